What follows belongs to an exercise in optimizing a design on an open flow for small area; a production flow would make more cautious choices. Function was checked by simulation only, so behaviour that the tests miss may differ from the original. The runs stand in the order in which they began. Some may have run side by side, so a run need not build on the results above it, and the first need not be the original design. The series may have gaps, and a smaller design here may also do less where the tests do not look. The clock port is modelled as an ideal driver; clocking choices that lean on that would not hold on a real chip.

`design.v`:
```
module avc_sps_header_parser
(
    input  logic          clk,
    input  logic          rst_n,
    input  logic          in_valid,
    output logic          in_ready,
    input  logic [7:0]    in_data_byte,
    input  logic          in_last_byte,
    output logic          out_valid,
    input  logic          out_ready,
    output logic [2:0]    out_status,
    output logic [7:0]    out_profile,
    output logic [7:0]    out_compat,
    output logic [7:0]    out_level,
    output logic [2:0]    out_nal_length_size,
    output logic [7:0]    out_ref_frames,
    output logic [15:0]   out_pixel_width,
    output logic [15:0]   out_pixel_height
);
    localparam logic [2:0] STS_OK          = 3'd0;
    localparam logic [2:0] STS_NO_SPS      = 3'd1;
    localparam logic [2:0] STS_NOT_SPS_NAL = 3'd2;
    localparam logic [2:0] STS_TRUNC       = 3'd3;
    localparam logic [2:0] STS_SCALING     = 3'd4;
    localparam logic [2:0] STS_GOLOMB      = 3'd5;
    localparam logic [2:0] STS_BAD_SIZE    = 3'd6;
    localparam logic [5:0] S_HDR    = 6'd0;
    localparam logic [5:0] S_ID     = 6'd1;
    localparam logic [5:0] S_CHROMA = 6'd2;
    localparam logic [5:0] S_SEP    = 6'd3;
    localparam logic [5:0] S_DEPL   = 6'd4;
    localparam logic [5:0] S_DEPC   = 6'd5;
    localparam logic [5:0] S_BYP    = 6'd6;
    localparam logic [5:0] S_MATRIX = 6'd7;
    localparam logic [5:0] S_LISTS  = 6'd8;
    localparam logic [5:0] S_LOG2   = 6'd9;
    localparam logic [5:0] S_POC    = 6'd10;
    localparam logic [5:0] S_POC1   = 6'd11;
    localparam logic [5:0] S_POCX   = 6'd12;
    localparam logic [5:0] S_MAXPOC = 6'd13;
    localparam logic [5:0] S_DELTA0 = 6'd14;
    localparam logic [5:0] S_OFFNR  = 6'd15;
    localparam logic [5:0] S_OFFTB  = 6'd16;
    localparam logic [5:0] S_CYCLE  = 6'd17;
    localparam logic [5:0] S_CYCOFF = 6'd18;
    localparam logic [5:0] S_REF    = 6'd19;
    localparam logic [5:0] S_REFSAT = 6'd20;
    localparam logic [5:0] S_GAPS   = 6'd21;
    localparam logic [5:0] S_W      = 6'd22;
    localparam logic [5:0] S_H      = 6'd23;
    localparam logic [5:0] S_FMO    = 6'd24;
    localparam logic [5:0] S_MBAFF  = 6'd25;
    localparam logic [5:0] S_DIRECT = 6'd26;
    localparam logic [5:0] S_CROPF  = 6'd27;
    localparam logic [5:0] S_CL     = 6'd28;
    localparam logic [5:0] S_CR     = 6'd29;
    localparam logic [5:0] S_CT     = 6'd30;
    localparam logic [5:0] S_CB     = 6'd31;
    localparam logic [5:0] S_CHECK  = 6'd32;
    localparam logic [5:0] S_DONE   = 6'd33;
    localparam logic [5:0] S_FIN    = 6'd34;
    logic [5:0]  step, step_n;
    logic [4:0]  zc, zc_n;            
    logic        suffix, suffix_n;
    logic [2:0]  idx, idx_n;          
    logic [4:0]  slot;                
    logic        act;                 
    logic        c_reg, z_reg;        
    logic [1:0]  chroma, chroma_n;
    logic        hp, hp_n;
    logic        fonly, fonly_n;
    logic [2:0]  status, status_n;
    logic        ov, ov_n;
    logic [7:0]  prof, compat, level;
    logic [2:0]  nal;
    logic [3:0]  rfe, rfo;            
    logic [18:0] we, wo, he, ho;      
    function automatic logic high_profile(input logic [7:0] p);
        case (p)
            8'd100, 8'd110, 8'd122, 8'd244, 8'd44, 8'd83, 8'd86, 8'd118: high_profile = 1'b1;
            default: high_profile = 1'b0;
        endcase
    endfunction
    logic hold, bit_in, slot0, slot_last, is_bitstep, act_now, commit;
    logic zc0, lead, g_done, g_ovf;
    assign hold       = ov & ~out_ready;
    assign bit_in     = in_data_byte[~idx];
    assign slot0      = (slot == 5'd0);
    assign slot_last  = (slot == 5'd18);
    assign is_bitstep = (step >= S_ID) && (step <= S_CB);
    assign act_now    = slot0 ? ((is_bitstep & in_valid) | (step == S_CHECK) | (step == S_FIN))
                              : act;
    assign commit     = act_now & slot_last & is_bitstep;
    assign zc0    = (zc == 5'd0);
    assign lead   = ~suffix & bit_in;
    assign g_done = zc0 & (suffix | bit_in);
    assign g_ovf  = ~suffix & ~bit_in & (zc == 5'd31);
    logic       op_add, op_load, op_dbl, sel_h, a_en, b_en, xfer;
    logic [5:0] a_pos, b_pos;
    logic [1:0] shw, shh, sh;
    assign shw = ((chroma == 2'd1) || (chroma == 2'd2)) ? 2'd1 : 2'd0;
    assign shh = {1'b0, (chroma == 2'd1)} + {1'b0, ~fonly};
    always_comb
    begin
        op_add  = 1'b0;
        op_load = 1'b0;
        op_dbl  = 1'b0;
        sel_h   = 1'b0;
        a_en    = 1'b0;
        b_en    = 1'b0;
        xfer    = 1'b0;
        a_pos   = {1'b0, zc};
        b_pos   = 6'd0;
        sh      = 2'd0;
        case (step)
            S_REF:
            begin
                if (lead)
                begin
                    op_load = 1'b1;
                    if (zc0)
                        xfer = 1'b1;
                    else
                    begin
                        a_en = 1'b1;
                        if (zc >= 5'd8)
                            a_pos = 6'd8;
                    end
                end
                else if (suffix)
                begin
                    op_add = 1'b1;
                    if (zc0)
                    begin
                        b_en = ~bit_in;
                        xfer = 1'b1;
                    end
                    else
                        a_en = bit_in;
                end
            end
            S_REFSAT:
            begin
                if (suffix & zc0)
                begin
                    op_add = 1'b1;
                    b_en   = 1'b1;
                    xfer   = 1'b1;
                end
            end
            S_CYCLE:
            begin
                sel_h = 1'b1;
                if (lead & ~zc0)
                begin
                    op_load = 1'b1;
                    a_en    = 1'b1;
                end
                else if (suffix)
                begin
                    op_add = 1'b1;
                    if (zc0)
                        b_en = ~bit_in;
                    else
                        a_en = bit_in;
                end
            end
            S_CYCOFF:
            begin
                sel_h = 1'b1;
                if (g_done)
                begin
                    op_add = 1'b1;
                    b_en   = 1'b1;
                end
            end
            S_W, S_H:
            begin
                sel_h = (step == S_H);
                a_pos = {1'b0, zc} + 6'd4;
                if (lead)
                begin
                    op_load = 1'b1;
                    a_en    = 1'b1;
                end
                else if (suffix)
                begin
                    op_add = 1'b1;
                    a_en   = bit_in;
                end
            end
            S_FMO:
            begin
                sel_h = 1'b1;
                if (~bit_in)
                begin
                    op_add = 1'b1;
                    op_dbl = 1'b1;
                end
            end
            S_CL, S_CR, S_CT, S_CB:
            begin
                sel_h = (step == S_CT) || (step == S_CB);
                sh    = sel_h ? shh : shw;
                a_pos = {4'd0, sh};
                b_pos = {1'b0, zc} + {4'd0, sh};
                if (lead & ~zc0)
                begin
                    op_add = 1'b1;
                    a_en   = 1'b1;
                    b_en   = 1'b1;
                end
                else if (suffix)
                begin
                    op_add = 1'b1;
                    b_en   = bit_in;
                end
            end
            default: ;
        endcase
    end
    logic [1:0] rw, rh, r, ypat, y, res;
    logic [5:0] j0, j1;
    logic       cin, op_on, fin_zero, ref_shift;
    logic [2:0] sum;
    logic [1:0] wd_w, wd_h;
    logic       z_in, z_out, fw_in, fh_in, fw_n, fh_n, low;
    assign rw   = {wo[18], we[18]};
    assign rh   = {ho[18], he[18]};
    assign r    = sel_h ? rh : rw;
    assign j0   = {slot, 1'b0};
    assign j1   = {slot, 1'b1};
    assign ypat = {(a_en & (j1 == a_pos)) | (b_en & (j1 >= b_pos)),
                   (a_en & (j0 == a_pos)) | (b_en & (j0 >= b_pos))};
    assign y    = op_dbl ? r : ypat;
    assign cin  = ~slot0 & c_reg;
    assign sum  = {1'b0, r} + {1'b0, y} + {2'b00, cin};
    assign res  = op_load ? ypat : sum[1:0];
    assign op_on    = act_now & is_bitstep & (op_add | op_load);
    assign fin_zero = act_now & (step == S_FIN) & (slot < 5'd8) & (status != STS_OK);
    assign wd_w     = fin_zero ? 2'b00 : (op_on & ~sel_h) ? res : rw;
    assign wd_h     = fin_zero ? 2'b00 : (op_on &  sel_h) ? res : rh;
    assign ref_shift = (slot < 5'd4) &
                       ((act_now & is_bitstep & xfer) | fin_zero);
    assign z_in  = slot0 | z_reg;
    assign z_out = z_in & (res == 2'b00);
    assign low   = (slot < 5'd8);
    assign fw_in = ~slot0 & z_reg;
    assign fh_in = ~slot0 & c_reg;
    assign fw_n  = low ? (fw_in | (rw != 2'b00)) : (fw_in & (rw == 2'b00));
    assign fh_n  = low ? (fh_in | (rh != 2'b00)) : (fh_in & (rh == 2'b00));
    logic acc, clr_hdr, ld_prof, ld_compat, ld_level, ld_nal;
    always_comb
    begin
        step_n    = step;
        zc_n      = zc;
        suffix_n  = suffix;
        idx_n     = idx;
        status_n  = status;
        chroma_n  = chroma;
        hp_n      = hp;
        fonly_n   = fonly;
        ov_n      = ov & ~out_ready;
        acc       = 1'b0;
        clr_hdr   = 1'b0;
        ld_prof   = 1'b0;
        ld_compat = 1'b0;
        ld_level  = 1'b0;
        ld_nal    = 1'b0;
        case (step)
            S_HDR:
            begin
                acc = ~hold;
                if (acc & in_valid)
                begin
                    zc_n = zc + 5'd1;
                    case (zc)
                        5'd0: clr_hdr   = 1'b1;
                        5'd1: ld_prof   = 1'b1;
                        5'd2: ld_compat = 1'b1;
                        5'd3: ld_level  = 1'b1;
                        5'd4: ld_nal    = 1'b1;
                        5'd5:
                            if (in_data_byte[4:0] == 5'd0)
                            begin
                                status_n = STS_NO_SPS;
                                step_n   = S_DONE;
                            end
                        5'd8:
                            if (in_data_byte != 8'h67)
                            begin
                                status_n = STS_NOT_SPS_NAL;
                                step_n   = S_DONE;
                            end
                        5'd9: hp_n = high_profile(in_data_byte);
                        5'd11:
                        begin
                            step_n   = S_ID;
                            zc_n     = 5'd0;
                            suffix_n = 1'b0;
                        end
                        default: ;
                    endcase
                end
            end
            S_DONE: acc = 1'b1;
            S_CHECK:
            begin
                if (act_now & slot_last)
                begin
                    status_n = (fw_n & fh_n) ? STS_OK : STS_BAD_SIZE;
                    step_n   = S_DONE;
                end
            end
            S_FIN:
            begin
                if (act_now & (slot == 5'd7))
                begin
                    ov_n   = 1'b1;
                    step_n = S_HDR;
                    zc_n   = 5'd0;
                end
            end
            default:
            begin
                if (commit)
                begin
                    if (~suffix)
                    begin
                        if (~bit_in)
                            zc_n = zc + 5'd1;
                        else if (~zc0)
                        begin
                            zc_n     = zc - 5'd1;
                            suffix_n = 1'b1;
                        end
                    end
                    else
                    begin
                        if (~zc0)
                            zc_n = zc - 5'd1;
                        else
                            suffix_n = 1'b0;
                    end
                    case (step)
                        S_ID:
                            if (g_done)
                            begin
                                step_n = hp ? S_CHROMA : S_LOG2;
                                if (~hp)
                                    chroma_n = 2'd1;
                            end
                        S_CHROMA:
                        begin
                            if (lead)
                                chroma_n = (zc == 5'd0) ? 2'd0 :
                                           (zc == 5'd1) ? 2'd2 :
                                           (zc == 5'd2) ? 2'd3 : 2'd1;
                            else if (suffix)
                            begin
                                if (((chroma == 2'd3) & bit_in) | ((chroma == 2'd2) & ~bit_in))
                                    chroma_n = 2'd1;
                            end
                            if (g_done)
                                step_n = (chroma_n == 2'd3) ? S_SEP : S_DEPL;
                        end
                        S_SEP:    step_n = S_DEPL;
                        S_DEPL:   if (g_done) step_n = S_DEPC;
                        S_DEPC:   if (g_done) step_n = S_BYP;
                        S_BYP:    step_n = S_MATRIX;
                        S_MATRIX: step_n = bit_in ? S_LISTS : S_LOG2;
                        S_LISTS:
                        begin
                            if (bit_in)
                            begin
                                status_n = STS_SCALING;
                                step_n   = S_DONE;
                            end
                            else if (zc == ((chroma == 2'd3) ? 5'd11 : 5'd7))
                            begin
                                step_n = S_LOG2;
                                zc_n   = 5'd0;
                            end
                        end
                        S_LOG2:   if (g_done) step_n = S_POC;
                        S_POC:
                        begin
                            if (g_done)
                                step_n = S_MAXPOC;
                            else if (lead)
                                step_n = (zc == 5'd1) ? S_POC1 : S_POCX;
                        end
                        S_POC1:   if (g_done) step_n = bit_in ? S_REF : S_DELTA0;
                        S_POCX:   if (g_done) step_n = S_REF;
                        S_MAXPOC: if (g_done) step_n = S_REF;
                        S_DELTA0: step_n = S_OFFNR;
                        S_OFFNR:  if (g_done) step_n = S_OFFTB;
                        S_OFFTB:  if (g_done) step_n = S_CYCLE;
                        S_CYCLE:  if (g_done) step_n = lead ? S_REF : S_CYCOFF;
                        S_CYCOFF: if (g_done & z_out) step_n = S_REF;
                        S_REF:
                        begin
                            if (g_done)
                                step_n = S_GAPS;
                            else if (lead & (zc >= 5'd8))
                                step_n = S_REFSAT;
                        end
                        S_REFSAT: if (g_done) step_n = S_GAPS;
                        S_GAPS:   step_n = S_W;
                        S_W:      if (g_done) step_n = S_H;
                        S_H:      if (g_done) step_n = S_FMO;
                        S_FMO:
                        begin
                            fonly_n = bit_in;
                            step_n  = bit_in ? S_DIRECT : S_MBAFF;
                        end
                        S_MBAFF:  step_n = S_DIRECT;
                        S_DIRECT: step_n = S_CROPF;
                        S_CROPF:  step_n = bit_in ? S_CL : S_CHECK;
                        S_CL:     if (g_done) step_n = S_CR;
                        S_CR:     if (g_done) step_n = S_CT;
                        S_CT:     if (g_done) step_n = S_CB;
                        S_CB:     if (g_done) step_n = S_CHECK;
                        default: ;
                    endcase
                    if ((step == S_SEP) || (step == S_BYP) || (step == S_MATRIX) ||
                        (step == S_DELTA0) || (step == S_GAPS) || (step == S_FMO) ||
                        (step == S_MBAFF) || (step == S_DIRECT) || (step == S_CROPF))
                    begin
                        zc_n     = zc;
                        suffix_n = suffix;
                    end
                    if (step == S_LISTS)
                    begin
                        suffix_n = suffix;
                        if (bit_in)
                            zc_n = zc;
                    end
                    if (g_ovf & (step != S_LISTS) & (step != S_SEP) & (step != S_BYP) &
                        (step != S_MATRIX) & (step != S_DELTA0) & (step != S_GAPS) &
                        (step != S_FMO) & (step != S_MBAFF) & (step != S_DIRECT) &
                        (step != S_CROPF))
                    begin
                        status_n = STS_GOLOMB;
                        step_n   = S_DONE;
                    end
                    idx_n = idx + 3'd1;
                    acc   = (idx == 3'd7) & (step_n != S_CHECK);
                end
            end
        endcase
        if (acc & in_valid)
        begin
            idx_n = 3'd0;
            if (in_last_byte)
            begin
                if (step_n != S_DONE)
                    status_n = STS_TRUNC;
                step_n = S_FIN;
            end
        end
    end
    assign in_ready = acc;
    always_ff @(posedge clk or negedge rst_n)
    begin
        if (!rst_n)
        begin
            step   <= S_HDR;
            zc     <= 5'd0;
            idx    <= 3'd0;
            slot   <= 5'd0;
            ov     <= 1'b0;
        end
        else
        begin
            step   <= step_n;
            zc     <= zc_n;
            idx    <= idx_n;
            slot   <= slot_last ? 5'd0 : slot + 5'd1;
            ov     <= ov_n;
        end
    end
    always_ff @(posedge clk)
    begin
        suffix <= suffix_n;
        status <= status_n;
        chroma <= chroma_n;
        hp     <= hp_n;
        fonly  <= fonly_n;
        act    <= act_now & ~((step == S_FIN) & (slot == 5'd7));
        c_reg  <= (step == S_CHECK) ? fh_n : sum[2];
        z_reg  <= (step == S_CHECK) ? fw_n : z_out;
    end
    logic [7:0] hdr_d;
    assign hdr_d = clr_hdr ? 8'd0 : in_data_byte;
    always_ff @(posedge clk)
    begin
        if (clr_hdr | ld_prof)
            prof <= hdr_d;
        if (clr_hdr | ld_compat)
            compat <= hdr_d;
        if (clr_hdr | ld_level)
            level <= hdr_d;
        if (clr_hdr | ld_nal)
            nal <= clr_hdr ? 3'd0 : ({1'b0, in_data_byte[1:0]} + 3'd1);
        if (ref_shift)
        begin
            rfe <= {rfe[2:0], res[0] & ~fin_zero};
            rfo <= {rfo[2:0], res[1] & ~fin_zero};
        end
    end
    always_ff @(posedge clk)
    begin
        if (!ov)
        begin
            we[7:0] <= {we[6:0], wd_w[0]};
            wo[7:0] <= {wo[6:0], wd_w[1]};
            he[7:0] <= {he[6:0], wd_h[0]};
            ho[7:0] <= {ho[6:0], wd_h[1]};
        end
        we[18:8] <= we[17:7];
        wo[18:8] <= wo[17:7];
        he[18:8] <= he[17:7];
        ho[18:8] <= ho[17:7];
    end
    assign out_valid           = ov;
    assign out_status          = status;
    assign out_profile         = prof;
    assign out_compat          = compat;
    assign out_level           = level;
    assign out_nal_length_size = nal;
    genvar m;
    generate
        for (m = 0; m < 4; m++)
        begin : g_ref
            assign out_ref_frames[2*m]     = rfe[3-m];
            assign out_ref_frames[2*m + 1] = rfo[3-m];
        end
        for (m = 0; m < 8; m++)
        begin : g_size
            assign out_pixel_width[2*m]      = we[7-m];
            assign out_pixel_width[2*m + 1]  = wo[7-m];
            assign out_pixel_height[2*m]     = he[7-m];
            assign out_pixel_height[2*m + 1] = ho[7-m];
        end
    endgenerate
endmodule
```
`run.sh`:
```
#!/bin/bash
# synth_recipe.tcl (not shown) runs the flow's synth.tcl, then flattens the netlist and writes it again
# the make line also repeats each setting of config.mk as NAME=value (left out here)
make -C /OpenROAD-flow-scripts/flow DESIGN_CONFIG=/design/flow/config.mk WORK_HOME=/design/flow/orfs CLKGATE_MAP_FILE= SYNTH_SCRIPT=/design/flow/synth_recipe.tcl finish
```
`config.mk`:
```
export PLATFORM = sky130hd
export DESIGN_NAME = avc_sps_header_parser
export DESIGN_NICKNAME = avc_sps_header_parser
export VERILOG_FILES = /design/flow/design.v
export SDC_FILE = /design/flow/constraint.sdc
export NUM_CORES = 4
export LEC_CHECK = 0
export CAP_MARGIN = 20
export CORE_MARGIN = 2
export CORE_UTILIZATION = 40
export SLEW_MARGIN = 20
```
`constraint.sdc`:
```
create_clock -name core_clock -period 20.0 [get_ports {clk}]
set_input_delay 4.0000 -clock core_clock [delete_from_list [all_inputs] [get_ports {clk}]]
set_output_delay 4.0000 -clock core_clock [all_outputs]
set_load 0.01 [all_outputs]
```
==> results_dict.tcl, run 1 <==
set metrics [dict create \
    status "finished clean" \
    synthFlopType "edfxtp_1" \
    rows 52 \
    hold_viol 0 \
    start_util_pct 40.7 \
    layout_min_cycle_time_ps 11670 \
    timing.final.crit_share_pct 58.3 \
    cts_setup_buffers 0 \
    wl_per_cell_microns 21.2 \
    syn_avg_cell_area_sq_um 9.61 \
    antenna_found_initial 0 \
    rsz0062_at_grt "no" \
    cp.arrival_ps 7670 \
    final-setup-viol-count 0 \
    route.detailed.drc 0 \
    synth_cells 858 \
    area_growth_pct 16.4 \
    yosys.area.top_type_share_pct 26.2 \
    grt_pass1_wl_microns 38900 \
    syn_area_sq_um 8250 \
    die_area_sq_um 21800 \
    die-width_microns 148 \
    synth_nets 905 \
    tns_ps 0 \
    layout_common_cells "nor2_1, clkdlybuf4s50_1, edfxtp_1" \
    ys_ff_latch 142 \
    fin_cells 1173 \
    async_flop_share_pct 14.1 \
    routed_wl_microns 24900 \
    path_max_fanout 16 \
    via_per_inst 5.95 \
    htreeDepth 4 \
    cts.sinks 142 \
    grtUsageTotal_pct 23.2 \
    worst_slew_margin_rel_pct 27.8 \
    port_buffers 84 \
    first_pass_iters 6 \
    grt_max_degree 46 \
    dp.cells 1141 \
    drt-initial-drc-count 807 \
    cts_tree "done" \
    finalWeightedCongestion 1.03 \
    crit_required_ps 16000 \
    end_kind "output port" \
    cts_root_buf "clkbuf_16" \
    yosysSeqAreaShare_pct 44.4 \
    tightest_slew_ps 1070 \
    dpl.hpwl_microns 17800 \
    start_kind "primary input" \
    grt_overflow 0 \
    cts_resized 0 \
    clk_path_buf_depth 2 \
    max_cap_violations 0 \
    insertion_delay_ps 420 \
    synth_top_area_cell "edfxtp_1" \
    cts_buffers 17 \
    num_antenna_cells 0 \
    drive_gt1_share_pct 7.75 \
    finalClockSkew_ps 15.5 \
    critPathKind "primary input to output port" \
    hp-class "flop to flop" \
    ant_nets 0 \
    core_sq_um 20200 \
    grt_pass1_vias 6646 \
    path_clk_slew_ps 60 \
    num_vias 6984 \
    hold_slack_ps 318 \
    ys_top_cells_by_area "edfxtp_1, dfxtp_1, dfrtp_1" \
    io_pins 85 \
    nets 937 \
    yosysUniqueCellTypes 88 \
    synth-edff-count 72 \
    slew_viol_final 0 \
    ys.warnings.count 1 \
    die_h_microns 148 \
    cts_hold_buf 0 \
    max_freq_ghz 0.0857 \
]
==> layer usage <==
| metal | up-vias | GRT usage, % | wire length (microns) |
|---|---|---|---|
| li1 | 3240 | - | - |
| met3 | 58 | 5.22 | 1900 |
| met4 | 0 | 9.76 | 874 |
| met1 | 3354 | 32.4 | 11000 |
| met2 | 332 | 34.7 | 11100 |
| met5 | - | 0 | 0 |
==> path summary, 6_finish.rpt <==
path / cells after the start / endpoint / slack [ps] / start
worst max-delay path: 12 / in_ready / 8330 / in_data_byte[2]
worst min-delay path: 0 / ho[12] / 320 / ho[11]
worst max register to register: 25 / status[0] / 14270 / step[3]
worst min register to register: 0 / ho[12] / 320 / ho[11]
max in group asynchronous: 1 / step[0] / 16050 / rst_n
min in group asynchronous: 1 / slot[2] / 3570 / rst_n
==> Yosys cell counts, drive strengths merged, types with 5 or more instances <==
cell type / number
o221ai: 5
dfrtp: 20
nor3: 21
or2: 5
a221oi: 7
a22oi: 8
mux2: 8
and3: 7
o22ai: 17
o21ai: 43
nand2b: 21
nand3b: 6
o21a: 7
a32oi: 5
nor2b: 24
nand2: 59
ha: 31
dfxtp: 50
nor4b: 5
o211ai: 7
o31a: 6
buf: 59
a31oi: 11
nand4: 7
clkbuf: 23
nand3: 21
o22a: 6
o31ai: 6
or3: 9
nor2: 83
inv: 23
xnor2: 10
edfxtp: 72
a21o: 6
a21oi: 54
nor4: 8
and2: 12
a211oi: 13
==> final cells by class <==
cell class | count | area (sq um)
Clock buffer | 19 | 464
Clock inverter | 13 | 109
Fill cell | 1922 | 10600
Inverter | 24 | 90.1
Multi-Input combinational cell | 610 | 4020
Sequential cell | 142 | 3660
Tap cell | 270 | 338
Timing Repair Buffer | 95 | 918
==> logic make-up (layout without fill, tap and decap cells) <==
family,count (synthesis),in the layout,share of synthesized area (%)
buffers and inverters,106,151,6.87
flip-flops,142,142,44.4
XOR/XNOR,14,14,1.49
AO/OA/AOI/OAI,244,244,20.7
AND/OR/NAND/NOR,308,308,19.8
adder cells (fa/ha/maj),34,34,5.43
multiplexers,10,10,1.34
==> worst max-delay path, cell delays in order <==
cell and delay [ps]:
clkdlybuf4s50_1 610, mux2_2 230, o22a_1 380, nand2_2 310
inv_2 360, o221ai_1 200, or3_1 430, o21ai_2 210
o21ai_1 160, nor3_1 200, nor2_1 90, clkdlybuf4s50_1 490
==> through the flow <==
stage | cell area [sq um] | worst slack [ps] | util [%]
3_5_place_dp | 9020 | 8390 | 44.6
6_report | 9600 | 8330 | 47.4
4_1_cts | 9600 | 8380 | 47.4
5_1_grt | 9600 | 8040 | 47.4
3_3_place_gp | 9030 | 8510 | 44.6
2_1_floorplan | 8250 | 10160 | -
Power of run 1 is not shown: the default activity estimate is doubtful for this run.
==> run 2: changes to the inputs <==
--- a/design.v
+++ b/design.v
@@ -25,40 +25,39 @@
     localparam logic [2:0] STS_GOLOMB      = 3'd5;
     localparam logic [2:0] STS_BAD_SIZE    = 3'd6;
     localparam logic [5:0] S_HDR    = 6'd0;
-    localparam logic [5:0] S_ID     = 6'd1;
-    localparam logic [5:0] S_CHROMA = 6'd2;
-    localparam logic [5:0] S_SEP    = 6'd3;
-    localparam logic [5:0] S_DEPL   = 6'd4;
-    localparam logic [5:0] S_DEPC   = 6'd5;
-    localparam logic [5:0] S_BYP    = 6'd6;
-    localparam logic [5:0] S_MATRIX = 6'd7;
-    localparam logic [5:0] S_LISTS  = 6'd8;
-    localparam logic [5:0] S_LOG2   = 6'd9;
-    localparam logic [5:0] S_POC    = 6'd10;
-    localparam logic [5:0] S_POC1   = 6'd11;
-    localparam logic [5:0] S_POCX   = 6'd12;
-    localparam logic [5:0] S_MAXPOC = 6'd13;
-    localparam logic [5:0] S_DELTA0 = 6'd14;
-    localparam logic [5:0] S_OFFNR  = 6'd15;
-    localparam logic [5:0] S_OFFTB  = 6'd16;
-    localparam logic [5:0] S_CYCLE  = 6'd17;
-    localparam logic [5:0] S_CYCOFF = 6'd18;
-    localparam logic [5:0] S_REF    = 6'd19;
-    localparam logic [5:0] S_REFSAT = 6'd20;
-    localparam logic [5:0] S_GAPS   = 6'd21;
-    localparam logic [5:0] S_W      = 6'd22;
-    localparam logic [5:0] S_H      = 6'd23;
-    localparam logic [5:0] S_FMO    = 6'd24;
-    localparam logic [5:0] S_MBAFF  = 6'd25;
-    localparam logic [5:0] S_DIRECT = 6'd26;
-    localparam logic [5:0] S_CROPF  = 6'd27;
-    localparam logic [5:0] S_CL     = 6'd28;
-    localparam logic [5:0] S_CR     = 6'd29;
-    localparam logic [5:0] S_CT     = 6'd30;
-    localparam logic [5:0] S_CB     = 6'd31;
-    localparam logic [5:0] S_CHECK  = 6'd32;
-    localparam logic [5:0] S_DONE   = 6'd33;
-    localparam logic [5:0] S_FIN    = 6'd34;
+    localparam logic [5:0] S_SEP    = 6'd1;
+    localparam logic [5:0] S_BYP    = 6'd2;
+    localparam logic [5:0] S_MATRIX = 6'd3;
+    localparam logic [5:0] S_LISTS  = 6'd4;
+    localparam logic [5:0] S_DELTA0 = 6'd5;
+    localparam logic [5:0] S_GAPS   = 6'd6;
+    localparam logic [5:0] S_FMO    = 6'd7;
+    localparam logic [5:0] S_MBAFF  = 6'd8;
+    localparam logic [5:0] S_DIRECT = 6'd9;
+    localparam logic [5:0] S_CROPF  = 6'd10;
+    localparam logic [5:0] S_CHECK  = 6'd11;
+    localparam logic [5:0] S_DONE   = 6'd12;
+    localparam logic [5:0] S_FIN    = 6'd13;
+    localparam logic [5:0] S_ID     = 6'd32;
+    localparam logic [5:0] S_CHROMA = 6'd33;
+    localparam logic [5:0] S_DEPL   = 6'd34;
+    localparam logic [5:0] S_DEPC   = 6'd35;
+    localparam logic [5:0] S_LOG2   = 6'd36;
+    localparam logic [5:0] S_POC    = 6'd37;
+    localparam logic [5:0] S_POC1   = 6'd38;
+    localparam logic [5:0] S_MAXPOC = 6'd39;
+    localparam logic [5:0] S_OFFNR  = 6'd40;
+    localparam logic [5:0] S_OFFTB  = 6'd41;
+    localparam logic [5:0] S_CYCLE  = 6'd42;
+    localparam logic [5:0] S_CYCOFF = 6'd43;
+    localparam logic [5:0] S_REF    = 6'd44;
+    localparam logic [5:0] S_REFSAT = 6'd45;
+    localparam logic [5:0] S_W      = 6'd46;
+    localparam logic [5:0] S_H      = 6'd47;
+    localparam logic [5:0] S_CL     = 6'd48;
+    localparam logic [5:0] S_CR     = 6'd49;
+    localparam logic [5:0] S_CT     = 6'd50;
+    localparam logic [5:0] S_CB     = 6'd51;
     logic [5:0]  step, step_n;
     logic [4:0]  zc, zc_n;            
     logic        suffix, suffix_n;
@@ -81,13 +80,14 @@
             default: high_profile = 1'b0;
         endcase
     endfunction
-    logic hold, bit_in, slot0, slot_last, is_bitstep, act_now, commit;
+    logic is_ue, hold, bit_in, slot0, slot_last, is_bitstep, act_now, commit;
     logic zc0, lead, g_done, g_ovf;
     assign hold       = ov & ~out_ready;
     assign bit_in     = in_data_byte[~idx];
     assign slot0      = (slot == 5'd0);
     assign slot_last  = (slot == 5'd18);
-    assign is_bitstep = (step >= S_ID) && (step <= S_CB);
+    assign is_ue      = step[5];
+    assign is_bitstep = step[5] | ((step != S_HDR) && (step <= S_CROPF));
     assign act_now    = slot0 ? ((is_bitstep & in_valid) | (step == S_CHECK) | (step == S_FIN))
                               : act;
     assign commit     = act_now & slot_last & is_bitstep;
@@ -95,129 +95,102 @@
     assign lead   = ~suffix & bit_in;
     assign g_done = zc0 & (suffix | bit_in);
     assign g_ovf  = ~suffix & ~bit_in & (zc == 5'd31);
-    logic       op_add, op_load, op_dbl, sel_h, a_en, b_en, xfer;
-    logic [5:0] a_pos, b_pos;
-    logic [1:0] shw, shh, sh;
+    logic       op_on_b, op_load, op_sub, op_dbl, y_en, sel_h, xfer;
+    logic [5:0] pos;
+    logic [1:0] shw, shh, off;
     assign shw = ((chroma == 2'd1) || (chroma == 2'd2)) ? 2'd1 : 2'd0;
     assign shh = {1'b0, (chroma == 2'd1)} + {1'b0, ~fonly};
     always_comb
     begin
-        op_add  = 1'b0;
+        op_on_b = 1'b0;
         op_load = 1'b0;
+        op_sub  = 1'b0;
         op_dbl  = 1'b0;
+        y_en    = 1'b0;
         sel_h   = 1'b0;
-        a_en    = 1'b0;
-        b_en    = 1'b0;
         xfer    = 1'b0;
-        a_pos   = {1'b0, zc};
-        b_pos   = 6'd0;
-        sh      = 2'd0;
+        off     = 2'd0;
         case (step)
             S_REF:
             begin
                 if (lead)
                 begin
+                    op_on_b = 1'b1;
                     op_load = 1'b1;
-                    if (zc0)
-                        xfer = 1'b1;
-                    else
-                    begin
-                        a_en = 1'b1;
-                        if (zc >= 5'd8)
-                            a_pos = 6'd8;
-                    end
+                    y_en    = ~zc0 & (zc < 5'd8);
+                    xfer    = zc0;
                 end
                 else if (suffix)
                 begin
-                    op_add = 1'b1;
-                    if (zc0)
-                    begin
-                        b_en = ~bit_in;
-                        xfer = 1'b1;
-                    end
-                    else
-                        a_en = bit_in;
+                    op_on_b = 1'b1;
+                    y_en    = zc0 ? ~bit_in : bit_in;
+                    op_sub  = zc0;
+                    xfer    = zc0;
                 end
             end
             S_REFSAT:
             begin
-                if (suffix & zc0)
-                begin
-                    op_add = 1'b1;
-                    b_en   = 1'b1;
-                    xfer   = 1'b1;
-                end
+                op_on_b = suffix & zc0;
+                y_en    = 1'b1;
+                op_sub  = 1'b1;
+                xfer    = 1'b1;
             end
             S_CYCLE:
             begin
                 sel_h = 1'b1;
-                if (lead & ~zc0)
+                if (lead)
                 begin
+                    op_on_b = ~zc0;
                     op_load = 1'b1;
-                    a_en    = 1'b1;
+                    y_en    = 1'b1;
                 end
                 else if (suffix)
                 begin
-                    op_add = 1'b1;
-                    if (zc0)
-                        b_en = ~bit_in;
-                    else
-                        a_en = bit_in;
+                    op_on_b = 1'b1;
+                    y_en    = zc0 ? ~bit_in : bit_in;
+                    op_sub  = zc0;
                 end
             end
             S_CYCOFF:
             begin
-                sel_h = 1'b1;
-                if (g_done)
-                begin
-                    op_add = 1'b1;
-                    b_en   = 1'b1;
-                end
+                sel_h   = 1'b1;
+                op_on_b = g_done;
+                y_en    = 1'b1;
+                op_sub  = 1'b1;
             end
             S_W, S_H:
             begin
-                sel_h = (step == S_H);
-                a_pos = {1'b0, zc} + 6'd4;
-                if (lead)
-                begin
-                    op_load = 1'b1;
-                    a_en    = 1'b1;
-                end
-                else if (suffix)
-                begin
-                    op_add = 1'b1;
-                    a_en   = bit_in;
-                end
+                sel_h   = step[0];
+                off     = 2'd3;
+                op_on_b = bit_in;
+                op_load = lead;
+                y_en    = 1'b1;
             end
             S_FMO:
             begin
-                sel_h = 1'b1;
-                if (~bit_in)
-                begin
-                    op_add = 1'b1;
-                    op_dbl = 1'b1;
-                end
+                sel_h   = 1'b1;
+                op_on_b = ~bit_in;
+                op_dbl  = 1'b1;
             end
             S_CL, S_CR, S_CT, S_CB:
             begin
-                sel_h = (step == S_CT) || (step == S_CB);
-                sh    = sel_h ? shh : shw;
-                a_pos = {4'd0, sh};
-                b_pos = {1'b0, zc} + {4'd0, sh};
-                if (lead & ~zc0)
+                sel_h = step[1];
+                off   = sel_h ? shh : shw;
+                if (suffix & zc0)
                 begin
-                    op_add = 1'b1;
-                    a_en   = 1'b1;
-                    b_en   = 1'b1;
+                    op_on_b = ~bit_in;
+                    y_en    = 1'b1;
                 end
-                else if (suffix)
+                else
                 begin
-                    op_add = 1'b1;
-                    b_en   = bit_in;
+                    op_on_b = bit_in & ~zc0;
+                    y_en    = 1'b1;
+                    op_sub  = 1'b1;
                 end
             end
             default: ;
         endcase
+        pos = {1'b0, zc} + ((off == 2'd3) ? 6'd4 : {4'd0, off});
     end
     logic [1:0] rw, rh, r, ypat, y, res;
     logic [5:0] j0, j1;
@@ -230,13 +203,12 @@
     assign r    = sel_h ? rh : rw;
     assign j0   = {slot, 1'b0};
     assign j1   = {slot, 1'b1};
-    assign ypat = {(a_en & (j1 == a_pos)) | (b_en & (j1 >= b_pos)),
-                   (a_en & (j0 == a_pos)) | (b_en & (j0 >= b_pos))};
-    assign y    = op_dbl ? r : ypat;
-    assign cin  = ~slot0 & c_reg;
+    assign ypat = {2{y_en & (slot == pos[5:1])}} & {pos[0], ~pos[0]};
+    assign y    = op_dbl ? r : (ypat ^ {2{op_sub}});
+    assign cin  = slot0 ? op_sub : c_reg;
     assign sum  = {1'b0, r} + {1'b0, y} + {2'b00, cin};
     assign res  = op_load ? ypat : sum[1:0];
-    assign op_on    = act_now & is_bitstep & (op_add | op_load);
+    assign op_on    = act_now & is_bitstep & op_on_b;
     assign fin_zero = act_now & (step == S_FIN) & (slot < 5'd8) & (status != STS_OK);
     assign wd_w     = fin_zero ? 2'b00 : (op_on & ~sel_h) ? res : rw;
     assign wd_h     = fin_zero ? 2'b00 : (op_on &  sel_h) ? res : rh;
@@ -388,10 +360,9 @@
                             if (g_done)
                                 step_n = S_MAXPOC;
                             else if (lead)
-                                step_n = (zc == 5'd1) ? S_POC1 : S_POCX;
+                                step_n = (zc == 5'd1) ? S_POC1 : S_MAXPOC;
                         end
                         S_POC1:   if (g_done) step_n = bit_in ? S_REF : S_DELTA0;
-                        S_POCX:   if (g_done) step_n = S_REF;
                         S_MAXPOC: if (g_done) step_n = S_REF;
                         S_DELTA0: step_n = S_OFFNR;
                         S_OFFNR:  if (g_done) step_n = S_OFFTB;
@@ -423,23 +394,13 @@
                         S_CB:     if (g_done) step_n = S_CHECK;
                         default: ;
                     endcase
-                    if ((step == S_SEP) || (step == S_BYP) || (step == S_MATRIX) ||
-                        (step == S_DELTA0) || (step == S_GAPS) || (step == S_FMO) ||
-                        (step == S_MBAFF) || (step == S_DIRECT) || (step == S_CROPF))
-                    begin
-                        zc_n     = zc;
-                        suffix_n = suffix;
-                    end
-                    if (step == S_LISTS)
+                    if (~is_ue)
                     begin
                         suffix_n = suffix;
-                        if (bit_in)
+                        if ((step != S_LISTS) | bit_in)
                             zc_n = zc;
                     end
-                    if (g_ovf & (step != S_LISTS) & (step != S_SEP) & (step != S_BYP) &
-                        (step != S_MATRIX) & (step != S_DELTA0) & (step != S_GAPS) &
-                        (step != S_FMO) & (step != S_MBAFF) & (step != S_DIRECT) &
-                        (step != S_CROPF))
+                    else if (g_ovf)
                     begin
                         status_n = STS_GOLOMB;
                         step_n   = S_DONE;
==> run 2 against run 1 <==
Against the previous run:
- flip-flop and latch count unchanged
- sequential share of layout area up 1.0 points
- largest cell class unchanged
- cell area is 2.7% lower
- cell count decreased by 3.2%
- synthesized area shrank 3.4%
- synthesized cell count fell by 4.2%
- critical path type unchanged
- routed wire length down 6.6%
- setup slack worse by 2200 ps
- clock-buffer cell count is 1 lower
- critical path depth rose by 10
- core utilization up 0.41 points
==> results_dict.tcl, run 2 <==
set metrics [dict create \
    ant_nets 0 \
    cts.sinks 142 \
    grt_pass1_wl_microns 36100 \
    start_kind "primary input" \
    yosys.area.top_type_share_pct 27.1 \
    die_h_microns 145 \
    grt_pass1_vias 6119 \
    cts_setup_buffers 0 \
    tightest_slew_ps 821 \
    core_sq_um 19500 \
    critPathKind "primary input to output port" \
    fin_util_pct 47.8 \
    timing.final.crit_share_pct 69.3 \
    synthTopCellsByCount "edfxtp_1, nor2_1, nand2_1" \
    path_max_fanout 14 \
    grt_max_degree 36 \
    cts_tree "done" \
    finalWeightedCongestion 0.958 \
    antenna_found_initial 0 \
    route.detailed.drc 0 \
    hp-class "flop to flop" \
    nets 895 \
    cp.arrival_ps 9860 \
    grt_overflow 0 \
    num_antenna_cells 0 \
    start_util_pct 40.8 \
    num_vias 6689 \
    hold_viol 0 \
    first_pass_iters 6 \
    synth_top_area_cell "edfxtp_1" \
    final-setup-viol-count 0 \
    synth_nets 859 \
    dpl.hpwl_microns 16400 \
    pre_cts_ws_ps 6270 \
    cts_resized 0 \
    via_per_inst 5.89 \
    yosysSeqAreaShare_pct 46.0 \
    insertion_delay_ps 420 \
    routed_wl_microns 23200 \
    die-width_microns 145 \
    rows 51 \
    setup_ws_ps 6140 \
    htreeDepth 4 \
    ys.warnings.count 1 \
    register_area_sq_um 3660 \
    ys_top_cells_by_area "edfxtp_1, dfxtp_1, dfrtp_1" \
    layout_min_cycle_time_ps 13860 \
    worst_slew_margin_rel_pct 43.8 \
    async_flop_share_pct 14.1 \
    status "finished clean" \
    max_cap_violations 0 \
    synthFlopType "edfxtp_1" \
    area_growth_pct 17.3 \
    drt-initial-drc-count 1016 \
    syn_avg_cell_area_sq_um 9.69 \
    syn_area_sq_um 7970 \
    multi_input_area_sq_um 3720 \
    die_area_sq_um 21100 \
    rsz0062_at_grt "no" \
    yosysUniqueCellTypes 93 \
    grtUsageTotal_pct 22.0 \
    final_common_cell "clkdlybuf4s50_1" \
    clk_path_buf_depth 2 \
    tns_ps 0 \
    cts_hold_buf 0 \
    end_kind "output port" \
    crit_required_ps 16000 \
    fillers 1876 \
    io_pins 85 \
    wl_per_cell_microns 20.5 \
    slew_viol_final 0 \
    layout_common_cells "clkdlybuf4s50_1, nor2_1, edfxtp_1" \
    ys_ff_latch 142 \
    synth_cells 822 \
    cts_buffers 17 \
    max_freq_ghz 0.0722 \
    synth-edff-count 72 \
    finalClockSkew_ps 8.56 \
    path_clk_slew_ps 70 \
    cts_root_buf "clkbuf_16" \
    port_buffers 84 \
    drive_gt1_share_pct 9.41 \
]
-- run 2: changes by cell type after synthesis, sizes merged, moves of 5 or more --
cell and delta:
a21oi -6, nor3 +7, o21ai +11, nand2 +6, o31a -5, mux2i +7
nor2 -9, nand2b -10, o22ai -8, o22a -6, ha -10, inv +6
-- run 2: per-stage QoR --
step	cells	area, sq um	hold WS (ps)
global route	1136	9340	332
detailed placement	1104	8770	312
floorplan	822	7970	310
CTS	1136	9350	324
global placement	1104	8770	312
finish	1136	9340	319
-- run 2: kinds of logic (layout without fill, tap and decap cells) --
group,after synthesis,after routing,synth area share [%]
buffers and inverters,110,159,7.30
DFF,142,142,46.0
xor gates and xnor gates,12,12,1.32
and+or+nand+nor,295,295,19.8
adders and majority gates,28,28,4.55
muxes,13,13,1.70
AOI/OAI and AO/OA,222,222,19.4
-- run 2: metal layers --
| layer | GRT usage [%] | vias to the layer above | wire length, microns | part of all wire (%) |
|---|---|---|---|---|
| met3 | 3.99 | 81 | 1800 | 7.7 |
| met4 | 10.2 | 0 | 938 | 4.0 |
| li1 | - | 3088 | - | - |
| met2 | 32.2 | 331 | 10200 | 44 |
| met1 | 31.4 | 3189 | 10300 | 44 |
| met5 | 0 | - | 0 | 0 |
-- run 2: final cells by class --
class / instances / share of cell area, %
Clock buffer: 18 / 4.59
Clock inverter: 14 / 1.61
Inverter: 30 / 1.21
Multi-Input combinational cell: 570 / 39.8
Sequential cell: 142 / 39.2
Tap cell: 265 / 3.55
Timing Repair Buffer: 97 / 9.99
-- run 2: critical path: stages --
cell and delay, ps:
clkdlybuf4s50_1 620, mux2i_1 160, a22oi_2 370, nand2_2 320
inv_2 330, ha_1 280, nand2_1 70, a32o_1 160
and3_1 180, nor2b_1 200, xnor2_1 140, a21oi_1 100
fa_1 420, fa_1 500, or2_2 170, a211oi_2 90
nor4_2 260, o21ai_0 210, nor4b_4 380, nand3_1 130
a31o_2 260, clkdlybuf4s50_1 470
-- run 2: final timing paths --
| check | start | to | slack [ps] | cells after the start |
|---|---|---|---|---|
| max | in_data_byte[2] | in_ready | 6140 | 22 |
| min | he[8] | he[9] | 320 | 0 |
| max reg2reg | step[5] | step[0] | 12820 | 25 |
| min reg2reg | he[8] | he[9] | 320 | 0 |
| max in group asynchronous | rst_n | slot[1] | 16050 | 1 |
| min in group asynchronous | rst_n | slot[4] | 3570 | 1 |
Power of run 2 is not shown: the default activity estimate is doubtful for this run.
==> run 3: changes to the inputs <==
==> design.v (replaced) <==
module avc_sps_header_parser
(
    input  logic          clk,
    input  logic          rst_n,
    input  logic          in_valid,
    output logic          in_ready,
    input  logic [7:0]    in_data_byte,
    input  logic          in_last_byte,
    output logic          out_valid,
    input  logic          out_ready,
    output logic [2:0]    out_status,
    output logic [7:0]    out_profile,
    output logic [7:0]    out_compat,
    output logic [7:0]    out_level,
    output logic [2:0]    out_nal_length_size,
    output logic [7:0]    out_ref_frames,
    output logic [15:0]   out_pixel_width,
    output logic [15:0]   out_pixel_height
);
    localparam logic [2:0] STS_OK          = 3'd0;
    localparam logic [2:0] STS_NO_SPS      = 3'd1;
    localparam logic [2:0] STS_NOT_SPS_NAL = 3'd2;
    localparam logic [2:0] STS_TRUNC       = 3'd3;
    localparam logic [2:0] STS_SCALING     = 3'd4;
    localparam logic [2:0] STS_GOLOMB      = 3'd5;
    localparam logic [2:0] STS_BAD_SIZE    = 3'd6;
    localparam logic [4:0] S_HDR    = 5'd0;
    localparam logic [4:0] S_ID     = 5'd1;
    localparam logic [4:0] S_CHROMA = 5'd2;
    localparam logic [4:0] S_SEP    = 5'd3;
    localparam logic [4:0] S_DEPL   = 5'd4;
    localparam logic [4:0] S_DEPC   = 5'd5;
    localparam logic [4:0] S_BYP    = 5'd6;
    localparam logic [4:0] S_MATRIX = 5'd7;
    localparam logic [4:0] S_LISTS  = 5'd8;
    localparam logic [4:0] S_LOG2   = 5'd9;
    localparam logic [4:0] S_POC    = 5'd10;
    localparam logic [4:0] S_POC1   = 5'd11;
    localparam logic [4:0] S_DELTA0 = 5'd12;
    localparam logic [4:0] S_OFFNR  = 5'd13;
    localparam logic [4:0] S_OFFTB  = 5'd14;
    localparam logic [4:0] S_CYCLE  = 5'd15;
    localparam logic [4:0] S_SKIP   = 5'd16;    
    localparam logic [4:0] S_REF    = 5'd17;
    localparam logic [4:0] S_GAPS   = 5'd18;
    localparam logic [4:0] S_W      = 5'd19;
    localparam logic [4:0] S_H      = 5'd20;
    localparam logic [4:0] S_FMO    = 5'd21;
    localparam logic [4:0] S_MBAFF  = 5'd22;
    localparam logic [4:0] S_DIRECT = 5'd23;
    localparam logic [4:0] S_CROPF  = 5'd24;
    localparam logic [4:0] S_CL     = 5'd25;
    localparam logic [4:0] S_CR     = 5'd26;
    localparam logic [4:0] S_CT     = 5'd27;
    localparam logic [4:0] S_CB     = 5'd28;
    localparam logic [4:0] S_CHECK  = 5'd29;
    localparam logic [4:0] S_DONE   = 5'd30;
    localparam logic [4:0] S_FIN    = 5'd31;
    logic [4:0]  step, step_n;
    logic [4:0]  zc, zc_n;            
    logic        suffix, suffix_n;
    logic [2:0]  idx, idx_n;          
    logic [4:0]  slot;                
    logic        act;                 
    logic        c_reg, z_reg;        
    logic [1:0]  chroma, chroma_n;    
    logic        fsat, fsat_n;        
    logic [2:0]  status, status_n;
    logic        ov, ov_n;
    logic [7:0]  prof, compat, level;
    logic [2:0]  nal;
    logic [3:0]  rfe, rfo;            
    logic [18:0] we, wo, he, ho;      
    function automatic logic high_profile(input logic [7:0] p);
        case (p)
            8'd100, 8'd110, 8'd122, 8'd244, 8'd44, 8'd83, 8'd86, 8'd118: high_profile = 1'b1;
            default: high_profile = 1'b0;
        endcase
    endfunction
    logic is_ue, is_bitstep, hold, bit_in, slot0, slot_last, act_now, commit;
    logic zc0, lead, g_done, g_ovf;
    always_comb
    begin
        case (step)
            S_ID, S_CHROMA, S_DEPL, S_DEPC, S_LOG2, S_POC, S_POC1, S_OFFNR, S_OFFTB,
            S_CYCLE, S_SKIP, S_REF, S_W, S_H, S_CL, S_CR, S_CT, S_CB:
                is_ue = 1'b1;
            default:
                is_ue = 1'b0;
        endcase
    end
    assign is_bitstep = (step != S_HDR) && (step < S_CHECK);
    assign hold       = ov & ~out_ready;
    assign bit_in     = in_data_byte[~idx];
    assign slot0      = (slot == 5'd0);
    assign slot_last  = (slot == 5'd18);
    assign act_now    = slot0 ? ((is_bitstep & in_valid) | (step == S_CHECK) | (step == S_FIN))
                              : act;
    assign commit     = act_now & slot_last & is_bitstep;
    assign zc0    = (zc == 5'd0);
    assign lead   = ~suffix & bit_in;
    assign g_done = zc0 & (suffix | bit_in);
    assign g_ovf  = ~suffix & ~bit_in & (zc == 5'd31);
    logic       op_on_b, op_load, op_sub, op_dbl, y_en, p0, sel_h, xfer;
    logic [5:0] pos;
    logic [1:0] shw, shh, off;
    assign shw = ((chroma == 2'd1) || (chroma == 2'd2)) ? 2'd1 : 2'd0;
    assign shh = {1'b0, (chroma == 2'd1)} + {1'b0, ~fsat};
    always_comb
    begin
        op_on_b = 1'b0;
        op_load = 1'b0;
        op_sub  = 1'b0;
        op_dbl  = 1'b0;
        y_en    = 1'b1;
        p0      = 1'b0;
        sel_h   = 1'b1;
        xfer    = 1'b0;
        off     = 2'd0;
        case (step)
            S_POC:
            begin
                op_on_b = lead & (zc != 5'd1);
                op_load = 1'b1;
                p0      = 1'b1;
            end
            S_REF:
            begin
                sel_h = 1'b0;
                if (lead)
                begin
                    op_on_b = 1'b1;
                    op_load = 1'b1;
                    y_en    = ~zc0;
                    xfer    = zc0;
                end
                else if (suffix)
                begin
                    op_on_b = 1'b1;
                    y_en    = zc0 ? ~bit_in : bit_in;
                    op_sub  = zc0;
                    xfer    = zc0;
                end
            end
            S_CYCLE:
            begin
                if (lead)
                begin
                    op_on_b = ~zc0;
                    op_load = 1'b1;
                end
                else if (suffix)
                begin
                    op_on_b = 1'b1;
                    y_en    = zc0 ? ~bit_in : bit_in;
                    op_sub  = zc0;
                end
            end
            S_SKIP:
            begin
                op_on_b = g_done;
                op_sub  = 1'b1;
            end
            S_W, S_H:
            begin
                sel_h   = step[2];
                off     = 2'd3;
                op_on_b = bit_in;
                op_load = lead;
            end
            S_FMO:
            begin
                op_on_b = ~bit_in;
                op_dbl  = 1'b1;
            end
            S_CL, S_CR, S_CT, S_CB:
            begin
                sel_h = (step == S_CT) || (step == S_CB);
                off   = sel_h ? shh : shw;
                if (suffix & zc0)
                    op_on_b = ~bit_in;
                else
                begin
                    op_on_b = bit_in & ~zc0;
                    op_sub  = 1'b1;
                end
            end
            default: ;
        endcase
        pos = {1'b0, zc & {5{~p0}}} + ((off == 2'd3) ? 6'd4 : {4'd0, off});
    end
    logic [1:0] rw, rh, r, ypat, y, res;
    logic       cin, op_on, fin_zero, ref_shift;
    logic [2:0] sum;
    logic [1:0] wd_w, wd_h;
    logic       z_out, fw_in, fh_in, fw_n, fh_n, low;
    assign rw   = {wo[18], we[18]};
    assign rh   = {ho[18], he[18]};
    assign r    = sel_h ? rh : rw;
    assign ypat = {2{y_en & (slot == pos[5:1])}} & {pos[0], ~pos[0]};
    assign y    = op_dbl ? r : (ypat ^ {2{op_sub}});
    assign cin  = slot0 ? op_sub : c_reg;
    assign sum  = {1'b0, r} + {1'b0, y} + {2'b00, cin};
    assign res  = op_load ? ypat : sum[1:0];
    assign op_on     = act_now & is_bitstep & op_on_b;
    assign fin_zero  = act_now & (step == S_FIN) & (slot < 5'd8) & (status != STS_OK);
    assign wd_w      = fin_zero ? 2'b00 : (op_on & ~sel_h) ? res : rw;
    assign wd_h      = fin_zero ? 2'b00 : (op_on &  sel_h) ? res : rh;
    assign ref_shift = (slot < 5'd4) & ((op_on & xfer) | fin_zero);
    assign z_out = (slot0 | z_reg) & (res == 2'b00);
    assign low   = (slot < 5'd8);
    assign fw_in = ~slot0 & z_reg;
    assign fh_in = ~slot0 & c_reg;
    assign fw_n  = low ? (fw_in | (rw != 2'b00)) : (fw_in & (rw == 2'b00));
    assign fh_n  = low ? (fh_in | (rh != 2'b00)) : (fh_in & (rh == 2'b00));
    logic acc, clr_hdr, ld_prof, ld_compat, ld_level, ld_nal;
    always_comb
    begin
        step_n    = step;
        zc_n      = zc;
        suffix_n  = suffix;
        idx_n     = idx;
        status_n  = status;
        chroma_n  = chroma;
        fsat_n    = fsat;
        ov_n      = ov & ~out_ready;
        acc       = 1'b0;
        clr_hdr   = 1'b0;
        ld_prof   = 1'b0;
        ld_compat = 1'b0;
        ld_level  = 1'b0;
        ld_nal    = 1'b0;
        case (step)
            S_HDR:
            begin
                acc = ~hold;
                if (acc & in_valid)
                begin
                    zc_n = zc + 5'd1;
                    case (zc)
                        5'd0: clr_hdr   = 1'b1;
                        5'd1: ld_prof   = 1'b1;
                        5'd2: ld_compat = 1'b1;
                        5'd3: ld_level  = 1'b1;
                        5'd4: ld_nal    = 1'b1;
                        5'd5:
                            if (in_data_byte[4:0] == 5'd0)
                            begin
                                status_n = STS_NO_SPS;
                                step_n   = S_DONE;
                            end
                        5'd8:
                            if (in_data_byte != 8'h67)
                            begin
                                status_n = STS_NOT_SPS_NAL;
                                step_n   = S_DONE;
                            end
                        5'd9: chroma_n = {1'b0, ~high_profile(in_data_byte)};
                        5'd11:
                        begin
                            step_n   = S_ID;
                            zc_n     = 5'd0;
                            suffix_n = 1'b0;
                        end
                        default: ;
                    endcase
                end
            end
            S_DONE: acc = 1'b1;
            S_CHECK:
            begin
                if (act_now & slot_last)
                begin
                    status_n = (fw_n & fh_n) ? STS_OK : STS_BAD_SIZE;
                    step_n   = S_DONE;
                end
            end
            S_FIN:
            begin
                if (act_now & (slot == 5'd7))
                begin
                    ov_n   = 1'b1;
                    step_n = S_HDR;
                    zc_n   = 5'd0;
                end
            end
            default:
            begin
                if (commit)
                begin
                    if (is_ue)
                    begin
                        if (~suffix)
                        begin
                            if (~bit_in)
                                zc_n = zc + 5'd1;
                            else if (~zc0)
                            begin
                                zc_n     = zc - 5'd1;
                                suffix_n = 1'b1;
                            end
                        end
                        else
                        begin
                            if (~zc0)
                                zc_n = zc - 5'd1;
                            else
                                suffix_n = 1'b0;
                        end
                        if (g_done)
                            step_n = step + 5'd1;
                    end
                    else
                        step_n = step + 5'd1;
                    case (step)
                        S_ID:     if (chroma[0] & g_done) step_n = S_LOG2;
                        S_CHROMA:
                        begin
                            if (lead)
                                chroma_n = (zc == 5'd0) ? 2'd0 :
                                           (zc == 5'd1) ? 2'd2 :
                                           (zc == 5'd2) ? 2'd3 : 2'd1;
                            else if (((chroma == 2'd3) & bit_in) | ((chroma == 2'd2) & ~bit_in))
                                chroma_n = 2'd1;
                            if (g_done & (chroma_n != 2'd3))
                                step_n = S_DEPL;
                        end
                        S_MATRIX: if (~bit_in) step_n = S_LOG2;
                        S_LISTS:
                        begin
                            if (bit_in)
                            begin
                                status_n = STS_SCALING;
                                step_n   = S_DONE;
                            end
                            else if (zc == {1'b0, &chroma, ~&chroma, 2'b11})
                                zc_n = 5'd0;
                            else
                            begin
                                zc_n   = zc + 5'd1;
                                step_n = step;
                            end
                        end
                        S_POC:
                            if (lead)
                                step_n = (zc == 5'd1) ? S_POC1 : S_SKIP;
                        S_POC1:   if (bit_in) step_n = S_REF;
                        S_CYCLE:  if (lead & zc0) step_n = S_REF;
                        S_SKIP:   if (~z_out) step_n = step;
                        S_REF:    if (lead) fsat_n = ~zc0 & (zc[4:3] != 2'b00);
                        S_FMO:
                        begin
                            fsat_n = bit_in;
                            if (bit_in)
                                step_n = S_DIRECT;
                        end
                        S_CROPF:  if (~bit_in) step_n = S_CHECK;
                        default: ;
                    endcase
                    if (is_ue & g_ovf)
                    begin
                        status_n = STS_GOLOMB;
                        step_n   = S_DONE;
                    end
                    idx_n = idx + 3'd1;
                    acc   = (idx == 3'd7) & (step_n != S_CHECK);
                end
            end
        endcase
        if (acc & in_valid)
        begin
            idx_n = 3'd0;
            if (in_last_byte)
            begin
                if (step_n != S_DONE)
                    status_n = STS_TRUNC;
                step_n = S_FIN;
            end
        end
    end
    assign in_ready = acc;
    always_ff @(posedge clk or negedge rst_n)
    begin
        if (!rst_n)
        begin
            step   <= S_HDR;
            zc     <= 5'd0;
            idx    <= 3'd0;
            slot   <= 5'd0;
            ov     <= 1'b0;
        end
        else
        begin
            step   <= step_n;
            zc     <= zc_n;
            idx    <= idx_n;
            slot   <= slot_last ? 5'd0 : slot + 5'd1;
            ov     <= ov_n;
        end
    end
    always_ff @(posedge clk)
    begin
        suffix <= suffix_n;
        status <= status_n;
        chroma <= chroma_n;
        fsat   <= fsat_n;
        act    <= act_now & ~((step == S_FIN) & (slot == 5'd7));
        c_reg  <= (step == S_CHECK) ? fh_n : sum[2];
        z_reg  <= (step == S_CHECK) ? fw_n : z_out;
    end
    logic [7:0] hdr_d;
    assign hdr_d = clr_hdr ? 8'd0 : in_data_byte;
    always_ff @(posedge clk)
    begin
        if (clr_hdr | ld_prof)
            prof <= hdr_d;
        if (clr_hdr | ld_compat)
            compat <= hdr_d;
        if (clr_hdr | ld_level)
            level <= hdr_d;
        if (clr_hdr | ld_nal)
            nal <= clr_hdr ? 3'd0 : ({1'b0, in_data_byte[1:0]} + 3'd1);
        if (ref_shift)
        begin
            rfe <= {rfe[2:0], ~fin_zero & (res[0] | (fsat & suffix))};
            rfo <= {rfo[2:0], ~fin_zero & (res[1] | (fsat & suffix))};
        end
    end
    always_ff @(posedge clk)
    begin
        if (!ov)
        begin
            we[7:0] <= {we[6:0], wd_w[0]};
            wo[7:0] <= {wo[6:0], wd_w[1]};
            he[7:0] <= {he[6:0], wd_h[0]};
            ho[7:0] <= {ho[6:0], wd_h[1]};
        end
        we[18:8] <= we[17:7];
        wo[18:8] <= wo[17:7];
        he[18:8] <= he[17:7];
        ho[18:8] <= ho[17:7];
    end
    assign out_valid           = ov;
    assign out_status          = status;
    assign out_profile         = prof;
    assign out_compat          = compat;
    assign out_level           = level;
    assign out_nal_length_size = nal;
    genvar m;
    generate
        for (m = 0; m < 4; m++)
        begin : g_ref
            assign out_ref_frames[2*m]     = rfe[3-m];
            assign out_ref_frames[2*m + 1] = rfo[3-m];
        end
        for (m = 0; m < 8; m++)
        begin : g_size
            assign out_pixel_width[2*m]      = we[7-m];
            assign out_pixel_width[2*m + 1]  = wo[7-m];
            assign out_pixel_height[2*m]     = he[7-m];
            assign out_pixel_height[2*m + 1] = ho[7-m];
        end
    endgenerate
endmodule
==> flow/run.sh (new file) <==
#!/bin/bash
# Own layout flow: the standard flow (standard.sh) with two changes.
# 1. Synthesis is the standard flow's own synthesis script, except that ABC maps the
#    logic for area with its default script (no delay target, no buffering or
#    gate upsizing); registers and their names are untouched, since ABC runs
#    after the flip-flops are mapped.
# 2. The port buffers that global placement adds use the smallest buffer,
#    sky130_fd_sc_hd__buf_1, instead of the cell buffer_ports picks itself.
# Every tool's output goes to logs in this folder (run_*.log) and to ORFS's
# own logs under orfs/logs.
set -euo pipefail
W=$(pwd)

SYN=$(grep -o 'SYNTH_SCRIPT=[^ ]*' standard.sh | head -1 | cut -d= -f2-)
SYN=${SYN//\'/}
cat > "$W/area_synth.tcl" <<EOT
# ABC with its default script and without -constr / -D: area-oriented mapping
proc abc {args} {
  set keep {}
  set skip 0
  foreach a \$args {
    if {\$skip} { set skip 0; continue }
    if {\$a in {-script -constr -D}} { set skip 1; continue }
    lappend keep \$a
  }
  puts "area_synth abc: \$keep"
  yosys abc {*}\$keep
}
source $SYN
EOT

sed "s#SYNTH_SCRIPT=[^ ]*#SYNTH_SCRIPT=$W/area_synth.tcl#" standard.sh > "$W/area_standard.sh"
cp standard.sh run_standard_orig.sh.txt

export BUFFER_PORTS_ARGS="-buffer_cell sky130_fd_sc_hd__buf_1"
bash "$W/area_standard.sh" > "$W/run_make.log" 2>&1 || { tail -50 "$W/run_make.log"; exit 1; }
tail -5 "$W/run_make.log"
test -f "$W/out/final.def"
==> standard.sh (new file) <==
#!/bin/bash
# synth_recipe.tcl (not shown) runs the flow's synth.tcl, then flattens the netlist and writes it again
# the make line also repeats each setting of config.mk as NAME=value (left out here)
make -C /OpenROAD-flow-scripts/flow DESIGN_CONFIG=/design/flow/config.mk WORK_HOME=/design/flow/orfs CLKGATE_MAP_FILE= SYNTH_SCRIPT=/design/flow/synth_recipe.tcl "${@:-finish}"
--- a/config.mk
+++ b/config.mk
@@ -8,4 +8,5 @@
 export CAP_MARGIN = 20
 export CORE_MARGIN = 2
 export CORE_UTILIZATION = 40
+export CTS_BUF_LIST = sky130_fd_sc_hd__clkbuf_8
 export SLEW_MARGIN = 20
removed: run.sh
==> run 3 against run 2 <==
Against the previous run:
- first-iteration DRC count decreased by 36%
- register-to-register slack worse by 350 ps
- setup slack got worse by 27 ps
- global-route usage is 0.40 points higher
- non-clock buffer count shrank 7
- cell count decreased by 12%
==> results_dict.tcl, run 3 <==
set metrics [dict create \
    path_max_fanout 17 \
    drt-initial-drc-count 648 \
    r2r-end "status[2]" \
    tns_ps 0 \
    clk_path_buf_depth 2 \
    grtUsageTotal_pct 22.4 \
    grt_pass1_vias 5376 \
    grt_max_degree 33 \
    ant_nets 0 \
    io_pins 85 \
    timing.final.crit_share_pct 69.4 \
    synth.most_common_cell "nor2_1" \
    final_common_cell "buf_1" \
    async_flop_share_pct 13.6 \
    synth_nets 727 \
    min_to "we[14]" \
    whs_path_depth 0 \
    grt_pass1_wl_microns 30900 \
    synthTopCellsByCount "nor2_1, edfxtp_1, nand2_1" \
    num_antenna_cells 0 \
    syn_area_sq_um 6970 \
    start_kind "primary input" \
    cts.sinks 140 \
    first_pass_iters 5 \
    reg2reg_slack_ps 12470 \
    synth-edff-count 71 \
    path_cells "buf_1 > mux4_2 > mux2i_1 > buf_4 > clkinv_1 > ha_1 > a2bb2oi_1 > nor2_1 > nor4_1 > xnor2_1 > o21ai_0 > fa_1 > fa_1 > mux2i_1 > nand3_1 > a311oi_1 > nor3b_1 > a41o_1 > nand2_1 > buf_1" \
    final-setup-viol-count 0 \
    route.detailed.drc 0 \
    synth_cells 684 \
    hold_viol 0 \
    end_kind "output port" \
    port_buffers 84 \
    layout_common_cells "buf_1, nor2_1, edfxtp_1" \
    rsz0062_at_grt "no" \
    dpl.hpwl_microns 15400 \
    area_growth_pct 12.0 \
    cts_buffers 17 \
    worst_slew_margin_rel_pct 36.6 \
    htreeDepth 4 \
    synthFlopType "edfxtp_1" \
    finalClockSkew_ps 16.8 \
    ys.warnings.count 1 \
    wl_per_cell_microns 20.2 \
    status "finished clean" \
    hold_slack_ps 327 \
    layout_min_cycle_time_ps 13890 \
    start_util_pct 40.6 \
    timing.rr.start "step[0]" \
    insertion_delay_ps 460 \
    drive_gt1_share_pct 5.56 \
    rows 48 \
    setup_ws_ps 6110 \
    cp.arrival_ps 9890 \
    syn_avg_cell_area_sq_um 10.2 \
    die-width_microns 136 \
    path_clk_slew_ps 100 \
    slew_viol_final 0 \
    num_vias 5747 \
    crit_required_ps 16000 \
    cts_root_buf "clkbuf_8" \
    cts_tree "done" \
    core_sq_um 17200 \
    dp.cells 966 \
    rr_worst_depth 27 \
    finalWeightedCongestion 1.00 \
    hp-class "flop to flop" \
    max_cap_violations 0 \
    ys_ff_latch 140 \
    cp_slowest_cell "mux2i_1" \
    critPathKind "primary input to output port" \
    cts_resized 0 \
    max_stage_delay_ps 510 \
    grt_overflow 0 \
    nets 804 \
    routed_wl_microns 20100 \
    antenna_found_initial 0 \
    pre_cts_ws_ps 6290 \
    cts_hold_buf 0 \
    via_per_inst 5.75 \
    yosysUniqueCellTypes 61 \
    synth_top_area_cell "edfxtp_1" \
    worst_hold_startpoint "we[13]" \
    ys_top_cells_by_area "edfxtp_1, dfxtp_1, dfrtp_1" \
    max_freq_ghz 0.0720 \
    die_area_sq_um 18500 \
    cts_setup_buffers 0 \
    fin_cells 999 \
    tightest_slew_ps 951 \
    yosysSeqAreaShare_pct 51.8 \
    yosys.area.top_type_share_pct 30.6 \
    die_h_microns 136 \
]
==> run 3: cell families after synthesis <==
logic type                 count (synthesis)  synth area share, %
and+or+nand+nor                          263                 18.3
AOI/OAI and AO/OA                        164                 14.9
DFF                                      140                 51.8
buffers and inverters                     55                 4.68
adders and majority gates                 30                 5.71
xor gates and xnor gates                  20                 2.51
muxes                                     12                 2.17
==> run 3: worst max-delay path by stage <==
stage | start | end | depth (start not counted)
6_report | in_data_byte[2] | in_ready | 20
5_1_grt | in_data_byte[2] | in_ready | 20
4_1_cts | in_data_byte[2] | in_ready | 20
3_5_place_dp | in_data_byte[3] | in_ready | 20
3_3_place_gp | in_data_byte[2] | in_ready | 20
2_1_floorplan | in_data_byte[0] | in_ready | 17
==> run 3: cell type report <==
cell class              instances  area, sq um
repair buffers                 90          359
flip-flops and latches        140         3610
multi-input cells             489         3040
well taps                     225          282
clock buffers                  17          234
inverters                      23         86.3
clock inverters                15          200
fillers                      1706         9370
==> run 3: per-layer routing <==
metal	track usage (%)	wire length, microns	up-vias
met3	4.40	1180	23
met2	35.2	9460	215
li1	-	-	2658
met4	6.54	335	0
met1	31.3	9170	2851
met5	0	0	-
==> run 3: worst max-delay path, delay by kind of cell <==
kind / cells / cell delay (ps)
multiplexers: 3 / 1220
AO/OA/AOI/OAI: 4 / 950
adder cells (fa/ha/maj): 3 / 1370
XOR/XNOR: 1 / 170
buffers and inverters: 4 / 1000
AND/OR/NAND/NOR: 5 / 1160
==> run 3: stage by stage <==
step	util (%)	cell area (sq um)
finish	45.5	7810
CTS	45.4	7800
global route	45.5	7810
global placement	42.9	7370
floorplan	-	6970
detailed placement	42.9	7370
Power of run 3 is not shown: the default activity estimate is doubtful for this run.
==> run 4: changes to the inputs <==
--- a/flow/run.sh
+++ b/flow/run.sh
@@ -33,6 +33,8 @@
 cp standard.sh run_standard_orig.sh.txt
 
 export BUFFER_PORTS_ARGS="-buffer_cell sky130_fd_sc_hd__buf_1"
+# clock tree: small clock buffers and no dummy loads
+export CTS_ARGS="-sink_clustering_enable -repair_clock_nets -dont_use_dummy_load -buf_list {sky130_fd_sc_hd__clkbuf_4 sky130_fd_sc_hd__clkbuf_8}"
 bash "$W/area_standard.sh" > "$W/run_make.log" 2>&1 || { tail -50 "$W/run_make.log"; exit 1; }
 tail -5 "$W/run_make.log"
 test -f "$W/out/final.def"
--- a/config.mk
+++ b/config.mk
@@ -8,5 +8,4 @@
 export CAP_MARGIN = 20
 export CORE_MARGIN = 2
 export CORE_UTILIZATION = 40
-export CTS_BUF_LIST = sky130_fd_sc_hd__clkbuf_8
 export SLEW_MARGIN = 20
==> run 4 against run 3 <==
Against the previous run:
- hold slack lost 26 ps
- synthesized cell count is the same
- die area is the same
- synthesized area is the same
- cell area shrank 2.6%
==> results_dict.tcl, run 4 <==
set metrics [dict create \
    final_common_cell "buf_1" \
    yosysUniqueCellTypes 61 \
    max_stage_delay_ps 500 \
    wl_per_cell_microns 20.2 \
    start_kind "primary input" \
    worstPathBufferInverterCount 4 \
    layout_min_cycle_time_ps 13890 \
    ant_nets 0 \
    path_cells "buf_1 > mux4_2 > mux2i_1 > buf_4 > clkinv_1 > ha_1 > a2bb2oi_1 > nor2_1 > nor4_1 > xnor2_1 > o21ai_0 > fa_1 > fa_1 > mux2i_1 > nand3_1 > a311oi_1 > nor3b_1 > a41o_1 > nand2_1 > buf_1" \
    tns_ps 0 \
    dpl.hpwl_microns 15400 \
    synthTopCellsByCount "nor2_1, edfxtp_1, nand2_1" \
    cts_hold_buf 0 \
    clk_path_buf_depth 2 \
    first_pass_iters 7 \
    crit_required_ps 16000 \
    hold_slack_ps 302 \
    ys_top_cells_by_area "edfxtp_1, dfxtp_1, dfrtp_1" \
    worst_slew_margin_rel_pct 34.6 \
    grt-busiest-layer "met2" \
    grt_pass1_wl_microns 30700 \
    via_per_inst 5.77 \
    hp-class "flop to flop" \
    num_antenna_cells 0 \
    cts_setup_buffers 0 \
    register_area_sq_um 3610 \
    gr-usage-met3_pct 4.44 \
    io_pins 85 \
    antenna_found_initial 0 \
    drive_gt1_share_pct 3.69 \
    dp.cells 966 \
    cts.sinks 140 \
    insertion_delay_ps 440 \
    synth-edff-count 71 \
    core_sq_um 17200 \
    cts_buffers 17 \
    ys_ff_latch 140 \
    status "finished clean" \
    ys.warnings.count 1 \
    end_kind "output port" \
    grtUsageTotal_pct 22.3 \
    rows 48 \
    synth.most_common_cell "nor2_1" \
    max_cap_violations 0 \
    multi_input_area_sq_um 3040 \
    synth_top_area_cell "edfxtp_1" \
    syn_area_sq_um 6970 \
    num_vias 5676 \
    die_h_microns 136 \
    syn_avg_cell_area_sq_um 10.2 \
    async_flop_share_pct 13.6 \
    finalClockSkew_ps 24.6 \
    hold_viol 0 \
    cts_root_buf "clkbuf_8" \
    port_buffers 84 \
    synth_cells 684 \
    cp_slowest_cell "mux2i_1" \
    met1_usage_pct 31.3 \
    rsz0062_at_grt "no" \
    route.detailed.drc 0 \
    cp.arrival_ps 9890 \
    nets 804 \
    cts_tree "done" \
    fillers 1726 \
    synthFlopType "edfxtp_1" \
    use_met2_pct 34.4 \
    layout_common_cells "buf_1, nor2_1, edfxtp_1" \
    final-setup-viol-count 0 \
    finalWeightedCongestion 1.00 \
    die_area_sq_um 18500 \
    routed_wl_microns 19900 \
    tightest_slew_ps 982 \
    path_delay_family "adder cells" \
    max_freq_ghz 0.0720 \
    grt_overflow 0 \
    yosys.area.top_type_share_pct 30.6 \
    die-width_microns 136 \
    path_clk_slew_ps 70 \
    path_max_fanout 17 \
    start_util_pct 40.6 \
    drt-initial-drc-count 566 \
    design_area_sq_um 7610 \
    synth_nets 727 \
    grt_max_degree 33 \
    area_growth_pct 9.17 \
    placedInstanceArea_sq_um 7370 \
    yosysSeqAreaShare_pct 51.8 \
    timing.final.crit_share_pct 69.5 \
    slew_viol_final 0 \
    grt_pass1_vias 5341 \
    htreeDepth 4 \
    critPathKind "primary input to output port" \
    cts_resized 0 \
    fin_cells 984 \
]
## run 4: cell counts after synthesis
Identical to the previous run, type by type.
## run 4: cells by family (layout without fill, tap and decap cells)
logic type               after synthesis  in the layout  synth area share [%]
XOR/XNOR                              20             20                  2.51
AO/OA/AOI/OAI                        164            164                  14.9
multiplexers                          12             12                  2.17
buffers and inverters                 55            130                  4.68
adder cells (fa/ha/maj)               30             30                  5.71
flip-flops                           140            140                  51.8
AND/OR/NAND/NOR                      263            263                  18.3
## run 4: layer usage
layer / vias to the layer above / part of all wire (%) / routed length (microns)
met3: 31 / 5.9 / 1180
met4: 0 / 2.2 / 446
met5: - / 0 / 0
li1: 2644 / - / -
met2: 211 / 46 / 9250
met1: 2790 / 45 / 9050
## run 4: worst paths after layout
path	startpoint	to	slack [ps]	depth (start not counted)
worst min-delay path	wo[11]	wo[12]	300	0
worst max register to register	step[0]	status[2]	12480	27
max in group asynchronous	rst_n	step[0]	16090	1
min in group asynchronous	rst_n	zc[0]	3540	1
worst max-delay path	in_data_byte[2]	in_ready	6110	20
worst min register to register	wo[11]	wo[12]	300	0
## run 4: final cells by class
cell class,instances,area share [%]
clock buffers,17,3.07
inverters,23,1.13
flip-flops and latches,140,47.4
multi-input cells,489,40.0
well taps,225,3.70
repair buffers,90,4.72
## run 4: stage by stage
stage	setup WS, ps	util (%)
after floorplan	7180	-
after global placement	6520	42.9
after detailed placement	6290	42.9
after CTS	6260	44.2
after global routing	5830	44.3
final	6110	44.3
Power of run 4 is not shown: the default activity estimate is doubtful for this run.
==> run 5: changes to the inputs <==
--- a/flow/run.sh
+++ b/flow/run.sh
@@ -34,7 +34,7 @@
 
 export BUFFER_PORTS_ARGS="-buffer_cell sky130_fd_sc_hd__buf_1"
 # clock tree: small clock buffers and no dummy loads
-export CTS_ARGS="-sink_clustering_enable -repair_clock_nets -dont_use_dummy_load -buf_list {sky130_fd_sc_hd__clkbuf_4 sky130_fd_sc_hd__clkbuf_8}"
+export CTS_ARGS="-sink_clustering_enable -repair_clock_nets -dont_use_dummy_load -buf_list sky130_fd_sc_hd__clkbuf_8"
 bash "$W/area_standard.sh" > "$W/run_make.log" 2>&1 || { tail -50 "$W/run_make.log"; exit 1; }
 tail -5 "$W/run_make.log"
 test -f "$W/out/final.def"
==> run 5 against run 4 <==
Against the previous run:
- still clean on timing, DRC and antenna
- fmax is the same
- flip-flop and latch count unchanged
- die area unchanged
- synthesized cell count is the same
- routed wire length did not move
- clock-buffer cell count unchanged
- cell count unchanged
- synthesized area did not move
- sequential share of layout area is the same
- non-clock buffer count is the same
==> results_dict.tcl, run 5 <==
set metrics [dict create \
    synth_top_area_cell "edfxtp_1" \
    ant_nets 0 \
    end_kind "output port" \
    cts_setup_buffers 0 \
    routed_wl_microns 19900 \
    dpl.hpwl_microns 15400 \
    cts_resized 0 \
    synthFlopType "edfxtp_1" \
    yosys.area.top_type_share_pct 30.6 \
    grt_pass1_wl_microns 30700 \
    route.detailed.drc 0 \
    worst_slew_margin_rel_pct 34.6 \
    die-width_microns 136 \
    num_antenna_cells 0 \
    die_h_microns 136 \
    insertion_delay_ps 440 \
    first_pass_iters 7 \
    synth_cells 684 \
    finalWeightedCongestion 1.00 \
    port_buffers 84 \
    timing.final.crit_share_pct 69.5 \
    hp-class "flop to flop" \
    cts.sinks 140 \
    path_clk_slew_ps 70 \
    fin_cells 984 \
    yosysUniqueCellTypes 61 \
    syn_avg_cell_area_sq_um 10.2 \
    drt-initial-drc-count 566 \
    hold_viol 0 \
    wl_per_cell_microns 20.2 \
    synth.most_common_cell "nor2_1" \
    tightest_slew_ps 982 \
    fin_util_pct 44.3 \
    clk_path_buf_depth 2 \
    num_vias 5676 \
    grt_pass1_vias 5341 \
    ys_ff_latch 140 \
    ys.warnings.count 1 \
    layout_min_cycle_time_ps 13890 \
    grt_max_degree 33 \
    async_flop_share_pct 13.6 \
    tns_ps 0 \
    cts_buffers 17 \
    die_area_sq_um 18500 \
    synth_nets 727 \
    core_sq_um 17200 \
    dp.cells 966 \
    start_util_pct 40.6 \
    nets 804 \
    io_pins 85 \
    layout_common_cells "buf_1, nor2_1, edfxtp_1" \
    finalClockSkew_ps 24.6 \
    cts_tree "done" \
    max_cap_violations 0 \
    yosysSeqAreaShare_pct 51.8 \
    cp.arrival_ps 9890 \
    crit_required_ps 16000 \
    area_growth_pct 9.17 \
    rsz0062_at_grt "no" \
    via_per_inst 5.77 \
    start_kind "primary input" \
    antenna_found_initial 0 \
    cts_root_buf "clkbuf_8" \
    syn_area_sq_um 6970 \
    grtUsageTotal_pct 22.3 \
    rows 48 \
    max_freq_ghz 0.0720 \
    htreeDepth 4 \
    synth-edff-count 71 \
    ys_top_cells_by_area "edfxtp_1, dfxtp_1, dfrtp_1" \
    status "finished clean" \
    synthTopCellsByCount "nor2_1, edfxtp_1, nand2_1" \
    cts_hold_buf 0 \
    path_max_fanout 17 \
    slew_viol_final 0 \
    drive_gt1_share_pct 3.69 \
    final-setup-viol-count 0 \
    final_common_cell "buf_1" \
    critPathKind "primary input to output port" \
    grt_overflow 0 \
]
-- run 5: cell counts in the layout (fill, tap and decap cells not counted) --
No cell type changed its count.
-- run 5: kinds of logic after synthesis --
logic type,Yosys count,share of synthesized area (%)
simple gates,263,18.3
compound gates,164,14.9
flops,140,51.8
buf+inv,55,4.68
fa+ha+maj,30,5.71
xor+xnor,20,2.51
mux,12,2.17
-- run 5: per-stage QoR --
stage	setup slack (ps)	instance area, sq um	hold WS (ps)
global route	5830	7610	306
floorplan	7180	6970	310
CTS	6260	7600	307
detailed placement	6290	7370	312
global placement	6520	7370	312
finish	6110	7610	302
-- run 5: worst paths after layout --
kind	start	end	slack, ps	depth (start not counted)
max in group asynchronous	rst_n	step[0]	16090	1
worst max-delay path	in_data_byte[2]	in_ready	6110	20
worst max register to register	step[0]	status[2]	12480	27
min in group asynchronous	rst_n	zc[0]	3540	1
worst min-delay path	wo[11]	wo[12]	300	0
worst min register to register	wo[11]	wo[12]	300	0
-- run 5: worst max-delay path: stages --
cell	delay (ps)
buf_1	160
mux4_2	490
mux2i_1	230
buf_4	250
clkinv_1	460
ha_1	480
a2bb2oi_1	160
nor2_1	90
nor4_1	470
xnor2_1	170
o21ai_0	120
fa_1	440
fa_1	440
mux2i_1	500
nand3_1	260
a311oi_1	390
nor3b_1	270
a41o_1	300
nand2_1	70
buf_1	130
-- run 5: final cells by class --
type | count | area [sq um]
clock buffers | 17 | 234
multi-input cells | 489 | 3040
fillers | 1726 | 9570
inverters | 23 | 86.3
well taps | 225 | 282
flip-flops and latches | 140 | 3610
repair buffers | 90 | 359
-- run 5: per-layer routing --
layer / up-vias / share of wire (%) / GRT usage [%]
li1: 2644 / - / -
met1: 2790 / 45 / 31.3
met2: 211 / 46 / 34.4
met3: 31 / 5.9 / 4.44
met4: 0 / 2.2 / 7.58
met5: - / 0 / 0
Power of run 5 is not shown: the default activity estimate is doubtful for this run.
==> run 6: changes to the inputs <==
--- a/flow/run.sh
+++ b/flow/run.sh
@@ -1,11 +1,12 @@
 #!/bin/bash
-# Own layout flow: the standard flow (standard.sh) with two changes.
-# 1. Synthesis is the standard flow's own synthesis script, except that ABC maps the
-#    logic for area with its default script (no delay target, no buffering or
-#    gate upsizing); registers and their names are untouched, since ABC runs
-#    after the flip-flops are mapped.
+# Own layout flow: the standard flow (standard.sh) with three changes.
+# 1. Synthesis is the standard flow's own synthesis script, except that ABC optimises
+#    and maps the logic for area (flow/area.abc: deepsyn, then area mapping;
+#    no delay target, no buffering or gate upsizing); registers and their
+#    names are untouched, since ABC runs after the flip-flops are mapped.
 # 2. The port buffers that global placement adds use the smallest buffer,
 #    sky130_fd_sc_hd__buf_1, instead of the cell buffer_ports picks itself.
+# 3. Clock tree synthesis uses clkbuf_8 and inserts no dummy loads.
 # Every tool's output goes to logs in this folder (run_*.log) and to ORFS's
 # own logs under orfs/logs.
 set -euo pipefail
@@ -14,7 +15,7 @@
 SYN=$(grep -o 'SYNTH_SCRIPT=[^ ]*' standard.sh | head -1 | cut -d= -f2-)
 SYN=${SYN//\'/}
 cat > "$W/area_synth.tcl" <<EOT
-# ABC with its default script and without -constr / -D: area-oriented mapping
+# ABC with flow/area.abc and without -constr / -D: area-oriented mapping
 proc abc {args} {
   set keep {}
   set skip 0
@@ -23,6 +24,7 @@
     if {\$a in {-script -constr -D}} { set skip 1; continue }
     lappend keep \$a
   }
+  set keep [concat [list -script $W/flow/area.abc] \$keep]
   puts "area_synth abc: \$keep"
   yosys abc {*}\$keep
 }
==> flow/area.abc (new file) <==
strash
&get -n
&deepsyn -T 60
&put
dch -f
map -a
topo
==> run 6 against run 5 <==
Against the previous run:
- cell area is 5.9% lower
- critical endpoint unchanged
- routed wire length is 15% lower
- core utilization is 0.60 points higher
==> results_dict.tcl, run 6 <==
set metrics [dict create \
    async_flop_share_pct 13.6 \
    syn_area_sq_um 6530 \
    cp_slowest_cell "a221oi_1" \
    synth_cells 694 \
    path_cells "buf_1 > clkinv_1 > o21ai_0 > nand3_1 > nand2_1 > clkinv_1 > nor2_1 > a31oi_1 > o21ai_0 > nor3_1 > clkinv_1 > a31oi_1 > fa_1 > fa_1 > o21ai_0 > nand3_1 > clkinv_1 > a221oi_1 > nor2_1 > o21ai_0 > nand4_1 > o311ai_0 > o221ai_1 > buf_1" \
    critPathKind "primary input to output port" \
    cts_buffers 17 \
    finalClockSkew_ps 35.2 \
    drive_gt1_share_pct 3.52 \
    path_delay_family "compound AO/OA/AOI/OAI gates" \
    synthTopCellsByCount "nor2_1, clkinv_1, nand2_1" \
    area_growth_pct 9.57 \
    insertion_delay_ps 460 \
    ys_ff_latch 140 \
    die_h_microns 132 \
    num_vias 5137 \
    rows 46 \
    ys.warnings.count 1 \
    yosys.area.top_type_share_pct 32.6 \
    final-setup-viol-count 0 \
    grtUsageTotal_pct 20.0 \
    syn_avg_cell_area_sq_um 9.41 \
    yosysUniqueCellTypes 37 \
    slew_viol_final 0 \
    path_max_fanout 9 \
    worst_slew_margin_rel_pct 36.4 \
    cts_root_buf "clkbuf_8" \
    layout_common_cells "nor2_1, clkinv_1, buf_1" \
    synthFlopType "edfxtp_1" \
    start_kind "primary input" \
    ys_top_cells_by_area "edfxtp_1, dfxtp_1, dfrtp_1" \
    num_antenna_cells 0 \
    grt_pass1_wl_microns 26600 \
    synth_top_area_cell "edfxtp_1" \
    tns_ps 0 \
    cts_hold_buf 0 \
    core_sq_um 15900 \
    path_clk_slew_ps 90 \
    crit_required_ps 16000 \
    die_area_sq_um 17400 \
    cp.arrival_ps 9400 \
    worstPathBufferInverterCount 6 \
    wl_per_cell_microns 17.2 \
    timing.final.crit_share_pct 67.0 \
    end_kind "output port" \
    cts_tree "done" \
    routed_wl_microns 16900 \
    synth-edff-count 71 \
    cts_setup_buffers 0 \
    finalWeightedCongestion 0.923 \
    via_per_inst 5.23 \
    hp-class "flop to flop" \
    hold_viol 0 \
    max_cap_violations 0 \
    nets 811 \
    start_util_pct 41.0 \
    yosysSeqAreaShare_pct 55.2 \
    status "finished clean" \
    antenna_found_initial 0 \
    max_stage_delay_ps 550 \
    ant_nets 0 \
    final_common_cell "nor2_1" \
    grt_overflow 0 \
    cts_resized 0 \
    synth.most_common_cell "nor2_1" \
    synth_nets 737 \
    io_pins 85 \
    fillers 1558 \
    rsz0062_at_grt "no" \
    htreeDepth 4 \
    tightest_slew_ps 944 \
    register_area_sq_um 3610 \
    dpl.hpwl_microns 13000 \
    cts.sinks 140 \
    port_buffers 84 \
    route.detailed.drc 0 \
    clk_path_buf_depth 2 \
    layout_min_cycle_time_ps 13400 \
    drt-initial-drc-count 361 \
    first_pass_iters 5 \
    die-width_microns 132 \
    grt_max_degree 23 \
    max_freq_ghz 0.0746 \
    multi_input_area_sq_um 2290 \
    grt_pass1_vias 4976 \
]
==> run 6: path summary, 6_finish.rpt <==
path | start | endpoint | slack, ps | depth (start not counted)
setup / recovery | in_data_byte[3] | in_ready | 6600 | 24
hold / removal | he[17] | he[18] | 300 | 0
setup reg to reg | step[3] | status[0] | 12660 | 31
hold reg to reg | he[17] | he[18] | 300 | 0
max in group asynchronous | rst_n | zc[1] | 16240 | 2
min in group asynchronous | rst_n | step[0] | 3520 | 2
==> run 6: per-stage QoR <==
stage,utilization [%],std cells,setup WS [ps],hold slack [ps],instance area [sq um]
3_3_place_gp,43.2,964,6980,311,6890
6_report,44.9,982,6600,298,7160
4_1_cts,44.9,982,6670,303,7160
3_5_place_dp,43.4,965,6670,312,6920
5_1_grt,44.9,982,6140,305,7160
2_1_floorplan,-,694,7920,310,6530
==> run 6: routing by layer <==
layer / global-route usage (%) / vias to the layer above / routed length (microns)
li1: - / 2476 / -
met1: 26.9 / 2404 / 7810
met2: 30.0 / 232 / 7500
met4: 8.51 / 0 / 329
met5: 0 / - / 0
met3: 6.04 / 25 / 1210
==> run 6: logic make-up (layout without fill, tap and decap cells) <==
kind of cell | Yosys count | after routing | synth area share (%)
AND/OR/NAND/NOR | 244 | 244 | 15.3
flip-flops | 140 | 140 | 55.2
buffers and inverters | 137 | 209 | 9.71
AO/OA/AOI/OAI | 133 | 133 | 12.3
adder cells (fa/ha/maj) | 30 | 30 | 6.09
XOR/XNOR | 9 | 9 | 1.21
multiplexers | 1 | 1 | 0.153
==> run 6: area by class of cell <==
type	count	area share [%]
clock buffers	17	3.27
inverters	105	5.51
multi-input cells	417	32.1
flip-flops and latches	140	50.4
well taps	216	3.77
repair buffers	87	5.00
Power of run 6 is not shown: the default activity estimate is doubtful for this run.
==> run 7: changes to the inputs <==
--- a/flow/run.sh
+++ b/flow/run.sh
@@ -4,6 +4,8 @@
 #    and maps the logic for area (flow/area.abc: deepsyn, then area mapping;
 #    no delay target, no buffering or gate upsizing); registers and their
 #    names are untouched, since ABC runs after the flip-flops are mapped.
+#    Adders are not mapped to half / full adder cells first, so ABC optimises
+#    them with the rest of the logic.
 # 2. The port buffers that global placement adds use the smallest buffer,
 #    sky130_fd_sc_hd__buf_1, instead of the cell buffer_ports picks itself.
 # 3. Clock tree synthesis uses clkbuf_8 and inserts no dummy loads.
@@ -28,6 +30,8 @@
   puts "area_synth abc: \$keep"
   yosys abc {*}\$keep
 }
+# adders go to ABC as plain logic instead of fixed half / full adder cells
+set ::env(ADDER_MAP_FILE) ""
 source $SYN
 EOT
 
==> run 7 against run 6 <==
Against the previous run:
- still clean on timing, DRC and antenna
- clock skew is 5.7 ps lower
- die area decreased by 8.6%
- flip-flop and latch count did not move
- fmax increased by 14%
- critical path type unchanged
- critical endpoint unchanged
- highest routed layer unchanged
==> results_dict.tcl, run 7 <==
set metrics [dict create \
    synth_comb_area_leader "simple AND/OR/NAND/NOR gates" \
    synth-xor-area-share_pct 0.736 \
    syn_avg_cell_area_sq_um 9.45 \
    synth_compound_area_share_pct 11.8 \
    cts.sinks 140 \
    synth_top_area_cell "edfxtp_1" \
    cts_setup_buffers 0 \
    cts_buffers 17 \
    path_clk_slew_ps 70 \
    layout_common_cells "nor2_1, clkinv_1, buf_1" \
    die-width_microns 126 \
    antenna_found_initial 0 \
    path_max_fanout 9 \
    reg2reg_slack_ps 14130 \
    grtUsageTotal_pct 20.2 \
    hp-class "flop to flop" \
    num_antenna_cells 0 \
    cp.arrival_ps 7750 \
    die_h_microns 126 \
    grt_overflow 0 \
    max_freq_ghz 0.0851 \
    finalClockSkew_ps 29.5 \
    nets 717 \
    async_flop_share_pct 13.6 \
    status "finished clean" \
    syn_area_sq_um 5950 \
    rows 44 \
    core_sq_um 14500 \
    start_util_pct 41.0 \
    rsz0062_at_grt "no" \
    critPathKind "primary input to output port" \
    yosys.area_share.simple_pct 17.2 \
    finalWeightedCongestion 0.895 \
    ys_ff_latch 140 \
    cp-endpoint "in_ready" \
    fin_cells 886 \
    synth_nets 643 \
    cp_slowest_cell "or2_2" \
    grt_pass1_vias 4458 \
    tns_ps 0 \
    htreeDepth 4 \
    synth-edff-count 71 \
    rr_worst_depth 36 \
    dpl.hpwl_microns 11700 \
    synth_fa_ha_area_share_pct 0 \
    die_area_sq_um 15900 \
    via_per_inst 5.33 \
    grt_max_degree 34 \
    slew_viol_final 0 \
    worstPathBufferInverterCount 4 \
    area_growth_pct 9.44 \
    ys_top_cells_by_area "edfxtp_1, dfxtp_1, dfrtp_1" \
    fillers 1441 \
    ys.warnings.count 1 \
    cts_resized 0 \
    max_cap_violations 0 \
    ant_nets 0 \
    synthFlopType "edfxtp_1" \
    yosysSeqAreaShare_pct 60.6 \
    final_common_cell "nor2_1" \
    path_common_cell "o21ai_0" \
    drt-initial-drc-count 327 \
    drive_gt1_share_pct 3.28 \
    io_pins 85 \
    worst-path-stages 25 \
    route.detailed.drc 0 \
    timing.final.crit_share_pct 58.7 \
    cts_root_buf "clkbuf_8" \
    start_kind "primary input" \
    insertion_delay_ps 450 \
    num_vias 4718 \
    synth_cells 630 \
    worst_slew_margin_rel_pct 45.6 \
    end_kind "output port" \
    r2r-end "step[3]" \
    yosysUniqueCellTypes 30 \
    synthTopCellsByCount "nor2_1, clkinv_1, nand2_1" \
    layout_min_cycle_time_ps 11750 \
    hold_viol 0 \
    setup_ws_ps 8250 \
    routed_wl_microns 15700 \
    timing.rr.start "step[2]" \
    wl_per_cell_microns 17.7 \
    pre_cts_ws_ps 8370 \
    yosys.area.top_type_share_pct 35.8 \
    critPathLaunch "in_data_byte[0]" \
    synth_mux_area_share_pct 0 \
    max_stage_delay_ps 300 \
    dp.cells 869 \
    final-setup-viol-count 0 \
    synth.most_common_cell "nor2_1" \
    port_buffers 84 \
    tightest_slew_ps 816 \
    clk_path_buf_depth 2 \
    crit_required_ps 16000 \
    path_delay_family "compound AO/OA/AOI/OAI gates" \
    cts_hold_buf 0 \
    cts_tree "done" \
    first_pass_iters 5 \
    grt_pass1_wl_microns 24500 \
]
[run 7: logic make-up after synthesis]
kind of cell,after synthesis
flops,140
buf+inv,121
simple gates,248
xor+xnor,5
compound gates,116
[run 7: per-layer routing]
| layer | vias to the layer above | track usage (%) | wire length [microns] |
|---|---|---|---|
| met5 | - | 0 | 0 |
| met4 | 0 | 8.21 | 379 |
| met3 | 24 | 4.38 | 1040 |
| met2 | 199 | 29.8 | 6910 |
| met1 | 2220 | 28.9 | 7370 |
| li1 | 2275 | - | - |
[run 7: layout make-up]
class,instances,area (sq um),area share [%]
inverter,89,334,5.13
multi-input combinational,369,1770,27.2
tap,184,230,3.53
clock buffer,17,234,3.59
timing repair buffer,87,338,5.19
sequential,140,3610,55.4
[run 7: per-stage QoR]
step	hold slack (ps)	util, %	area, sq um
floorplan	310	-	5950
global placement	312	43.2	6280
detailed placement	312	43.2	6280
CTS	304	44.8	6510
global route	304	44.8	6510
finish	308	44.8	6510
[run 7: worst min path at each step]
stage                     depth (start not counted)  slack, ps    from     end
after floorplan                                   0        310   he[9]  he[10]
after global placement                            0        310  ho[17]  ho[18]
after detailed placement                          0        310  ho[12]  ho[13]
after CTS                                         0        300  ho[15]  ho[16]
after global routing                              0        300  ho[15]  ho[16]
final                                             0        310  ho[15]  ho[16]
Power of run 7 is not shown: the default activity estimate is doubtful for this run.
==> run 8: changes to the inputs <==
--- a/design.v
+++ b/design.v
@@ -238,7 +238,11 @@
                 begin
                     zc_n = zc + 5'd1;
                     case (zc)
-                        5'd0: clr_hdr   = 1'b1;
+                        5'd0:
+                        begin
+                            clr_hdr  = 1'b1;
+                            status_n = STS_TRUNC;
+                        end
                         5'd1: ld_prof   = 1'b1;
                         5'd2: ld_compat = 1'b1;
                         5'd3: ld_level  = 1'b1;
@@ -266,7 +270,12 @@
                     endcase
                 end
             end
-            S_DONE: acc = 1'b1;
+            S_DONE:
+            begin
+                acc = 1'b1;
+                if (in_valid)
+                    idx_n = 3'd0;
+            end
             S_CHECK:
             begin
                 if (act_now & slot_last)
@@ -363,20 +372,13 @@
                         step_n   = S_DONE;
                     end
                     idx_n = idx + 3'd1;
-                    acc   = (idx == 3'd7) & (step_n != S_CHECK);
+                    acc   = (idx == 3'd7) &
+                            ~(((step == S_CROPF) & ~bit_in) | ((step == S_CB) & g_done));
                 end
             end
         endcase
-        if (acc & in_valid)
-        begin
-            idx_n = 3'd0;
-            if (in_last_byte)
-            begin
-                if (step_n != S_DONE)
-                    status_n = STS_TRUNC;
-                step_n = S_FIN;
-            end
-        end
+        if (acc & in_valid & in_last_byte)
+            step_n = S_FIN;
     end
     assign in_ready = acc;
     always_ff @(posedge clk or negedge rst_n)
--- a/flow/run.sh
+++ b/flow/run.sh
@@ -1,7 +1,7 @@
 #!/bin/bash
 # Own layout flow: the standard flow (standard.sh) with three changes.
 # 1. Synthesis is the standard flow's own synthesis script, except that ABC optimises
-#    and maps the logic for area (flow/area.abc: deepsyn, then area mapping;
+#    and maps the logic for area (flow/area.abc: deepsyn, then amap area mapping;
 #    no delay target, no buffering or gate upsizing); registers and their
 #    names are untouched, since ABC runs after the flip-flops are mapped.
 #    Adders are not mapped to half / full adder cells first, so ABC optimises
==> flow/area.abc (replaced) <==
strash
&get -n
&deepsyn -T 60
&put
dch -f
amap
topo
==> run 8 against run 7 <==
Against the previous run:
- still clean
- clock-buffer cell count stayed put
- synthesized cell count is 7.8% lower
- global-route usage is 0.38 points lower
- first-iteration DRC count is 35% higher
- register-to-register slack worse by 780 ps
- clock skew is 5.8 ps lower
- setup slack better by 1400 ps
- die area is 1.7% lower
- sequential share of layout area is 1.2 points higher
- flip-flop and latch count stayed put
- core utilization is 0.27 points lower
- cell count is 5.4% lower
==> results_dict.tcl, run 8 <==
set metrics [dict create \
    max_cap_violations 0 \
    tightest_slew_ps 1170 \
    yosysSeqAreaShare_pct 62.2 \
    grt_max_degree 34 \
    dpl.hpwl_microns 11500 \
    yosys.area.top_type_share_pct 38.0 \
    path_common_cell "clkinv_1" \
    ys.warnings.count 1 \
    synthTopCellsByCount "nor2_1, clkinv_1, edfxtp_1" \
    cts_setup_buffers 0 \
    start_kind "primary input" \
    core_sq_um 14400 \
    path_cells "buf_1 > nand3_1 > a31oi_1 > nand2_1 > nor4_1 > clkinv_1 > nor2_1 > clkinv_1 > nor3_1 > clkinv_1 > o211ai_1 > buf_1" \
    wl_per_cell_microns 18.2 \
    finalClockSkew_ps 23.7 \
    cts_tree "done" \
    rows 44 \
    syn_avg_cell_area_sq_um 10.1 \
    drive_gt1_share_pct 3.36 \
    worst_hold_startpoint "wo[8]" \
    timing.rr.start "step[1]" \
    hp-class "flop to flop" \
    path_clk_slew_ps 80 \
    start_util_pct 40.6 \
    port_buffers 84 \
    drt-initial-drc-count 441 \
    ys_ff_latch 140 \
    ys_top_cells_by_area "edfxtp_1, dfxtp_1, dfrtp_1" \
    synth_nets 594 \
    grt_pass1_wl_microns 23800 \
    routed_wl_microns 15300 \
    path_delay_family "simple AND/OR/NAND/NOR gates" \
    final-setup-viol-count 0 \
    rr_worst_depth 30 \
    critPathKind "primary input to output port" \
    nets 669 \
    end_kind "output port" \
    antenna_found_initial 0 \
    whs_path_depth 0 \
    final_common_cell "nor2_1" \
    die_h_microns 125 \
    finalWeightedCongestion 0.891 \
    rsz0062_at_grt "no" \
    min_to "wo[9]" \
    fillers 1401 \
    path_max_fanout 4 \
    hold_viol 0 \
    io_pins 85 \
    cp.arrival_ps 6370 \
    cts.sinks 140 \
    async_flop_share_pct 13.6 \
    synth-edff-count 74 \
    route.detailed.drc 0 \
    insertion_delay_ps 440 \
    cts_resized 0 \
    first_pass_iters 5 \
    timing.final.crit_share_pct 51.9 \
    crit_required_ps 16000 \
    reg2reg_slack_ps 13350 \
    via_per_inst 5.47 \
    syn_area_sq_um 5850 \
    grt_overflow 0 \
    slew_viol_final 0 \
    layout_common_cells "nor2_1, buf_1, clkinv_1, edfxtp_1, dfxtp_1" \
    ant_nets 0 \
    max_stage_delay_ps 370 \
    synthFlopType "edfxtp_1" \
    cts_hold_buf 0 \
    cts_buffers 17 \
    num_vias 4583 \
    cts_root_buf "clkbuf_8" \
    die_area_sq_um 15600 \
    synth_top_area_cell "edfxtp_1" \
    cp_slowest_cell "nor4_1" \
    clk_path_buf_depth 2 \
    synth.most_common_cell "nor2_1" \
    r2r-end "step[4]" \
    max_freq_ghz 0.0964 \
    grt_pass1_vias 4424 \
    yosysUniqueCellTypes 39 \
    status "finished clean" \
    worstPathBufferInverterCount 5 \
    htreeDepth 4 \
    grtUsageTotal_pct 19.8 \
    synth_cells 581 \
    layout_min_cycle_time_ps 10370 \
    die-width_microns 125 \
    area_growth_pct 9.82 \
    num_antenna_cells 0 \
    worst_slew_margin_rel_pct 21.3 \
    tns_ps 0 \
]
-- run 8: cells by family (layout without fill, tap and decap cells) --
family          Yosys count  after routing  synth area share [%]
simple gates            219            219                  16.1
flops                   140            140                  62.2
compound gates          116            116                  12.9
buf+inv                 106            179                  8.85
-- run 8: routing by layer --
layer | share of wire, % | global-route usage [%]
met1 | 45 | 27.0
met2 | 46 | 30.8
met3 | 5.9 | 5.01
met4 | 2.2 | 7.32
met5 | 0 | 0
-- run 8: final cells by class --
type / instances / area (sq um) / share of cell area, %
clock buffers: 17 / 234 / 3.64
inverters: 74 / 278 / 4.32
multi-input cells: 335 / 1700 / 26.4
flip-flops and latches: 140 / 3640 / 56.6
well taps: 184 / 230 / 3.58
repair buffers: 88 / 345 / 5.37
-- run 8: per-stage QoR --
step	instances	worst slack, ps	area (sq um)	utilization, %	hold WS (ps)
final	838	9630	6420	44.5	311
after CTS	838	9680	6420	44.5	316
after detailed placement	821	9690	6190	42.9	312
after global placement	821	9710	6190	42.9	312
after global routing	838	9410	6420	44.5	318
after floorplan	581	10280	5850	-	310
-- run 8: worst max-delay path by stage --
| stage | slack, ps | to | depth (start not counted) | from |
|---|---|---|---|---|
| final | 9630 | in_ready | 12 | in_valid |
| after global placement | 9710 | in_ready | 12 | in_valid |
| after global routing | 9410 | in_ready | 12 | in_valid |
| after detailed placement | 9690 | in_ready | 12 | in_valid |
| after floorplan | 10280 | in_ready | 10 | in_data_byte[1] |
| after CTS | 9680 | in_ready | 12 | in_valid |
Power of run 8 is not shown: the default activity estimate is doubtful for this run.
==> run 9: changes to the inputs <==
--- a/flow/run.sh
+++ b/flow/run.sh
@@ -8,7 +8,8 @@
 #    them with the rest of the logic.
 # 2. The port buffers that global placement adds use the smallest buffer,
 #    sky130_fd_sc_hd__buf_1, instead of the cell buffer_ports picks itself.
-# 3. Clock tree synthesis uses clkbuf_8 and inserts no dummy loads.
+# 3. Clock tree synthesis uses clkbuf_4 and inserts no dummy loads; clock
+#    buffers that drive 11 or more clock pins then become clkbuf_8.
 # Every tool's output goes to logs in this folder (run_*.log) and to ORFS's
 # own logs under orfs/logs.
 set -euo pipefail
@@ -40,7 +41,9 @@
 
 export BUFFER_PORTS_ARGS="-buffer_cell sky130_fd_sc_hd__buf_1"
 # clock tree: small clock buffers and no dummy loads
-export CTS_ARGS="-sink_clustering_enable -repair_clock_nets -dont_use_dummy_load -buf_list sky130_fd_sc_hd__clkbuf_8"
+export CTS_ARGS="-sink_clustering_enable -repair_clock_nets -dont_use_dummy_load -buf_list sky130_fd_sc_hd__clkbuf_4"
+# a clock buffer with a large fanout is upsized after CTS (flow/post_cts.tcl)
+export POST_CTS_TCL="$W/flow/post_cts.tcl"
 bash "$W/area_standard.sh" > "$W/run_make.log" 2>&1 || { tail -50 "$W/run_make.log"; exit 1; }
 tail -5 "$W/run_make.log"
 test -f "$W/out/final.def"
==> flow/post_cts.tcl (new file) <==
set n_up 0
foreach inst [[ord::get_db_block] getInsts] {
  if {[[$inst getMaster] getName] ne "sky130_fd_sc_hd__clkbuf_4"} { continue }
  foreach it [$inst getITerms] {
    if {![$it isOutputSignal]} { continue }
    set net [$it getNet]
    if {$net eq "NULL"} { continue }
    set fanout [expr {[llength [$net getITerms]] - 1}]
    if {$fanout >= 11} {
      replace_cell [get_cells [$inst getName]] sky130_fd_sc_hd__clkbuf_8
      incr n_up
    }
  }
}
puts "post_cts: $n_up clock buffers upsized to clkbuf_8"
if {$n_up > 0} {
  detailed_placement
  check_placement -verbose
}
==> run 9 against run 8 <==
Against the previous run:
- cell count down 2.6%
- still clean on timing, DRC and antenna
- largest cell class unchanged
- hold slack better by 1.6 ps
- flip-flop and latch count unchanged
- via count down 2.7%
- setup slack worse by 410 ps
- critical path depth down 4
- critical path type unchanged
- register-to-register slack worse by 990 ps
- fmax down 3.8%
- clock skew up 20 ps
- die area down 0.58%
- non-clock buffer count unchanged
==> results_dict.tcl, run 9 <==
set metrics [dict create \
    status "finished clean" \
    port_buffers 84 \
    cts_tree "done" \
    grt_pass1_vias 4337 \
    start_util_pct 40.5 \
    critPathKind "primary input to output port" \
    ant_nets 0 \
    num_antenna_cells 0 \
    timing.rr.start "step[2]" \
    tightest_slew_ps 877 \
    max_stage_delay_ps 660 \
    fillers 1394 \
    hp-class "flop to flop" \
    nets 647 \
    use_met2_pct 30.2 \
    dpl.hpwl_microns 11000 \
    layout_common_cells "nor2_1, buf_1, edfxtp_1" \
    route.detailed.drc 0 \
    worstPathBufferInverterCount 3 \
    io_pins 85 \
    synth-edff-count 74 \
    via_per_inst 5.46 \
    worst_hold_startpoint "we[16]" \
    syn_area_sq_um 5820 \
    worst-path-stages 8 \
    max_cap_violations 0 \
    finalWeightedCongestion 0.920 \
    yosysSeqAreaShare_pct 62.6 \
    end_kind "output port" \
    path_delay_family "compound AO/OA/AOI/OAI gates" \
    layout_min_cycle_time_ps 10780 \
    crit_required_ps 16000 \
    yosys.area.top_type_share_pct 38.2 \
    met1_usage_pct 26.0 \
    rr_worst_depth 35 \
    tns_ps 0 \
    finalClockSkew_ps 44.1 \
    synth.most_common_cell "nor2_1" \
    register_area_sq_um 3640 \
    gr-usage-met3_pct 5.63 \
    start_kind "primary input" \
    async_flop_share_pct 13.6 \
    antenna_found_initial 0 \
    synth_top_area_cell "edfxtp_1" \
    insertion_delay_ps 430 \
    grt_overflow 0 \
    wl_per_cell_microns 18.2 \
    yosysUniqueCellTypes 44 \
    path_clk_slew_ps 100 \
    cp.arrival_ps 6780 \
    synthTopCellsByCount "nor2_1, edfxtp_1, clkinv_1" \
    ys_ff_latch 140 \
    synth_cells 559 \
    final_common_cell "nor2_1" \
    drt-initial-drc-count 284 \
    timing.final.crit_share_pct 53.9 \
    hold_viol 0 \
    path_common_cell "buf_1" \
    path_cells "buf_1 > a221oi_1 > a21oi_1 > o22ai_1 > clkinv_1 > or4_1 > a32o_1 > buf_1" \
    core_sq_um 14400 \
    rows 44 \
    cp_slowest_cell "o22ai_1" \
    worst_slew_margin_rel_pct 41.3 \
    cts.sinks 140 \
    grt_max_degree 34 \
    area_growth_pct 8.50 \
    first_pass_iters 5 \
    grt-busiest-layer "met2" \
    routed_wl_microns 14800 \
    final-setup-viol-count 0 \
    drive_gt1_share_pct 3.32 \
    ys_top_cells_by_area "edfxtp_1, dfxtp_1, dfrtp_1" \
    ys.warnings.count 1 \
    grtUsageTotal_pct 19.3 \
    syn_avg_cell_area_sq_um 10.4 \
    reg2reg_slack_ps 12360 \
    min_to "we[17]" \
    synthFlopType "edfxtp_1" \
    max_freq_ghz 0.0927 \
    synth_nets 572 \
    path_max_fanout 10 \
    grt_pass1_wl_microns 23400 \
    whs_path_depth 0 \
    rsz0062_at_grt "no" \
    slew_viol_final 0 \
    die-width_microns 125 \
    r2r-end "step[4]" \
    multi_input_area_sq_um 1700 \
    die_h_microns 125 \
    die_area_sq_um 15500 \
    num_vias 4458 \
]
-- run 9: cells by family (layout without fill, tap and decap cells) --
kind of cell,Yosys count,after routing,synth area share [%]
buffers and inverters,96,169,8.26
and+or+nand+nor,199,199,14.9
AOI/OAI and AO/OA,121,121,13.8
xor gates and xnor gates,3,3,0.452
DFF,140,140,62.6
-- run 9: cell type report --
class,count,area share (%)
multi-input combinational,323,26.9
tap,184,3.65
clock buffer,17,2.52
timing repair buffer,88,5.47
sequential,140,57.7
inverter,64,3.81
-- run 9: worst max path at each step --
| stage | startpoint | to | slack (ps) |
|---|---|---|---|
| floorplan | in_data_byte[2] | in_ready | 10110 |
| global placement | in_data_byte[2] | in_ready | 9340 |
| detailed placement | in_data_byte[2] | in_ready | 9260 |
| global route | in_data_byte[3] | in_ready | 8970 |
| finish | in_data_byte[2] | in_ready | 9220 |
-- run 9: through the flow --
stage               utilization [%]  std cells  hold slack [ps]  setup slack, ps  cell area (sq um)
global placement               42.8        799              311             9340               6150
finish                         43.9        816              313             9220               6310
detailed placement             42.8        799              312             9260               6150
floorplan                         -        559              310            10110               5820
global route                   43.9        816              312             8970               6310
-- run 9: routing by layer --
metal / up-vias / wire length (microns)
met5: - / 0
met3: 14 / 886
met4: 0 / 131
met2: 169 / 6960
met1: 2156 / 6860
li1: 2119 / -
Power of run 9 is not shown: the default activity estimate is doubtful for this run.
==> run 10: changes to the inputs <==
--- a/design.v
+++ b/design.v
@@ -77,6 +77,38 @@
             default: high_profile = 1'b0;
         endcase
     endfunction
+    function automatic logic [4:0] next_step(input logic [4:0] s);
+        case (s)
+            S_ID:     next_step = S_CHROMA;
+            S_CHROMA: next_step = S_SEP;
+            S_SEP:    next_step = S_DEPL;
+            S_DEPL:   next_step = S_DEPC;
+            S_DEPC:   next_step = S_BYP;
+            S_BYP:    next_step = S_MATRIX;
+            S_MATRIX: next_step = S_LISTS;
+            S_LISTS:  next_step = S_LOG2;
+            S_LOG2:   next_step = S_POC;
+            S_POC:    next_step = S_POC1;
+            S_POC1:   next_step = S_DELTA0;
+            S_DELTA0: next_step = S_OFFNR;
+            S_OFFNR:  next_step = S_OFFTB;
+            S_OFFTB:  next_step = S_CYCLE;
+            S_CYCLE:  next_step = S_SKIP;
+            S_SKIP:   next_step = S_REF;
+            S_REF:    next_step = S_GAPS;
+            S_GAPS:   next_step = S_W;
+            S_W:      next_step = S_H;
+            S_H:      next_step = S_FMO;
+            S_FMO:    next_step = S_MBAFF;
+            S_MBAFF:  next_step = S_DIRECT;
+            S_DIRECT: next_step = S_CROPF;
+            S_CROPF:  next_step = S_CL;
+            S_CL:     next_step = S_CR;
+            S_CR:     next_step = S_CT;
+            S_CT:     next_step = S_CB;
+            default:  next_step = S_CHECK;
+        endcase
+    endfunction
     logic is_ue, is_bitstep, hold, bit_in, slot0, slot_last, act_now, commit;
     logic zc0, lead, g_done, g_ovf;
     always_comb
@@ -89,7 +121,13 @@
                 is_ue = 1'b0;
         endcase
     end
-    assign is_bitstep = (step != S_HDR) && (step < S_CHECK);
+    always_comb
+    begin
+        case (step)
+            S_HDR, S_CHECK, S_DONE, S_FIN: is_bitstep = 1'b0;
+            default:                       is_bitstep = 1'b1;
+        endcase
+    end
     assign hold       = ov & ~out_ready;
     assign bit_in     = in_data_byte[~idx];
     assign slot0      = (slot == 5'd0);
@@ -163,7 +201,7 @@
             end
             S_W, S_H:
             begin
-                sel_h   = step[2];
+                sel_h   = (step == S_H);
                 off     = 2'd3;
                 op_on_b = bit_in;
                 op_load = lead;
@@ -317,10 +355,10 @@
                                 suffix_n = 1'b0;
                         end
                         if (g_done)
-                            step_n = step + 5'd1;
+                            step_n = next_step(step);
                     end
                     else
-                        step_n = step + 5'd1;
+                        step_n = next_step(step);
                     case (step)
                         S_ID:     if (chroma[0] & g_done) step_n = S_LOG2;
                         S_CHROMA:
==> run 10 against run 9 <==
Against the previous run:
- core utilization increased by 0.91 points
- first-iteration DRC count grew 40%
- synthesized cell count stayed put
- critical path depth grew 2
- register-to-register slack gained 930 ps
- fmax increased by 8.8%
- global-route usage shrank 0.76 points
- synthesized area fell by 0.47%
- sequential share of layout area up 0.37 points
- largest cell class unchanged
==> results_dict.tcl, run 10 <==
set metrics [dict create \
    cp.arrival_ps 5910 \
    tightest_slew_ps 823 \
    max_cap_violations 0 \
    slew_viol_final 0 \
    grt_pass1_vias 4264 \
    wl_per_cell_microns 17.6 \
    via_per_inst 5.50 \
    design_area_sq_um 6270 \
    routed_wl_microns 14300 \
    max_stage_delay_ps 400 \
    core_sq_um 14000 \
    synth.most_common_cell "nor2_1" \
    grt_max_degree 34 \
    hp-class "flop to flop" \
    yosysUniqueCellTypes 40 \
    ys_top_cells_by_area "edfxtp_1, dfxtp_1, dfrtp_1" \
    rsz0062_at_grt "no" \
    yosysSeqAreaShare_pct 62.9 \
    insertion_delay_ps 420 \
    finalWeightedCongestion 0.953 \
    hold_viol 0 \
    critPathKind "primary input to output port" \
    layout_min_cycle_time_ps 9910 \
    worst_slew_margin_rel_pct 43.7 \
    synthTopCellsByCount "nor2_1, edfxtp_1, clkinv_1" \
    path_delay_family "compound AO/OA/AOI/OAI gates" \
    ys_ff_latch 140 \
    nets 646 \
    start_kind "primary input" \
    path_max_fanout 11 \
    yosys.area.top_type_share_pct 38.4 \
    num_antenna_cells 0 \
    grt_overflow 0 \
    layout_common_cells "nor2_1, buf_1, edfxtp_1" \
    first_pass_iters 5 \
    syn_area_sq_um 5790 \
    status "finished clean" \
    final_common_cell "nor2_1" \
    start_util_pct 41.4 \
    dpl.hpwl_microns 10700 \
    finalClockSkew_ps 35.4 \
    drt-initial-drc-count 397 \
    cts.sinks 140 \
    die_h_microns 124 \
    synthFlopType "edfxtp_1" \
    synth_top_area_cell "edfxtp_1" \
    antenna_found_initial 0 \
    synth-edff-count 74 \
    placedInstanceArea_sq_um 6110 \
    cp_slowest_cell "o311ai_0" \
    ys.warnings.count 1 \
    grtUsageTotal_pct 18.6 \
    cts_tree "done" \
    async_flop_share_pct 13.6 \
    max_freq_ghz 0.101 \
    grt_pass1_wl_microns 22600 \
    path_clk_slew_ps 90 \
    final-setup-viol-count 0 \
    rows 43 \
    drive_gt1_share_pct 3.17 \
    tns_ps 0 \
    io_pins 85 \
    num_vias 4462 \
    die-width_microns 124 \
    ant_nets 0 \
    fillers 1362 \
    syn_avg_cell_area_sq_um 10.4 \
    die_area_sq_um 15400 \
    timing.final.crit_share_pct 49.6 \
    crit_required_ps 16000 \
    synth_nets 572 \
    end_kind "output port" \
    route.detailed.drc 0 \
    worstPathBufferInverterCount 4 \
    path_cells "buf_1 > clkinv_1 > o22ai_1 > a21oi_1 > o22ai_1 > buf_4 > nor3_1 > a32o_1 > o311ai_0 > buf_1" \
    synth_cells 559 \
    port_buffers 84 \
    area_growth_pct 8.32 \
]
-- run 10: final timing paths --
path | start | endpoint | slack, ps | cells after the start
setup / recovery | in_data_byte[0] | in_ready | 10090 | 10
hold / removal | we[14] | we[15] | 310 | 0
setup reg to reg | step[4] | step[4] | 13290 | 27
hold reg to reg | we[14] | we[15] | 310 | 0
max in group asynchronous | rst_n | zc[3] | 16240 | 2
min in group asynchronous | rst_n | zc[0] | 3520 | 2
-- run 10: worst register-to-register path, stage by stage (launching register included) --
cell	delay [ps]
dfrtp_1	450
clkinv_1	240
nor2_1	520
a31oi_1	250
nor2b_1	290
nor3_1	480
o211ai_1	240
o211ai_1	320
o32ai_1	160
a221oi_1	280
o31ai_1	160
nor2b_1	190
nor3_1	60
a221o_1	330
nor2_1	110
a21oi_1	60
and2_0	180
o32ai_1	340
o211ai_1	270
a311oi_1	570
nor2_1	210
nor2_1	180
a21oi_1	50
o21ai_0	130
a31oi_1	100
and3_1	230
nor3_1	140
nor2_1	60
-- run 10: cell families (layout without fill, tap and decap cells) --
family          after synthesis  count (layout)  synth area share [%]
compound gates              116             116                  13.4
simple gates                198             198                  14.8
flops                       140             140                  62.9
buf+inv                     105             177                  8.88
-- run 10: layout make-up --
cell class	instances	area [sq um]	share of cell area, %
clock buffers	17	159	2.53
inverters	73	274	4.37
multi-input cells	314	1640	26.1
flip-flops and latches	140	3640	58.0
well taps	180	225	3.59
repair buffers	87	338	5.39
-- run 10: routing by layer --
metal | up-vias | track usage [%] | routed length (microns)
li1 | 2117 | - | -
met1 | 2130 | 26.0 | 6670
met2 | 190 | 27.7 | 6320
met3 | 25 | 5.54 | 1030
met4 | 0 | 6.08 | 244
met5 | - | 0 | 0
-- run 10: stage by stage --
stage,setup slack (ps),hold slack (ps),util [%],cells
after floorplan,10190,310,-,559
after global placement,10140,314,43.7,794
after detailed placement,10080,312,43.7,794
after global routing,9830,314,44.8,811
final,10090,312,44.8,811
Power of run 10 is not shown: the default activity estimate is doubtful for this run.

[re-timing with driven ports]
No port has a modelled driver above. Below, the same layouts with a new extraction and two added sets of constraints. Step 1 sets driving cells, clkbuf_16 on the clock port and buf_2 on the other inputs (assumed; they add their load-dependent delay and slew). Step 2 also shifts input and output timing later by t, the mid clock arrival at the registers, as if the neighbouring blocks saw the same clock. Three values: ideal ports, drivers, drivers and shift; two values: the first two.
| run | t, ns | slack for setup (ns) | clock arrival spread, ns | worst data-port slew with drivers (ns) | pins driven straight from the clock port |
|---|---|---|---|---|---|
| run 1 | 0.460 | 8.330 / 8.306 / 8.306 | 0.020 / 0.020 | 0.03 | 1 |
| run 2 | 0.464 | 6.141 / 6.117 / 6.117 | 0.008 / 0.009 | 0.05 | 1 |
| run 3 | 0.487 | 6.114 / 6.091 / 6.091 | 0.016 / 0.017 | 0.04 | 1 |
| run 4 | 0.473 | 6.108 / 6.084 / 6.084 | 0.040 / 0.039 | 0.04 | 1 |
| run 5 | 0.473 | 6.108 / 6.084 / 6.084 | 0.040 / 0.039 | 0.04 | 1 |
| run 6 | 0.471 | 6.595 / 6.572 / 6.572 | 0.035 / 0.035 | 0.04 | 1 |
| run 7 | 0.471 | 8.254 / 8.228 / 8.228 | 0.030 / 0.030 | 0.03 | 1 |
| run 8 | 0.467 | 9.629 / 9.608 / 9.608 | 0.024 / 0.024 | 0.03 | 1 |
| run 9 | 0.445 | 9.216 / 9.196 / 9.196 | 0.045 / 0.045 | 0.03 | 1 |
| run 10 | 0.435 | 10.088 / 10.067 / 10.067 | 0.038 / 0.038 | 0.04 | 1 |
After both steps setup and hold are still met in every run listed. The setup slack of run 7, which loses most, moves by -0.026 ns with the drivers and by -0.026 ns with both steps.
